This design comes from an exercise in tuning for small area on the open sky130 flow, not from production work. Function was checked by simulation only, so behaviour that the tests miss may differ from the original. Order is by start time. A run may have started before the one above it ended, and the first run may already hold edits. The series may have gaps, and a smaller design here may also do less where the tests do not look. Power figures rest on the tool's default switching activity, not on a simulated workload.

==> design/flow/design.v <==
package cpu_pkg;
    typedef logic [32-1:0]       word_t;
    typedef logic [5-1:0] reg_addr_t;
endpackage
`timescale 1ns/1ps
module instr_decoder (
    input  cpu_pkg::word_t instr,
    input  logic           instr_valid,
    output logic           reg_write,   
    output logic           is_imm,      
    output logic           is_lui       
);
    logic [6:0] opcode;
    logic [2:0] funct3;
    logic [6:0] funct7;
    logic       f7_base;
    logic       f7_alt;
    logic       supported;
    assign opcode  = instr[6:0];
    assign funct3  = instr[14:12];
    assign funct7  = instr[31:25];
    assign f7_base = (funct7 == 7'b0000000);
    assign f7_alt  = (funct7 == 7'b0100000);
    assign is_imm = (opcode == 7'b0010011);
    assign is_lui = (opcode == 7'b0110111);
    always_comb begin
        case (opcode)
            7'b0110011: supported = f7_base ||
                                    (f7_alt && ((funct3 == 3'b000) || (funct3 == 3'b101)));
            7'b0010011: begin
                case (funct3)
                    3'b001:     supported = f7_base;
                    3'b101: supported = f7_base || f7_alt;
                    default:     supported = 1'b1;
                endcase
            end
            7'b0110111:   supported = 1'b1;
            default:    supported = 1'b0;
        endcase
    end
    assign reg_write = instr_valid && supported && (instr[11:7] != '0);
endmodule
`timescale 1ns/1ps
module rf_bit_next (
    input  logic we,
    input  logic we_n,
    input  logic d,
    input  logic q,
    output logic nxt
);
    assign nxt = (we & d) | (we_n & q);
endmodule
module rf_read3 (
    input  logic [2:0] sel,
    input  logic [2:0] q,
    output logic       y_n
);
    assign y_n = !(|(sel & q));
endmodule
module register_file (
    input  logic               clk,
    input  logic               arst_n,
    input  cpu_pkg::reg_addr_t rs1_addr,
    input  logic               rs1_en,
    input  cpu_pkg::reg_addr_t rs2_addr,
    input  logic               rs2_en,
    output cpu_pkg::word_t     rs1_data,
    output cpu_pkg::word_t     rs2_data,
    input  logic               we,
    input  cpu_pkg::reg_addr_t waddr,
    input  cpu_pkg::word_t     wdata
);
    localparam int N = 32;
    localparam int W = 32;
    logic [W-1:0] regs  [1:N-1];
    logic [W-1:0] nxt   [1:N-1];
    logic [N-1:1] written;
    logic [N-1:1] wsel;
    logic [N-1:1] wsel_n;
    logic [N-1:1] sel1;
    logic [N-1:1] sel2;
    always_comb begin
        for (int i = 1; i < N; i++) begin
            wsel[i]   = we && (waddr == i[4:0]);
            wsel_n[i] = !(we && (waddr == i[4:0]));
            sel1[i]   = rs1_en && written[i] && (rs1_addr == i[4:0]);
            sel2[i]   = rs2_en && written[i] && (rs2_addr == i[4:0]);
        end
    end
    always_ff @(posedge clk or negedge arst_n) begin
        if (!arst_n) begin
            written <= '0;
        end else begin
            written <= written | wsel;
        end
    end
    for (genvar i = 1; i < N; i++) begin : g_row
        for (genvar b = 0; b < W; b++) begin : g_bit
            rf_bit_next u_nxt (
                .we   (wsel[i]),
                .we_n (wsel_n[i]),
                .d    (wdata[b]),
                .q    (regs[i][b]),
                .nxt  (nxt[i][b])
            );
        end
        always_ff @(posedge clk) begin
            regs[i] <= nxt[i];
        end
    end
    for (genvar b = 0; b < W; b++) begin : g_col
        logic [10:0] g1_n;
        logic [10:0] g2_n;
        for (genvar g = 0; g < 10; g++) begin : g_grp
            logic [2:0] q3;
            assign q3 = {regs[3*g+3][b], regs[3*g+2][b], regs[3*g+1][b]};
            rf_read3 u_r1 (.sel(sel1[3*g+3:3*g+1]), .q(q3), .y_n(g1_n[g]));
            rf_read3 u_r2 (.sel(sel2[3*g+3:3*g+1]), .q(q3), .y_n(g2_n[g]));
        end
        assign g1_n[10] = !(sel1[N-1] && regs[N-1][b]);
        assign g2_n[10] = !(sel2[N-1] && regs[N-1][b]);
        assign rs1_data[b] = !(&g1_n);
        assign rs2_data[b] = !(&g2_n);
    end
endmodule
`timescale 1ns/1ps
module execute_stage (
    input  logic [31:7]    ins,       
    input  logic           is_imm,
    input  logic           is_lui,
    input  cpu_pkg::word_t rs1_data,  
    input  cpu_pkg::word_t rs2_data,  
    output cpu_pkg::word_t result
);
    logic [2:0]     f3;
    logic           alt;
    logic           is_reg;
    logic           sub;
    logic           arith;
    cpu_pkg::word_t imm;
    cpu_pkg::word_t a;
    cpu_pkg::word_t b;
    cpu_pkg::word_t bx;
    logic [33:0]    t;
    cpu_pkg::word_t sum;
    logic           lt;
    logic [4:0]     shamt;
    logic           left;
    cpu_pkg::word_t sh_in;
    logic [32:0]    sh_wide;
    cpu_pkg::word_t shr;
    cpu_pkg::word_t sh_out;
    assign f3     = ins[14:12];
    assign alt    = ins[30];
    assign is_reg = !is_imm && !is_lui;
    assign sub = !is_lui && ((is_reg && (f3 == 3'b000) && alt) ||
                             (f3 == 3'b010) || (f3 == 3'b011));
    assign imm = is_lui ? {ins[31:12], 12'b0} : {{20{ins[31]}}, ins[31:20]};
    assign a   = rs1_data;
    assign b   = is_reg ? rs2_data : imm;
    assign bx  = b ^ {32{sub}};
    assign t   = {1'b0, a, 1'b1} + {1'b0, bx, sub};
    assign sum = t[32:1];
    assign lt  = (f3[0] ? 1'b1 : (a[31] ^ bx[31])) ^ t[33];
    assign shamt = b[4:0];
    assign left  = (f3 == 3'b001);
    assign arith = alt && a[31];
    always_comb begin
        for (int i = 0; i < 32; i++) begin
            sh_in[i] = left ? a[31-i] : a[i];
        end
    end
    assign sh_wide = $signed({arith && !left, sh_in}) >>> shamt;
    assign shr     = sh_wide[31:0];
    always_comb begin
        for (int i = 0; i < 32; i++) begin
            sh_out[i] = left ? shr[31-i] : shr[i];
        end
    end
    always_comb begin
        if (is_lui) begin
            result = sum;
        end else begin
            case (f3)
                3'b000:          result = sum;
                3'b001, 3'b101: result = sh_out;
                3'b010, 3'b011:    result = {31'b0, lt};
                3'b100:              result = a ^ b;
                3'b110:               result = a | b;
                default:              result = a & b;
            endcase
        end
    end
endmodule
`timescale 1ns/1ps
module rv_alu_core (
    input  logic           clk,
    input  logic           arst_n,
    input  cpu_pkg::word_t instr,
    input  logic           instr_valid,
    output logic [37:0]    retire
);
    logic           dec_write;
    logic           dec_imm;
    logic           dec_lui;
    logic           s1_v;
    logic           s1_imm;
    logic           s1_lui;
    logic [31:7]    s1_ins;
    cpu_pkg::word_t rs1_data;
    cpu_pkg::word_t rs2_data;
    cpu_pkg::word_t result;
    logic           r_v;
    logic [4:0]     r_rd;
    cpu_pkg::word_t r_data;
    instr_decoder dec0 (
        .instr       (instr),
        .instr_valid (instr_valid),
        .reg_write   (dec_write),
        .is_imm      (dec_imm),
        .is_lui      (dec_lui)
    );
    always_ff @(posedge clk or negedge arst_n) begin
        if (!arst_n) begin
            s1_v <= 1'b0;
        end else begin
            s1_v <= dec_write;
        end
    end
    always_ff @(posedge clk) begin
        s1_imm <= dec_imm;
        s1_lui <= dec_lui;
        s1_ins <= instr[31:7];
    end
    register_file rf0 (
        .clk      (clk),
        .arst_n   (arst_n),
        .rs1_addr (s1_ins[19:15]),
        .rs1_en   (!s1_lui),
        .rs2_addr (s1_ins[24:20]),
        .rs2_en   (!s1_imm && !s1_lui),
        .rs1_data (rs1_data),
        .rs2_data (rs2_data),
        .we       (s1_v),
        .waddr    (s1_ins[11:7]),
        .wdata    (result)
    );
    execute_stage ex0 (
        .ins      (s1_ins),
        .is_imm   (s1_imm),
        .is_lui   (s1_lui),
        .rs1_data (rs1_data),
        .rs2_data (rs2_data),
        .result   (result)
    );
    always_ff @(posedge clk or negedge arst_n) begin
        if (!arst_n) begin
            r_v <= 1'b0;
        end else begin
            r_v <= s1_v;
        end
    end
    always_ff @(posedge clk) begin
        r_rd   <= s1_ins[11:7];
        r_data <= result;
    end
    assign retire = {r_v, r_rd, r_data};
endmodule
==> design/flow/run.sh <==
#!/bin/bash
# synth_recipe.tcl (not shown) runs the flow's synth.tcl, then flattens the netlist and writes it again
# the make line also repeats each setting of config.mk as NAME=value (left out here)
make -C /OpenROAD-flow-scripts/flow DESIGN_CONFIG=/design/flow/config.mk WORK_HOME=/design/flow/orfs CLKGATE_MAP_FILE= SYNTH_SCRIPT=/design/flow/synth_recipe.tcl finish
==> design/flow/config.mk <==
export PLATFORM = sky130hd
export DESIGN_NAME = rv_alu_core
export DESIGN_NICKNAME = rv_alu_core
export VERILOG_FILES = /design/flow/design.v
export SDC_FILE = /design/flow/constraint.sdc
export NUM_CORES = 4
export LEC_CHECK = 0
export CAP_MARGIN = 20
export CORE_MARGIN = 2
export CORE_UTILIZATION = 50
export SLEW_MARGIN = 20
export SYNTH_HIERARCHICAL = 1
export SYNTH_MINIMUM_KEEP_SIZE = 0
==> design/flow/constraint.sdc <==
create_clock -name core_clock -period 6.0 [get_ports {clk}]
set_input_delay 1.2000 -clock core_clock [delete_from_list [all_inputs] [get_ports {clk}]]
set_output_delay 1.2000 -clock core_clock [all_outputs]
set_load 0.01 [all_outputs]
==> results of run 1 <==
through the flow:
step,power (mW),hold slack (ns)
floorplan,7.76,0.368
global placement,8.17,0.387
detailed placement,8.17,0.390
CTS,15.3,0.402
global route,15.6,0.420
finish,15.3,0.418
what timing repair did:
action | in CTS | in global routing
cloned | 0 | 10
gates resized for setup | 3 | 101
setup buffers | 0 | 31
endpoints found under the setup margin | 113 | 714
pin swaps | 2 | 69
hold endpoints to repair | 0 | 0
Yosys stat by module (local to each module, per instance):
module	flops+latches	area [µm²]	cells
rv_alu_core	66	1350	69
register_file	1023	23600	1491
execute_stage	0	7480	1109
instr_decoder	0	136	19
rf_read3	0	10.0	1
rf_bit_next	0	8.76	1
metal layers:
metal / vias up / GRT usage, % / share of wire, %
met1: 24306 / 60.4 / 37
li1: 20275 / - / -
met5: - / 0 / 0.020
met2: 4432 / 65.3 / 41
met3: 878 / 13.4 / 15
met4: 8 / 28.1 / 7.5
sequential cells by signal, indices dropped and copies added (netlist names):
signal,count
s1_ins,25
r_rd,5
rf0.written,31
r_data,32
r_v,1
s1_imm,1
rf0.regs,992
s1_lui,1
s1_v,1
logic make-up (layout without fill, tap and decap cells):
logic type | count (synthesis) | count (layout) | synth area share, %
AO/OA/AOI/OAI | 2063 | 2063 | 38.1
flip-flops | 1089 | 1089 | 46.1
AND/OR/NAND/NOR | 652 | 655 | 7.01
buffers and inverters | 232 | 981 | 2.11
multiplexers | 152 | 152 | 3.50
adder cells (fa/ha/maj) | 96 | 96 | 2.52
XOR/XNOR | 36 | 36 | 0.661
other | 0 | 2 | 0
power by group through the flow:
stage / clock network [mW] / logic, mW / registers [mW]
finish: 7.28 / 0.749 / 7.32
global route: 7.55 / 0.764 / 7.32
CTS: 7.26 / 0.694 / 7.32
detailed placement: 0 / 0.691 / 7.48
global placement: 0 / 0.692 / 7.48
floorplan: 0 / 0.288 / 7.47
cell usage in the layout, fill, tap and decap left out, types with 64 or more instances in the layout:
cell type / synthesis / routed
dfxtp_1: 1056 / 1047
a22o_1: 997 / 997
a222oi_1: 640 / 640
buf_4: 4 / 484
nand2_1: 182 / 157
nand4_1: 138 / 138
inv_1: 130 / 129
nor2_1: 131 / 123
clkbuf_16: 0 / 118
mux2i_1: 119 / 116
ha_1: 96 / 93
a21oi_1: 95 / 87
clkdlybuf4s50_1: 0 / 71
buf_12: 0 / 71
a2111o_1: 64 / 64
worst paths after layout:
check	slack, ns	end	cells past startpoint	start
max in group asynchronous	4.76	rf0.written[6]	1	arst_n
min in group asynchronous	0.60	r_v	1	arst_n
setup reg to reg	-0.07	rf0.regs[15][28]	17	s1_ins[17]
hold / removal	0.42	r_rd[2]	0	s1_ins[9]
hold reg to reg	0.42	r_rd[2]	0	s1_ins[9]
setup / recovery	-0.07	rf0.regs[15][28]	17	s1_ins[17]
final cells by class:
type	count	area, µm²
Fill cell	7831	35400
Sequential cell	1089	22000
Clock buffer	166	3270
Inverter	132	495
Antenna cell	2	5.00
Clock inverter	42	523
Tap cell	1265	1580
Multi-Input combinational cell	3002	25500
Timing Repair Buffer	641	6000
worst max-delay path, delay by kind of cell, from the launching register on:
kind	cells	cell delay (ns)
compound gates	6	1.88
simple gates	4	1.66
mux	4	1.05
buf+inv	3	0.73
flops	1	0.56
==> flow_summary.ini, run 1 <==
[outcome]
status = failed layout checks
failed_checks = setup timing

[pwr]
switching_share_pct = 23.8
comb_power_share_pct = 4.9
clockPowerShare_pct = 47.4
pwr_density_cell_mw_per_mm2 = 259
p_int_mw = 11.7
leakagePower_nw = 24.3
vdd_drop_max_mv = 0.245
seqPwrFrac_pct = 47.7
p_switching_mw = 3.65

[floorplanning]
die_area_mm2 = 0.0979
die_h_um = 313
die_w_um = 313
core_mm2 = 0.0947
fp-row-count = 113
start_util_pct = 50.3
ioPinCount = 73

[clock_network]
hold_buffers = 0
root_buffer = clkbuf_16
numCtsBuffers = 112
clock_sinks = 1089
clk_pin_slew_ns = 0.06
clock_latency_ns = 0.74
max-clock-path-buffers = 3
cts_tree = done
h-tree-depth = 3

[global_routing]
grt_pass1_wl_mm = 331
grt_util_all_layers_pct = 45.6
grt_max_degree = 55
grt_pass1_vias = 45745
overflow = 0
antenna_found_initial = 7

[synth]
synth.avg_cell_area_um2 = 11.0
synth.area.top_cells = dfxtp_1, a22o_1, a222oi_1
synth_cell_types = 81
yosysTopAreaCell = dfxtp_1
synthFlopType = dfxtp_1
yosysWarnings = 13
synth_seq_cells = 1089
syn-instance-count = 4320
seq_area_frac_synth_pct = 46.1
netlist_area_mm2 = 0.0477
synth_commonest_cells = dfxtp_1, a22o_1, a222oi_1
synth_most_common_cell = dfxtp_1
synth_edf_count = 0
synth_top_area_share_pct = 44.3
async_reset_ff_share_pct = 3.03

[placement]
post-dp-hpwl_mm = 155
portBuffers = 72
place_inst = 6088
gp_congestion = 1.05
pre_cts_slack_ns = -0.132
dpl_cell_area_mm2 = 0.0547

[final_layout]
finalInstanceArea_mm2 = 0.0594
area_delta_synth_final_pct = 24.5
stdcell_count = 6339
layout-drive-gt1-share_pct = 18.8
final_nets = 5109
utilization_pct = 62.7

[critical_path]
arrival_ns = 6.64
path_cells = nor2_1 -> and3_2 -> buf_4 -> a222oi_1 -> nand4_1 -> a2111o_1 -> mux2i_1 -> mux2i_1 -> mux2i_1 -> mux2i_1 -> a22o_1 -> a221oi_2 -> buf_4 -> o21ai_1 -> or3_4 -> buf_12 -> a22o_1
cp_max_fo = 23
cpPeakStageDelay_ns = 0.60
start_kind = flip-flop
critical_path_class = reg2reg
end_kind = flip-flop
cp_common_cell = mux2i_1
cp_slowest_cell = a2111o_1
worstPathRequired_ns = 6.57

[timing]
setup_violations = 52
fin_worst_skew_ns = 0.0661
tns_ns = -1.67
fin_crit_sh_pct = 101
fmaxAchievable_mhz = 165
setup_ws_ns = -0.0708
slew_headroom_pct = 21.4
fin_crit_ns = 6.07
finalMaxSlewViolations = 0
max_slew.worst_pin.slew_ns = 1.17
hold_violations = 0

[worst_hold_path]
hold_path.class = reg2reg

[routing]
ant_nets = 0
routed_via_density = 7.87
initialDrtViolationCount = 12469
wire_per_inst_um = 37.7
first_pass_iters = 15
vias = 49899
wl_mm = 239
route.detailed.drc = 0

[job]
max-cap-violations = 0
==> inputs of run 2 (changes only) <==
--- a/design/flow/design.v
+++ b/design/flow/design.v
@@ -60,13 +60,15 @@
 module register_file (
     input  logic               clk,
     input  logic               arst_n,
-    input  cpu_pkg::reg_addr_t rs1_addr,
-    input  logic               rs1_en,
-    input  cpu_pkg::reg_addr_t rs2_addr,
-    input  logic               rs2_en,
+    input  cpu_pkg::reg_addr_t rs1_addr_d,
+    input  logic               rs1_en_d,
+    input  cpu_pkg::reg_addr_t rs2_addr_d,
+    input  logic               rs2_en_d,
+    input  logic               ex_we,
+    input  cpu_pkg::reg_addr_t ex_waddr,
     output cpu_pkg::word_t     rs1_data,
     output cpu_pkg::word_t     rs2_data,
-    input  logic               we,
+    input  logic               we,       
     input  cpu_pkg::reg_addr_t waddr,
     input  cpu_pkg::word_t     wdata
 );
@@ -77,16 +79,29 @@
     logic [N-1:1] written;
     logic [N-1:1] wsel;
     logic [N-1:1] wsel_n;
+    logic [N-1:1] rd_ok;
+    logic [N-1:1] rd_ok_d;
+    logic [N-1:1] sel1_d;
+    logic [N-1:1] sel2_d;
     logic [N-1:1] sel1;
     logic [N-1:1] sel2;
+    logic         fwd1;
+    logic         fwd2;
     always_comb begin
         for (int i = 1; i < N; i++) begin
-            wsel[i]   = we && (waddr == i[4:0]);
-            wsel_n[i] = !(we && (waddr == i[4:0]));
-            sel1[i]   = rs1_en && written[i] && (rs1_addr == i[4:0]);
-            sel2[i]   = rs2_en && written[i] && (rs2_addr == i[4:0]);
+            wsel[i]    = we && (waddr == i[4:0]);
+            wsel_n[i]  = !(we && (waddr == i[4:0]));
+            rd_ok_d[i] = (written[i] || wsel[i]) && !(ex_we && (ex_waddr == i[4:0]));
+            sel1_d[i]  = rs1_en_d && (rs1_addr_d == i[4:0]) && rd_ok_d[i];
+            sel2_d[i]  = rs2_en_d && (rs2_addr_d == i[4:0]) && rd_ok_d[i];
         end
     end
+    always_ff @(posedge clk) begin
+        sel1 <= sel1_d;
+        sel2 <= sel2_d;
+        fwd1 <= rs1_en_d && ex_we && (rs1_addr_d == ex_waddr);
+        fwd2 <= rs2_en_d && ex_we && (rs2_addr_d == ex_waddr);
+    end
     always_ff @(posedge clk or negedge arst_n) begin
         if (!arst_n) begin
             written <= '0;
@@ -117,13 +132,106 @@
             rf_read3 u_r1 (.sel(sel1[3*g+3:3*g+1]), .q(q3), .y_n(g1_n[g]));
             rf_read3 u_r2 (.sel(sel2[3*g+3:3*g+1]), .q(q3), .y_n(g2_n[g]));
         end
-        assign g1_n[10] = !(sel1[N-1] && regs[N-1][b]);
-        assign g2_n[10] = !(sel2[N-1] && regs[N-1][b]);
+        assign g1_n[10] = !((sel1[N-1] && regs[N-1][b]) || (fwd1 && wdata[b]));
+        assign g2_n[10] = !((sel2[N-1] && regs[N-1][b]) || (fwd2 && wdata[b]));
         assign rs1_data[b] = !(&g1_n);
         assign rs2_data[b] = !(&g2_n);
     end
 endmodule
 `timescale 1ns/1ps
+module alu_carry (
+    input  logic [31:0] p,
+    input  logic [31:0] g,
+    input  logic        cin,
+    output logic [32:0] c
+);
+    logic [31:0] gg [0:5];
+    logic [31:0] pp [0:5];
+    always_comb begin
+        gg[0] = g;
+        pp[0] = p;
+        gg[0][0] = g[0] | (p[0] & cin);
+        for (int l = 1; l <= 5; l++) begin
+            gg[l] = gg[l-1];
+            pp[l] = pp[l-1];
+            for (int i = 0; i < 32; i++) begin
+                if (((i + 1) % (1 << l)) == 0) begin
+                    gg[l][i] = gg[l-1][i] | (pp[l-1][i] & gg[l-1][i - (1 << (l-1))]);
+                    pp[l][i] = pp[l-1][i] & pp[l-1][i - (1 << (l-1))];
+                end
+            end
+        end
+    end
+    logic [31:0] G;
+    always_comb begin
+        G = gg[5];
+        for (int l = 4; l >= 1; l--) begin
+            for (int i = 0; i < 32; i++) begin
+                if ((((i + 1) % (1 << l)) == (1 << (l-1))) && (i >= (1 << l))) begin
+                    G[i] = gg[5][i] | (pp[5][i] & G[i - (1 << (l-1))]);
+                end
+            end
+        end
+    end
+    assign c[0] = cin;
+    assign c[32:1] = G;
+endmodule
+module alu_pre (
+    input  logic a,
+    input  logic b,
+    input  logic sub,
+    output logic p,
+    output logic g
+);
+    logic bx;
+    assign bx = b ^ sub;
+    assign p  = a ^ bx;
+    assign g  = a & bx;
+endmodule
+module alu_post (
+    input  logic p,
+    input  logic g,
+    input  logic c,
+    input  logic sh_n,
+    input  logic k_p,    
+    input  logic k_c,
+    input  logic k_g,
+    input  logic k_sh,
+    output logic y
+);
+    assign y = (k_p & (p ^ (k_c & c))) | (k_g & g) | (k_sh & !sh_n);
+endmodule
+module alu_shift (
+    input  logic [31:0] x,
+    input  logic        fill,    
+    input  logic [4:0]  ml,      
+    input  logic [4:0]  mr,      
+    input  logic [4:0]  mn,      
+    output logic [31:0] y_n
+);
+    logic [31:0] v [0:5];
+    logic        fill_n;
+    assign v[0]   = x;
+    assign fill_n = !fill;
+    for (genvar l = 0; l < 5; l++) begin : g_lvl
+        localparam int K = 1 << l;
+        localparam logic ZERO = (l % 2 == 0) ? 1'b0 : 1'b1;
+        logic f;
+        assign f = (l % 2 == 0) ? fill : fill_n;
+        for (genvar i = 0; i < 32; i++) begin : g_bit
+            logic [2:0] d;
+            assign d[0] = v[l][i];
+            assign d[1] = (i >= K)     ? v[l][i-K] : ZERO;
+            assign d[2] = (i + K < 32) ? v[l][i+K] : f;
+            if ((i >= K) && (i + K < 32)) begin : g_full
+                rf_read3 u_c (.sel({mr[l], ml[l], mn[l]}), .q(d), .y_n(v[l+1][i]));
+            end else begin : g_edge
+                assign v[l+1][i] = !((mn[l] & d[0]) | (ml[l] & d[1]) | (mr[l] & d[2]));
+            end
+        end
+    end
+    assign y_n = v[5];
+endmodule
 module execute_stage (
     input  logic [31:7]    ins,       
     input  logic           is_imm,
@@ -136,61 +244,52 @@
     logic           alt;
     logic           is_reg;
     logic           sub;
-    logic           arith;
-    cpu_pkg::word_t imm;
+    cpu_pkg::word_t immg;
     cpu_pkg::word_t a;
     cpu_pkg::word_t b;
     cpu_pkg::word_t bx;
-    logic [33:0]    t;
-    cpu_pkg::word_t sum;
+    cpu_pkg::word_t p;
+    cpu_pkg::word_t g;
+    logic [32:0]    c;
     logic           lt;
-    logic [4:0]     shamt;
-    logic           left;
-    cpu_pkg::word_t sh_in;
-    logic [32:0]    sh_wide;
-    cpu_pkg::word_t shr;
-    cpu_pkg::word_t sh_out;
+    logic           op_sum, op_xor, op_or, op_and, op_sr, op_sl, op_lt;
+    logic           k_p, k_c, k_g, k_sh;
+    logic [4:0]     ml, mr, mn;
+    cpu_pkg::word_t sh_n;
+    cpu_pkg::word_t r;
     assign f3     = ins[14:12];
     assign alt    = ins[30];
     assign is_reg = !is_imm && !is_lui;
-    assign sub = !is_lui && ((is_reg && (f3 == 3'b000) && alt) ||
-                             (f3 == 3'b010) || (f3 == 3'b011));
-    assign imm = is_lui ? {ins[31:12], 12'b0} : {{20{ins[31]}}, ins[31:20]};
-    assign a   = rs1_data;
-    assign b   = is_reg ? rs2_data : imm;
-    assign bx  = b ^ {32{sub}};
-    assign t   = {1'b0, a, 1'b1} + {1'b0, bx, sub};
-    assign sum = t[32:1];
-    assign lt  = (f3[0] ? 1'b1 : (a[31] ^ bx[31])) ^ t[33];
-    assign shamt = b[4:0];
-    assign left  = (f3 == 3'b001);
-    assign arith = alt && a[31];
-    always_comb begin
-        for (int i = 0; i < 32; i++) begin
-            sh_in[i] = left ? a[31-i] : a[i];
-        end
+    assign op_sum = is_lui || (f3 == 3'b000);
+    assign op_xor = !is_lui && (f3 == 3'b100);
+    assign op_or  = !is_lui && (f3 == 3'b110);
+    assign op_and = !is_lui && (f3 == 3'b111);
+    assign op_sr  = !is_lui && (f3 == 3'b101);
+    assign op_sl  = !is_lui && (f3 == 3'b001);
+    assign op_lt  = !is_lui && (f3[2:1] == 2'b01);
+    assign sub = (is_reg && (f3 == 3'b000) && alt) || op_lt;
+    assign immg = is_lui ? {ins[31:12], 12'b0} :
+                  is_imm ? {{20{ins[31]}}, ins[31:20]} : 32'b0;
+    assign a  = rs1_data;
+    assign b  = rs2_data | immg;
+    for (genvar i = 0; i < 32; i++) begin : g_pre
+        alu_pre u_pre (.a(a[i]), .b(b[i]), .sub(sub), .p(p[i]), .g(g[i]));
     end
-    assign sh_wide = $signed({arith && !left, sh_in}) >>> shamt;
-    assign shr     = sh_wide[31:0];
-    always_comb begin
-        for (int i = 0; i < 32; i++) begin
-            sh_out[i] = left ? shr[31-i] : shr[i];
-        end
-    end
-    always_comb begin
-        if (is_lui) begin
-            result = sum;
-        end else begin
-            case (f3)
-                3'b000:          result = sum;
-                3'b001, 3'b101: result = sh_out;
-                3'b010, 3'b011:    result = {31'b0, lt};
-                3'b100:              result = a ^ b;
-                3'b110:               result = a | b;
-                default:              result = a & b;
-            endcase
-        end
+    alu_carry u_carry (.p(p), .g(g), .cin(sub), .c(c));
+    assign lt  = (f3[0] ? 1'b1 : p[31]) ^ c[32];
+    assign k_p  = op_sum || op_xor || op_or;
+    assign k_c  = op_sum;
+    assign k_g  = op_and || op_or;
+    assign k_sh = op_sl || op_sr;
+    assign ml   = {5{op_sl}} & b[4:0];
+    assign mr   = {5{op_sr}} & b[4:0];
+    assign mn   = ~b[4:0];
+    alu_shift u_shift (.x(a), .fill(alt && a[31]), .ml(ml), .mr(mr), .mn(mn), .y_n(sh_n));
+    for (genvar i = 0; i < 32; i++) begin : g_post
+        alu_post u_post (.p(p[i]), .g(g[i]), .c(c[i]), .sh_n(sh_n[i]), .k_p(k_p), .k_c(k_c),
+                         .k_g(k_g), .k_sh(k_sh), .y(r[i]));
     end
+    assign result = {r[31:1], r[0] | (op_lt & lt)};
 endmodule
 `timescale 1ns/1ps
 module rv_alu_core (
@@ -235,15 +334,17 @@
     register_file rf0 (
         .clk      (clk),
         .arst_n   (arst_n),
-        .rs1_addr (s1_ins[19:15]),
-        .rs1_en   (!s1_lui),
-        .rs2_addr (s1_ins[24:20]),
-        .rs2_en   (!s1_imm && !s1_lui),
+        .rs1_addr_d (instr[19:15]),
+        .rs1_en_d   (!dec_lui),
+        .rs2_addr_d (instr[24:20]),
+        .rs2_en_d   (!dec_imm && !dec_lui),
+        .ex_we      (s1_v),
+        .ex_waddr   (s1_ins[11:7]),
         .rs1_data (rs1_data),
         .rs2_data (rs2_data),
-        .we       (s1_v),
-        .waddr    (s1_ins[11:7]),
-        .wdata    (result)
+        .we       (r_v),
+        .waddr    (r_rd),
+        .wdata    (r_data)
     );
     execute_stage ex0 (
         .ins      (s1_ins),
--- a/design/flow/config.mk
+++ b/design/flow/config.mk
@@ -7,7 +7,10 @@
 export LEC_CHECK = 0
 export CAP_MARGIN = 20
 export CORE_MARGIN = 2
-export CORE_UTILIZATION = 50
+export CORE_UTILIZATION = 55
+export CTS_CLUSTER_DIAMETER = 100
+export CTS_CLUSTER_SIZE = 30
+export GPL_TIMING_DRIVEN = 0
 export SLEW_MARGIN = 20
 export SYNTH_HIERARCHICAL = 1
 export SYNTH_MINIMUM_KEEP_SIZE = 0
==> flow_summary.ini, run 2 <==
[outcome]
status = failed layout checks
failed_checks = setup timing

[placement]
gp_congestion = 1.02
pre_cts_slack_ns = 0.374
place_inst = 5487
portBuffers = 72
post-dp-hpwl_mm = 141

[synth]
netlist_area_mm2 = 0.0470
yosysWarnings = 17
synth_commonest_cells = dfxtp_1, a22o_1, a222oi_1
yosysTopAreaCell = dfxtp_1
seq_area_frac_synth_pct = 49.5
synth_seq_cells = 1153
synth_top_area_share_pct = 47.7
synth_most_common_cell = dfxtp_1
async_reset_ff_share_pct = 2.86
syn-instance-count = 4112
synthFlopType = dfxtp_1
synth_edf_count = 0
synth.area.top_cells = dfxtp_1, a22o_1, a222oi_1
synth.avg_cell_area_um2 = 11.4
synth_cell_types = 70

[clock_network]
h-tree-depth = 2
clk_pin_slew_ns = 0.12
max-clock-path-buffers = 3
post_cts_buffers = 0
clock_latency_ns = 0.68
clock_sinks = 1153
hold_buffers = 0
numCtsBuffers = 46
root_buffer = clkbuf_16
cts_resized = 0
cts_tree = done

[timing]
fin_worst_skew_ns = 0.0569
fin_crit_ns = 6.03
slew_headroom_pct = 35.2
setup_violations = 2
setup_ws_ns = -0.0277
rsz0062_at_grt = false
fin_crit_sh_pct = 100
fmaxAchievable_mhz = 166
finalMaxSlewViolations = 0
hold_violations = 0
max_slew.worst_pin.slew_ns = 0.971

[routing]
ant_nets = 0
route.detailed.drc = 0
wire_per_inst_um = 39.1
routed_via_density = 8.42
wl_mm = 217
first_pass_iters = 19
vias = 46747
initialDrtViolationCount = 11829

[worst_hold_path]
hold_path.class = reg2reg

[critical_path]
cp_max_fo = 18
critical_path_class = reg2reg
start_kind = flip-flop
end_kind = flip-flop
worstPathRequired_ns = 6.57
arrival_ns = 6.60

[final_layout]
top_register = rf0.regs
area_delta_synth_final_pct = 15.7
top_regs = rf0.regs: 992 flops, r_data: 32 flops
final_common_cell = dfxtp_1
stdcell_count = 5553
layout-drive-gt1-share_pct = 10.6
largest_register_ffs = 992
final_nets = 4458
final_cell_mix = dfxtp_1, a22o_1, a222oi_1, nand4_1, nand2_1

[floorplanning]
fp-row-count = 107
die_area_mm2 = 0.0878
die_w_um = 296
core_mm2 = 0.0849
start_util_pct = 55.4
die_h_um = 296
ioPinCount = 73

[pwr]
leakagePower_nw = 20.1
p_total_mw = 12.3
pwr_density_cell_mw_per_mm2 = 226
vdd_drop_max_mv = 0.211

[global_routing]
grt_pass1_wl_mm = 305
overflow = 0
grt_util_all_layers_pct = 47.4
grt_max_degree = 34
grt_pass1_vias = 43601
antenna_found_initial = 6

[job]
max-cap-violations = 0
run 2: cell types whose count changed in the layout (fill, tap and decap cells not counted), moves of 72 or more:
| cell | delta |
|---|---|
| a222oi_1 | +102 |
| clkbuf_16 | -72 |
| mux2i_1 | -116 |
| inv_1 | -85 |
| dfxtp_2 | +83 |
| buf_4 | -447 |
run 2: layout make-up:
cell class              count  area (µm²)
fillers                  6843       30500
flip-flops and latches   1153       23400
multi-input cells        2787       23100
repair buffers            231        4300
well taps                1144        1430
clock buffers              56        1200
plain buffers              96         569
inverters                  76         285
clock inverters             8         134
diodes                      2        5.00
run 2: per-module statistics from Yosys, one instance, submodules excluded, excerpt:
module         flip-flops and latches  area (µm²)
rf_read3                            0        10.0
rv_alu_core                        66        1350
instr_decoder                       0         136
alu_pre                             0        21.3
alu_shift                           0         666
register_file                    1087       25800
rf_bit_next                         0        8.76
run 2: per-stage QoR:
step / cell area, µm² / hold WS (ns) / setup TNS (ns) / util (%)
2_1_floorplan: 47000 / 0.326 / 0 / -
3_3_place_gp: 49100 / 0.335 / -31.84 / 57.9
3_5_place_dp: 53000 / 0.336 / 0 / 62.5
4_1_cts: 54300 / 0.358 / 0 / 64.0
5_1_grt: 54400 / 0.366 / 0 / 64.0
6_report: 54400 / 0.359 / -0.0417 / 64.0
run 2: worst paths after layout:
check	to	start	depth (start not counted)	slack, ns
max in group asynchronous	rf0.written[25]	arst_n	2	5.16
hold reg to reg	r_rd[3]	s1_ins[10]	0	0.36
hold / removal	r_rd[3]	s1_ins[10]	0	0.36
setup reg to reg	r_data[13]	rf0.sel1[7]	13	-0.03
setup / recovery	r_data[13]	rf0.sel1[7]	13	-0.03
min in group asynchronous	rf0.written[7]	arst_n	1	0.40
run 2: report_power, final:
| part | switching, mW | internal (mW) |
|---|---|---|
| logic | 0.280 | 0.197 |
| clock network | 2.52 | 1.51 |
| registers | 0.0959 | 7.70 |
| total | 2.90 | 9.40 |
run 2: worst max-delay path, stage by stage (launching register included):
cell	delay [ns]
dfxtp_2	0.57
buf_16	0.28
a222oi_1	0.39
nand4_1	0.40
nor2_1	0.53
nand4_1	0.43
a222oi_1	0.81
a222oi_1	0.38
a222oi_1	0.70
a222oi_1	0.25
a22oi_1	0.54
nor2b_1	0.15
a221o_1	0.33
buf_4	0.14
run 2: cells by family (layout without fill, tap and decap cells):
family | after synthesis | in the layout | share of synthesized area [%]
AND/OR/NAND/NOR | 650 | 650 | 7.47
flip-flops | 1153 | 1153 | 49.5
AO/OA/AOI/OAI | 2030 | 2030 | 39.0
XOR/XNOR | 75 | 75 | 1.40
adder cells (fa/ha/maj) | 32 | 32 | 0.852
buffers and inverters | 172 | 467 | 1.82
other | 0 | 2 | 0
run 2: per-layer routing:
| layer | track usage, % | wire length [µm] | up-vias |
|---|---|---|---|
| met3 | 17.1 | 35600 | 1022 |
| met2 | 67.3 | 88300 | 4327 |
| met4 | 30.2 | 16700 | 10 |
| met1 | 60.5 | 76600 | 22446 |
| li1 | - | - | 18942 |
| met5 | 1.44 | 241 | - |
==> inputs of run 3 (changes only) <==
--- a/design/flow/design.v
+++ b/design/flow/design.v
@@ -50,6 +50,18 @@
 );
     assign nxt = (we & d) | (we_n & q);
 endmodule
+module rf_nand4 (
+    input  logic [3:0] a_n,
+    output logic       y
+);
+    assign y = !(&a_n);
+endmodule
+module rf_nand3 (
+    input  logic [2:0] a_n,
+    output logic       y
+);
+    assign y = !(&a_n);
+endmodule
 module rf_read3 (
     input  logic [2:0] sel,
     input  logic [2:0] q,
@@ -134,8 +146,15 @@
         end
         assign g1_n[10] = !((sel1[N-1] && regs[N-1][b]) || (fwd1 && wdata[b]));
         assign g2_n[10] = !((sel2[N-1] && regs[N-1][b]) || (fwd2 && wdata[b]));
-        assign rs1_data[b] = !(&g1_n);
-        assign rs2_data[b] = !(&g2_n);
+        logic [2:0] t1, t2;
+        rf_nand4 u_c1a (.a_n(g1_n[3:0]),  .y(t1[0]));
+        rf_nand4 u_c1b (.a_n(g1_n[7:4]),  .y(t1[1]));
+        rf_nand3 u_c1c (.a_n(g1_n[10:8]), .y(t1[2]));
+        rf_nand4 u_c2a (.a_n(g2_n[3:0]),  .y(t2[0]));
+        rf_nand4 u_c2b (.a_n(g2_n[7:4]),  .y(t2[1]));
+        rf_nand3 u_c2c (.a_n(g2_n[10:8]), .y(t2[2]));
+        assign rs1_data[b] = |t1;
+        assign rs2_data[b] = |t2;
     end
 endmodule
 `timescale 1ns/1ps
@@ -192,14 +211,20 @@
     input  logic p,
     input  logic g,
     input  logic c,
-    input  logic sh_n,
     input  logic k_p,    
     input  logic k_c,
     input  logic k_g,
-    input  logic k_sh,
+    output logic x_n
+);
+    assign x_n = !((k_p & (p ^ (k_c & c))) | (k_g & g));
+endmodule
+module alu_out (
+    input  logic x_n,
+    input  logic sh_n,
+    input  logic k_sh_n,
     output logic y
 );
-    assign y = (k_p & (p ^ (k_c & c))) | (k_g & g) | (k_sh & !sh_n);
+    assign y = !((k_sh_n | sh_n) & x_n);
 endmodule
 module alu_shift (
     input  logic [31:0] x,
@@ -286,8 +311,10 @@
     assign mn   = ~b[4:0];
     alu_shift u_shift (.x(a), .fill(alt && a[31]), .ml(ml), .mr(mr), .mn(mn), .y_n(sh_n));
     for (genvar i = 0; i < 32; i++) begin : g_post
-        alu_post u_post (.p(p[i]), .g(g[i]), .c(c[i]), .sh_n(sh_n[i]), .k_p(k_p), .k_c(k_c),
-                         .k_g(k_g), .k_sh(k_sh), .y(r[i]));
+        logic x_n;
+        alu_post u_post (.p(p[i]), .g(g[i]), .c(c[i]), .k_p(k_p), .k_c(k_c), .k_g(k_g),
+                         .x_n(x_n));
+        alu_out u_out (.x_n(x_n), .sh_n(sh_n[i]), .k_sh_n(!k_sh), .y(r[i]));
     end
     assign result = {r[31:1], r[0] | (op_lt & lt)};
 endmodule
--- a/design/flow/config.mk
+++ b/design/flow/config.mk
@@ -11,6 +11,7 @@
 export CTS_CLUSTER_DIAMETER = 100
 export CTS_CLUSTER_SIZE = 30
 export GPL_TIMING_DRIVEN = 0
+export SETUP_SLACK_MARGIN = 0.6
 export SLEW_MARGIN = 20
 export SYNTH_HIERARCHICAL = 1
 export SYNTH_MINIMUM_KEEP_SIZE = 0
==> flow_summary.ini, run 3 <==
[final_layout]
final_nets = 4524
top_register = rf0.regs
top_regs = rf0.regs: 992 flops, r_data: 32 flops
final_cell_mix = dfxtp_1, a22o_1, a222oi_1, nand4_1, nand2_1
area_delta_synth_final_pct = 16.4
final_common_cell = dfxtp_1
finalInstanceArea_mm2 = 0.0552
layout-drive-gt1-share_pct = 13.3
stdcell_count = 5620
largest_register_ffs = 992
utilization_pct = 64.7

[timing]
setup_violations = 0
hold_violations = 0
slew_headroom_pct = 26.2
fin_worst_skew_ns = 0.0329
rsz0062_at_grt = true
fin_crit_sh_pct = 91.8
max_slew.worst_pin.slew_ns = 1.11
fmaxAchievable_mhz = 182
finalMaxSlewViolations = 0
fin_crit_ns = 5.51
holdWs_ns = 0.351

[clock_network]
numCtsBuffers = 45
cts_tree = done
hold_buffers = 0
root_buffer = clkbuf_16
clock_latency_ns = 0.68
clock_sinks = 1153
max-clock-path-buffers = 3
h-tree-depth = 2
clk_pin_slew_ns = 0.11

[pwr]
seqPwrFrac_pct = 64.0
vdd_drop_max_mv = 0.253
comb_power_share_pct = 3.6
switching_share_pct = 23.7
p_switching_mw = 2.89
clockPowerShare_pct = 32.4
pwr_density_cell_mw_per_mm2 = 221
leakagePower_nw = 20.7
p_int_mw = 9.30

[synth]
synthFlopType = dfxtp_1
synth_edf_count = 0
yosysTopAreaCell = dfxtp_1
synth.avg_cell_area_um2 = 11.5
synth_top_area_share_pct = 47.3
netlist_area_mm2 = 0.0474
synth.area.top_cells = dfxtp_1, a22o_1, a222oi_1
yosysWarnings = 17
syn-instance-count = 4128
synth_seq_cells = 1153
seq_area_frac_synth_pct = 49.0
synth_cell_types = 73
synth_commonest_cells = dfxtp_1, a22o_1, a222oi_1
synth_most_common_cell = dfxtp_1
async_reset_ff_share_pct = 2.86

[floorplanning]
fp-row-count = 107
die_area_mm2 = 0.0886
die_w_um = 298
ioPinCount = 73
start_util_pct = 55.6
die_h_um = 298
core_mm2 = 0.0853

[outcome]
status = finished clean

[global_routing]
overflow = 0
grt_pass1_wl_mm = 311
grt_max_degree = 65
antenna_found_initial = 11
grt_pass1_vias = 43458
grt_util_all_layers_pct = 47.0

[critical_path]
arrival_ns = 6.10
cp_max_fo = 17
end_kind = flip-flop
critical_path_class = reg2reg
worstPathRequired_ns = 6.59
rrSetupSlack_ns = 0.49
start_kind = flip-flop

[placement]
place_inst = 5493
dpl_cell_area_mm2 = 0.0530
portBuffers = 72
gp_congestion = 1.01
post-dp-hpwl_mm = 143

[routing]
wl_mm = 223
routed_via_density = 8.60
initialDrtViolationCount = 13245
first_pass_iters = 15
ant_nets = 0
route.detailed.drc = 0
vias = 48332
wire_per_inst_um = 39.7

[worst_hold_path]
hold_path.class = reg2reg

[job]
max-cap-violations = 0
## run 3: cell type report
cell class | instances | area [µm²]
clock buffers | 51 | 1170
repair buffers | 282 | 4510
well taps | 1144 | 1430
plain buffers | 98 | 553
clock inverters | 7 | 92.6
fillers | 6815 | 30100
multi-input cells | 2801 | 23700
inverters | 76 | 293
diodes | 8 | 20.0
flip-flops and latches | 1153 | 23400
## run 3: worst paths after layout
kind,start,endpoint,cells past startpoint
worst max-delay path,rf0.sel1[12],r_data[25],11
worst min-delay path,s1_ins[9],r_rd[2],0
worst max register to register,rf0.sel1[12],r_data[25],11
worst min register to register,s1_ins[9],r_rd[2],0
max in group asynchronous,arst_n,rf0.written[15],2
min in group asynchronous,arst_n,rf0.written[4],1
## run 3: worst max-delay path, cell delays in order, from the launching register on
cell      delay, ns
dfxtp_2        0.55
buf_16         0.28
a222oi_1       0.38
nand4_1        0.38
or3_1          0.61
a222oi_1       0.86
a222oi_1       0.30
a222oi_1       0.59
a222oi_1       0.26
a221oi_2       0.68
o21ai_1        0.28
buf_4          0.20
## run 3: cell families (layout without fill, tap and decap cells)
kind of cell | count (synthesis) | in the layout | share of synthesized area, %
xor gates and xnor gates | 43 | 43 | 0.794
AOI/OAI and AO/OA | 2062 | 2062 | 39.3
buffers and inverters | 174 | 514 | 1.77
other | 0 | 8 | 0
DFF | 1153 | 1153 | 49.0
and+or+nand+nor | 664 | 664 | 8.27
adders and majority gates | 32 | 32 | 0.845
## run 3: routing by layer
layer  vias to the layer above  routed length, µm  global-route usage, %
li1                      19236                  -                      -
met1                     23357              80500                   61.4
met2                      4749              86900                   64.5
met3                       972              37700                   18.6
met4                        18              17700                   29.4
met5                         -                299                      0
## run 3: power by group through the flow
| stage | combinational (mW) | clock, mW | sequential [mW] |
|---|---|---|---|
| detailed placement | 0.417 | 0 | 7.97 |
| global placement | 0.300 | 0 | 8.04 |
| floorplan | 0.176 | 0 | 7.96 |
| finish | 0.437 | 3.95 | 7.80 |
| global route | 0.454 | 4.18 | 7.80 |
| CTS | 0.419 | 3.94 | 7.80 |
## run 3: what timing repair did
| item | 4_1_cts | 5_1_grt |
|---|---|---|
| cloned | 0 | 5 |
| pin swaps | 10 | 62 |
| setup buffers | 3 | 53 |
| setup endpoints to repair | 13 | 25 |
| resized for setup | 17 | 50 |
## run 3: per-module statistics from Yosys (local to each module, per instance), a selection
module         cell area, µm²  cells inside  flip-flops and latches  copies in the design
rf_bit_next              8.76             1                       0                   992
alu_shift                 666            92                       0                     1
alu_pre                  21.3             2                       0                    32
rf_nand4                 6.26             1                       0                   128
register_file           24800          1588                    1087                     1
rv_alu_core              1350            69                      66                     1
execute_stage             773           132                       0                     1
alu_out                  5.00             1                       0                    32
rf_read3                 10.0             1                       0                   738
rf_nand3                 5.00             1                       0                    64
alu_post                 35.0             4                       0                    32
## run 3: per-stage QoR
stage                     power, mW  TNS [ns]  setup slack [ns]
after floorplan                8.14         0              1.41
after global placement         8.34    -32.19             -1.37
after detailed placement       8.39         0             0.161
after CTS                      12.2         0             0.554
after global routing           12.4         0             0.466
final                          12.2         0             0.491
==> inputs of run 4 (changes only) <==
==> design/flow/flow/run.sh (new file) <==
#!/bin/bash
# The standard synthesis, then the standard layout with two additions:
# ABC's buffers are removed at floorplan (REMOVE_ABC_BUFFERS), and before the
# placement-stage repair_design the drivers of high-fanout nets are sized up
# (flow/presize.tcl, run through ORFS's PRE_RESIZE_TCL hook).
set -euo pipefail
work=$(pwd)
bash standard.sh synth > "$work/synth.log" 2>&1
bash standard.sh REMOVE_ABC_BUFFERS=1 PRE_RESIZE_TCL="$work/flow/presize.tcl" finish > "$work/layout.log" 2>&1
==> design/flow/flow/presize.tcl (new file) <==
# Runs before the placement-stage repair_design (PRE_RESIZE_TCL). Nets with
# many loads (register-file word and bit lines, ALU controls) get a driver one
# size up, so repair_design needs few buffers on them.
proc presize_high_fanout {min_loads size} {
  set n 0
  set block [ord::get_db_block]
  foreach net [$block getNets] {
    set its [$net getITerms]
    if {[llength $its] < [expr {$min_loads + 1}]} continue
    set drv ""
    foreach it $its {
      if {[$it isOutputSignal]} { set drv [$it getInst] }
    }
    if {$drv eq ""} continue
    set m [[$drv getMaster] getName]
    regsub {_[0-9]+$} $m "_$size" m2
    if {$m2 eq $m} continue
    set cells [get_lib_cells -quiet */$m2]
    if {[llength $cells] == 0} continue
    replace_cell [get_cells [$drv getName]] [lindex $cells 0]
    incr n
  }
  puts "presize_high_fanout: resized $n drivers to size $size"
}
presize_high_fanout 16 2
==> design/flow/standard.sh (new file) <==
#!/bin/bash
# synth_recipe.tcl (not shown) runs the flow's synth.tcl, then flattens the netlist and writes it again
# the make line also repeats each setting of config.mk as NAME=value (left out here)
make -C /OpenROAD-flow-scripts/flow DESIGN_CONFIG=/design/flow/config.mk WORK_HOME=/design/flow/orfs CLKGATE_MAP_FILE= SYNTH_SCRIPT=/design/flow/synth_recipe.tcl "${@:-finish}"
--- a/design/flow/config.mk
+++ b/design/flow/config.mk
@@ -11,6 +11,7 @@
 export CTS_CLUSTER_DIAMETER = 100
 export CTS_CLUSTER_SIZE = 30
 export GPL_TIMING_DRIVEN = 0
+export PLACE_DENSITY = 0.65
 export SETUP_SLACK_MARGIN = 0.6
 export SLEW_MARGIN = 20
 export SYNTH_HIERARCHICAL = 1
removed: design/flow/run.sh
==> flow_summary.ini, run 4 <==
[global_routing]
overflow = 0
antenna_found_initial = 2
grt_util_all_layers_pct = 44.2
grt_pass1_vias = 42299
grt_pass1_wl_mm = 294
grt_max_degree = 65

[placement]
post-dp-hpwl_mm = 114
place_inst = 5248
gp_congestion = 1.02
portBuffers = 72
dpl_cell_area_mm2 = 0.0494

[final_layout]
stdcell_count = 5357
top_regs = rf0.regs: 992 flops, r_data: 32 flops
final_common_cell = dfxtp_1
final_nets = 4267
layout-drive-gt1-share_pct = 8.74
area_delta_synth_final_pct = 9.18
top_register = rf0.regs
largest_register_ffs = 992
utilization_pct = 60.7
final_cell_mix = dfxtp_1, a22o_1, a222oi_1, nand4_1, nand2_1
finalInstanceArea_mm2 = 0.0518

[routing]
first_pass_iters = 15
wl_mm = 210
route.detailed.drc = 0
wl_met1_mm = 76.0
vias = 46001
wl_met3_mm = 34.4
wire_per_inst_um = 39.3
ant_nets = 0
highest_layer = met5
routed_via_density = 8.59
routed-wl-met2_mm = 83.4
initialDrtViolationCount = 10865

[critical_path]
cp_max_fo = 32
end_kind = flip-flop
start_kind = flip-flop
critical_path_class = reg2reg
worstPathRequired_ns = 6.57
arrival_ns = 5.98

[synth]
async_reset_ff_share_pct = 2.86
synth_top_area_share_pct = 47.3
synth_cell_types = 73
syn-instance-count = 4128
synth_edf_count = 0
synth.area.top_cells = dfxtp_1, a22o_1, a222oi_1
yosysWarnings = 17
synth_most_common_cell = dfxtp_1
yosysTopAreaCell = dfxtp_1
synth_seq_cells = 1153
synth.avg_cell_area_um2 = 11.5
synthFlopType = dfxtp_1
synth_commonest_cells = dfxtp_1, a22o_1, a222oi_1
netlist_area_mm2 = 0.0474
seq_area_frac_synth_pct = 49.0

[clock_network]
clock_latency_ns = 0.66
hold_buffers = 0
max-clock-path-buffers = 3
root_buffer = clkbuf_16
clk_pin_slew_ns = 0.12
clock_sinks = 1153
h-tree-depth = 2
cts_tree = done
numCtsBuffers = 45

[pwr]
leakagePower_nw = 19.0
p_total_mw = 12.2
vdd_drop_max_mv = 0.200
pwr_density_cell_mw_per_mm2 = 236

[timing]
slew_headroom_pct = 11.2
setup_violations = 0
finalMaxSlewViolations = 0
fin_worst_skew_ns = 0.0403
tns_ns = 0
hold_violations = 0
fin_crit_ns = 5.41
max_slew.worst_pin.slew_ns = 1.33
fin_crit_sh_pct = 90.1
fmaxAchievable_mhz = 185
rsz0062_at_grt = false

[floorplanning]
start_util_pct = 55.6
ioPinCount = 73
die_w_um = 298
core_mm2 = 0.0853
fp-row-count = 107
die_h_um = 298
die_area_mm2 = 0.0886

[job]
max-cap-violations = 0

[worst_hold_path]
hold_path.class = reg2reg

[outcome]
status = finished clean
run 4: per-layer routing:
metal	up-vias	track usage [%]
li1	18672	-
met2	4280	61.0
met5	-	0.216
met3	848	13.6
met1	22197	59.4
met4	4	28.9
run 4: cell families after synthesis:
family	Yosys count	share of synthesized area, %
compound gates	2062	39.3
xor+xnor	43	0.794
fa+ha+maj	32	0.845
buf+inv	174	1.77
flops	1153	49.0
simple gates	664	8.27
run 4: path summary, 6_finish.rpt:
path | to | slack (ns) | cells past startpoint | startpoint
max | r_data[0] | 0.59 | 12 | rf0.sel2[7]
min | r_rd[1] | 0.46 | 0 | s1_ins[8]
max reg2reg | r_data[0] | 0.59 | 12 | rf0.sel2[7]
min reg2reg | r_rd[1] | 0.46 | 0 | s1_ins[8]
max in group asynchronous | rf0.written[3] | 4.37 | 1 | arst_n
min in group asynchronous | s1_v | 1.07 | 1 | arst_n
run 4: worst max-delay path, cell delays in order, from the launching register on:
cell and delay, ns:
dfxtp_4 0.38, a222oi_1 0.57, nand4_1 0.41, or3_4 0.52, buf_4 0.16, a21oi_4 0.62
a222oi_1 0.34, a222oi_1 0.83, a222oi_1 0.29, a222oi_1 0.42, a32oi_1 0.21, o21ai_1 0.34
a41o_1 0.24
run 4: per-stage QoR:
| step | hold WS, ns | setup slack, ns |
|---|---|---|
| floorplan | 0.413 | 1.30 |
| global placement | 0.435 | -1.17 |
| detailed placement | 0.443 | 0.121 |
| CTS | 0.454 | 0.609 |
| global route | 0.476 | 0.575 |
| finish | 0.456 | 0.594 |
run 4: power by group:
| group | switching, mW | internal, mW | leakage, nW |
|---|---|---|---|
| Clock | 2.48 | 1.58 | 0.648 |
| Combinational | 0.169 | 0.128 | 8.82 |
| Sequential | 0.181 | 7.68 | 9.55 |
run 4: Yosys stat by module (local to each module, per instance), a selection:
module         cells inside  times used  cell area [µm²]  flip-flops and latches
alu_carry                82           1              539                       0
alu_out                   1          32             5.00                       0
alu_post                  4          32             35.0                       0
alu_pre                   2          32             21.3                       0
alu_shift                92           1              666                       0
execute_stage           132           1              773                       0
instr_decoder            19           1              136                       0
register_file          1588           1            24800                    1087
rf_bit_next               1         992             8.76                       0
rf_nand3                  1          64             5.00                       0
rf_nand4                  1         128             6.26                       0
run 4: timing repair:
action,CTS,global route
pin swaps,9,33
endpoints found under the setup margin,8,4
gates resized for setup,31,25
setup buffers,19,28
run 4: final cells by class:
class	count	area, µm²
Antenna cell	1	2.50
Clock buffer	52	1190
Clock inverter	7	138
Fill cell	7108	33500
Inverter	76	288
Multi-Input combinational cell	2801	23700
Sequential cell	1153	23500
Tap cell	1144	1430
Timing Repair Buffer	123	1520
==> inputs of run 5 (changes only) <==
--- a/design/flow/design.v
+++ b/design/flow/design.v
@@ -50,18 +50,6 @@
 );
     assign nxt = (we & d) | (we_n & q);
 endmodule
-module rf_nand4 (
-    input  logic [3:0] a_n,
-    output logic       y
-);
-    assign y = !(&a_n);
-endmodule
-module rf_nand3 (
-    input  logic [2:0] a_n,
-    output logic       y
-);
-    assign y = !(&a_n);
-endmodule
 module rf_read3 (
     input  logic [2:0] sel,
     input  logic [2:0] q,
@@ -146,15 +134,8 @@
         end
         assign g1_n[10] = !((sel1[N-1] && regs[N-1][b]) || (fwd1 && wdata[b]));
         assign g2_n[10] = !((sel2[N-1] && regs[N-1][b]) || (fwd2 && wdata[b]));
-        logic [2:0] t1, t2;
-        rf_nand4 u_c1a (.a_n(g1_n[3:0]),  .y(t1[0]));
-        rf_nand4 u_c1b (.a_n(g1_n[7:4]),  .y(t1[1]));
-        rf_nand3 u_c1c (.a_n(g1_n[10:8]), .y(t1[2]));
-        rf_nand4 u_c2a (.a_n(g2_n[3:0]),  .y(t2[0]));
-        rf_nand4 u_c2b (.a_n(g2_n[7:4]),  .y(t2[1]));
-        rf_nand3 u_c2c (.a_n(g2_n[10:8]), .y(t2[2]));
-        assign rs1_data[b] = |t1;
-        assign rs2_data[b] = |t2;
+        assign rs1_data[b] = !(&g1_n);
+        assign rs2_data[b] = !(&g2_n);
     end
 endmodule
 `timescale 1ns/1ps
@@ -211,20 +192,14 @@
     input  logic p,
     input  logic g,
     input  logic c,
+    input  logic sh_n,
     input  logic k_p,    
     input  logic k_c,
     input  logic k_g,
-    output logic x_n
-);
-    assign x_n = !((k_p & (p ^ (k_c & c))) | (k_g & g));
-endmodule
-module alu_out (
-    input  logic x_n,
-    input  logic sh_n,
-    input  logic k_sh_n,
+    input  logic k_sh,
     output logic y
 );
-    assign y = !((k_sh_n | sh_n) & x_n);
+    assign y = (k_p & (p ^ (k_c & c))) | (k_g & g) | (k_sh & !sh_n);
 endmodule
 module alu_shift (
     input  logic [31:0] x,
@@ -311,10 +286,8 @@
     assign mn   = ~b[4:0];
     alu_shift u_shift (.x(a), .fill(alt && a[31]), .ml(ml), .mr(mr), .mn(mn), .y_n(sh_n));
     for (genvar i = 0; i < 32; i++) begin : g_post
-        logic x_n;
-        alu_post u_post (.p(p[i]), .g(g[i]), .c(c[i]), .k_p(k_p), .k_c(k_c), .k_g(k_g),
-                         .x_n(x_n));
-        alu_out u_out (.x_n(x_n), .sh_n(sh_n[i]), .k_sh_n(!k_sh), .y(r[i]));
+        alu_post u_post (.p(p[i]), .g(g[i]), .c(c[i]), .sh_n(sh_n[i]), .k_p(k_p), .k_c(k_c),
+                         .k_g(k_g), .k_sh(k_sh), .y(r[i]));
     end
     assign result = {r[31:1], r[0] | (op_lt & lt)};
 endmodule
--- a/design/flow/config.mk
+++ b/design/flow/config.mk
@@ -7,11 +7,11 @@
 export LEC_CHECK = 0
 export CAP_MARGIN = 20
 export CORE_MARGIN = 2
-export CORE_UTILIZATION = 55
+export CORE_UTILIZATION = 60
 export CTS_CLUSTER_DIAMETER = 100
 export CTS_CLUSTER_SIZE = 30
 export GPL_TIMING_DRIVEN = 0
-export PLACE_DENSITY = 0.65
+export PLACE_DENSITY = 0.72
 export SETUP_SLACK_MARGIN = 0.6
 export SLEW_MARGIN = 20
 export SYNTH_HIERARCHICAL = 1
==> flow_summary.ini, run 5 <==
[timing]
max_slew.worst_pin.slew_ns = 1.31
fin_crit_sh_pct = 92.5
fin_worst_skew_ns = 0.0533
slew_headroom_pct = 12.2
hold_violations = 0
finalMaxSlewViolations = 0
fmaxAchievable_mhz = 180
rsz0062_at_grt = true
fin_crit_ns = 5.55
setup_violations = 0

[final_layout]
final_common_cell = dfxtp_1
final_nets = 4252
largest_register_ffs = 992
top_register = rf0.regs
stdcell_count = 5237
fillers = 6170
layout-drive-gt1-share_pct = 7.74
final_cell_mix = dfxtp_1, a22o_1, a222oi_1, nand4_1, nand2_1
antennaDiodeCount = 0
area_delta_synth_final_pct = 8.44
top_regs = rf0.regs: 992 flops, r_data: 32 flops

[synth]
yosysWarnings = 17
synthFlopType = dfxtp_1
synth_cell_types = 70
synth_commonest_cells = dfxtp_1, a22o_1, a222oi_1
syn-instance-count = 4112
synth_most_common_cell = dfxtp_1
yosysTopAreaCell = dfxtp_1
seq_area_frac_synth_pct = 49.5
synth_edf_count = 0
async_reset_ff_share_pct = 2.86
synth.avg_cell_area_um2 = 11.4
synth_top_area_share_pct = 47.7
synth_seq_cells = 1153
netlist_area_mm2 = 0.0470
synth.area.top_cells = dfxtp_1, a22o_1, a222oi_1

[routing]
wire_per_inst_um = 41.0
vias = 46694
wl_mm = 215
ant_nets = 0
routed_via_density = 8.92
first_pass_iters = 15
initialDrtViolationCount = 12170
route.detailed.drc = 0

[outcome]
status = finished clean

[pwr]
pwr_density_cell_mw_per_mm2 = 237
switching_share_pct = 23.5
leakagePower_nw = 18.6
seqPwrFrac_pct = 65.3
p_int_mw = 9.24
vdd_drop_max_mv = 0.259
comb_power_share_pct = 2.3
p_total_mw = 12.1
clockPowerShare_pct = 32.4
p_switching_mw = 2.83

[critical_path]
worstPathRequired_ns = 6.54
cp_common_cell = a222oi_1
critical_path_class = reg2reg
worst-path-buf-inv = 0
path_delay_family = compound AO/OA/AOI/OAI gates
cp_slowest_cell = a221oi_1
cpPeakStageDelay_ns = 0.65
start_kind = flip-flop
path_cells = a222oi_1 -> nand4_1 -> nor2_1 -> nand4_1 -> a222oi_1 -> a222oi_1 -> a222oi_1 -> a222oi_1 -> a221oi_1 -> nor2b_1 -> a221o_1
end_kind = flip-flop
cp_max_fo = 32
arrival_ns = 6.09
rrSetupSlack_ns = 0.45

[floorplanning]
ioPinCount = 73
die_h_um = 284
start_util_pct = 60.7
die_area_mm2 = 0.0806
die_w_um = 284
core_mm2 = 0.0775
fp-row-count = 102

[clock_network]
cts_tree = done
numCtsBuffers = 45
hold_buffers = 0
clock_sinks = 1153
root_buffer = clkbuf_16
clk_pin_slew_ns = 0.12
h-tree-depth = 2
max-clock-path-buffers = 3
clock_latency_ns = 0.68

[global_routing]
grt_pass1_wl_mm = 294
overflow = 0
grt_util_all_layers_pct = 48.9
antenna_found_initial = 5
grt_pass1_vias = 42923
grt_max_degree = 35

[worst_hold_path]
hold_path.class = reg2reg

[placement]
gp_congestion = 1.01
portBuffers = 72
post-dp-hpwl_mm = 116
place_inst = 5131

[job]
max-cap-violations = 0
run 5: routing by layer:
metal	vias to the layer above	wire length, µm	track usage [%]
li1	18494	-	-
met1	22176	72500	60.9
met2	4768	85200	68.6
met3	1246	38700	21.3
met4	10	18400	31.7
met5	-	171	0
run 5: final cells by class:
class                   count  area [µm²]  area share, %
repair buffers            122        1380           2.71
clock buffers              55        1180           2.33
flip-flops and latches   1153       23500           46.1
well taps                1040        1300           2.55
multi-input cells        2787       23200           45.6
clock inverters             4        75.1          0.147
inverters                  76         285          0.560
run 5: timing repair:
action	in CTS	in global routing
endpoints found under the setup margin	4	16
cloned	0	0
resized for setup	30	45
setup buffers	3	44
pin swaps	3	27
run 5: worst paths after layout:
| path | startpoint | endpoint | depth (start not counted) |
|---|---|---|---|
| worst max-delay path | rf0.sel1[10] | r_data[18] | 11 |
| worst min-delay path | rf0.written[17] | rf0.written[17] | 2 |
| worst max register to register | rf0.sel1[10] | r_data[18] | 11 |
| worst min register to register | rf0.written[17] | rf0.written[17] | 2 |
| max in group asynchronous | arst_n | rf0.written[26] | 1 |
| min in group asynchronous | arst_n | rf0.written[13] | 1 |
run 5: logic make-up (layout without fill, tap and decap cells):
logic type	Yosys count	after routing	synth area share (%)
AOI/OAI and AO/OA	2030	2030	39.0
xor gates and xnor gates	75	75	1.40
adders and majority gates	32	32	0.852
buffers and inverters	172	257	1.82
DFF	1153	1153	49.5
and+or+nand+nor	650	650	7.47
run 5: worst min-delay path, stage by stage (launching register included):
cell and delay (ns):
dfrtp_1 0.34, a21oi_1 0.06, inv_1 0.05
run 5: stage by stage:
stage / utilization (%) / setup TNS [ns] / worst slack [ns] / instance area, µm² / hold slack (ns)
floorplan: - / 0 / 1.33 / 46400 / 0.413
global route: 65.8 / 0 / 0.571 / 51000 / 0.484
finish: 65.8 / 0 / 0.451 / 51000 / 0.470
detailed placement: 63.1 / 0 / 0.403 / 48900 / 0.444
CTS: 64.8 / 0 / 0.588 / 50200 / 0.471
global placement: 62.5 / -28.78 / -1.21 / 48400 / 0.438
run 5: power groups by stage:
stage	registers, mW	clock network, mW	logic [mW]
2_1_floorplan	7.96	0	0.142
4_1_cts	7.87	3.87	0.269
6_report	7.88	3.91	0.277
5_1_grt	7.88	4.12	0.291
3_5_place_dp	8.06	0	0.268
3_3_place_gp	8.06	0	0.257
run 5: modules after synthesis (local to each module, per instance):
module / cells / flip-flops and latches / cell area (µm²)
alu_post: 4 / 0 / 28.8
instr_decoder: 19 / 0 / 136
alu_pre: 2 / 0 / 21.3
alu_shift: 92 / 0 / 666
rf_read3: 1 / 0 / 10.0
alu_carry: 82 / 0 / 539
rv_alu_core: 69 / 66 / 1350
execute_stage: 133 / 0 / 777
rf_bit_next: 1 / 0 / 8.76
register_file: 1795 / 1087 / 25800
==> inputs of run 6 (changes only) <==
--- a/design/flow/config.mk
+++ b/design/flow/config.mk
@@ -12,7 +12,7 @@
 export CTS_CLUSTER_SIZE = 30
 export GPL_TIMING_DRIVEN = 0
 export PLACE_DENSITY = 0.72
-export SETUP_SLACK_MARGIN = 0.6
+export SETUP_SLACK_MARGIN = 0.3
 export SLEW_MARGIN = 20
 export SYNTH_HIERARCHICAL = 1
 export SYNTH_MINIMUM_KEEP_SIZE = 0
==> flow_summary.ini, run 6 <==
[synth]
synth.area.top_cells = dfxtp_1, a22o_1, a222oi_1
syn-instance-count = 4112
async_reset_ff_share_pct = 2.86
seq_area_frac_synth_pct = 49.5
synth_top_area_share_pct = 47.7
synth_cell_types = 70
synth.avg_cell_area_um2 = 11.4
netlist_area_mm2 = 0.0470
yosysWarnings = 17
yosysTopAreaCell = dfxtp_1
synthFlopType = dfxtp_1
synth_edf_count = 0
synth_most_common_cell = dfxtp_1
synth_seq_cells = 1153
synth_commonest_cells = dfxtp_1, a22o_1, a222oi_1

[critical_path]
worstPathRequired_ns = 6.54
cp_max_fo = 32
end_kind = flip-flop
arrival_ns = 6.48
start_kind = flip-flop
critical_path_class = reg2reg

[clock_network]
clock_sinks = 1153
hold_buffers = 0
numCtsBuffers = 45
h-tree-depth = 2
max-clock-path-buffers = 3
cts_tree = done
clock_latency_ns = 0.68
clk_pin_slew_ns = 0.12
root_buffer = clkbuf_16

[pwr]
p_switching_mw = 2.82
p_int_mw = 9.25
comb_power_share_pct = 2.3
seqPwrFrac_pct = 65.4
leakagePower_nw = 18.2
clockPowerShare_pct = 32.3
p_total_mw = 12.1
vdd_drop_max_mv = 0.259
switching_share_pct = 23.3
pwr_density_cell_mw_per_mm2 = 240

[final_layout]
top_regs = rf0.regs: 992 flops, r_data: 32 flops
stdcell_count = 5191
fillers = 6249
utilization_pct = 64.9
largest_register_ffs = 992
area_delta_synth_final_pct = 6.96
final_nets = 4206
layout-drive-gt1-share_pct = 6.41
antennaDiodeCount = 0
top_register = rf0.regs
final_common_cell = dfxtp_1
final_cell_mix = dfxtp_1, a22o_1, a222oi_1, nand4_1, nand2_1

[routing]
initialDrtViolationCount = 11306
route.detailed.drc = 0
wl_mm = 210
wire_per_inst_um = 40.4
ant_nets = 0
vias = 46147
routed_via_density = 8.89
first_pass_iters = 14

[floorplanning]
ioPinCount = 73
die_area_mm2 = 0.0806
die_h_um = 284
core_mm2 = 0.0775
fp-row-count = 102
start_util_pct = 60.7
die_w_um = 284

[global_routing]
grtUsageMet2_pct = 68.3
grt_max_degree = 35
busiest_layer = met2
antenna_found_initial = 7
use_met3_pct = 21.6
overflow = 0
grt_util_all_layers_pct = 48.8
grtUsageMet1_pct = 60.6
grt_pass1_vias = 42907
grt_pass1_wl_mm = 294

[timing]
hold_violations = 0
rsz0062_at_grt = true
setup_violations = 0
slew_headroom_pct = 13.5
max_slew.worst_pin.slew_ns = 1.29
finalMaxSlewViolations = 0
holdWs_ns = 0.470
fmaxAchievable_mhz = 168
fin_crit_ns = 5.94
fin_crit_sh_pct = 99.0
fin_worst_skew_ns = 0.0547
tns_ns = 0

[job]
max-cap-violations = 0

[placement]
portBuffers = 72
gp_congestion = 1.01
post-dp-hpwl_mm = 116
place_inst = 5131

[outcome]
status = finished clean

[worst_hold_path]
hold_path.class = reg2reg
## run 6: through the flow
stage          cell area [µm²]  setup WS [ns]
2_1_floorplan            46400           1.33
3_3_place_gp             48400          -1.21
3_5_place_dp             48900          0.403
4_1_cts                  50100          0.351
5_1_grt                  50300          0.289
6_report                 50300         0.0575
## run 6: timing repair
item / CTS / global route
gates resized for setup: 0 / 36
setup buffers: 0 / 1
endpoints found under the setup margin: 0 / 8
endpoints found under the hold margin: 0 / 0
## run 6: per-layer routing
layer,up-vias,routed length [µm]
met5,-,44
li1,18405,-
met3,1146,38500
met2,4627,83000
met1,21961,71300
met4,8,16600
## run 6: layout make-up
class / count / area [µm²] / area share (%)
clock buffers: 55 / 1180 / 2.36
multi-input cells: 2787 / 23200 / 46.1
well taps: 1040 / 1300 / 2.59
clock inverters: 4 / 75.1 / 0.149
flip-flops and latches: 1153 / 23400 / 46.6
inverters: 76 / 285 / 0.568
repair buffers: 76 / 796 / 1.58
## run 6: critical path, stage by stage (launching register included)
cell and delay, ns:
dfxtp_2 0.68, a222oi_1 0.55, nand4_1 0.37, nor2_1 0.66, nand4_1 0.48, a222oi_1 0.76, a222oi_1 0.28, a222oi_1 0.68
a222oi_1 0.26, a221oi_1 0.64, nor2b_1 0.11, a221o_1 0.31
## run 6: modules after synthesis, one instance, submodules excluded
module,times used,flip-flops and latches,cells inside
register_file,1,1087,1795
rv_alu_core,1,66,69
execute_stage,1,0,133
alu_shift,1,0,92
alu_carry,1,0,82
instr_decoder,1,0,19
alu_post,32,0,4
alu_pre,32,0,2
rf_read3,738,0,1
rf_bit_next,992,0,1
## run 6: kinds of logic (layout without fill, tap and decap cells)
group           Yosys count  in the layout  share of synthesized area (%)
buf+inv                 172            211                           1.82
fa+ha+maj                32             32                          0.852
xor+xnor                 75             75                           1.40
compound gates         2030           2030                           39.0
flops                  1153           1153                           49.5
simple gates            650            650                           7.47
## run 6: final timing paths
path | endpoint | cells past startpoint | start | slack [ns]
max | r_data[18] | 11 | rf0.sel1[10] | 0.06
min | rf0.written[17] | 2 | rf0.written[17] | 0.47
max reg2reg | r_data[18] | 11 | rf0.sel1[10] | 0.06
min reg2reg | rf0.written[17] | 2 | rf0.written[17] | 0.47
max in group asynchronous | rf0.written[26] | 1 | arst_n | 4.30
min in group asynchronous | rf0.written[13] | 1 | arst_n | 1.07
## run 6: power by group through the flow
stage / clock network (mW) / registers (mW) / logic [mW]
global placement: 0 / 8.06 / 0.257
detailed placement: 0 / 8.06 / 0.268
global route: 4.13 / 7.89 / 0.289
CTS: 3.87 / 7.89 / 0.269
finish: 3.90 / 7.89 / 0.275
floorplan: 0 / 7.96 / 0.142
==> inputs of run 7 (changes only) <==
==> design/flow/flow/run.sh (replaced) <==
#!/bin/bash
# The standard synthesis, then the standard layout with three changes:
# ABC's buffers are removed at floorplan (REMOVE_ABC_BUFFERS), every port is
# buffered with the smallest buffer (buf_1), and before the placement-stage
# repair_design the drivers of high-fanout nets are sized up (flow/presize.tcl,
# run through ORFS's PRE_RESIZE_TCL hook).
set -euo pipefail
work=$(pwd)
bash standard.sh synth > "$work/synth.log" 2>&1
bash standard.sh REMOVE_ABC_BUFFERS=1 \
    "BUFFER_PORTS_ARGS=-buffer_cell sky130_fd_sc_hd__buf_1" \
    PRE_RESIZE_TCL="$work/flow/presize.tcl" finish > "$work/layout.log" 2>&1
--- a/design/flow/config.mk
+++ b/design/flow/config.mk
@@ -12,7 +12,7 @@
 export CTS_CLUSTER_SIZE = 30
 export GPL_TIMING_DRIVEN = 0
 export PLACE_DENSITY = 0.72
-export SETUP_SLACK_MARGIN = 0.3
+export SETUP_SLACK_MARGIN = 0.45
 export SLEW_MARGIN = 20
 export SYNTH_HIERARCHICAL = 1
 export SYNTH_MINIMUM_KEEP_SIZE = 0
==> flow_summary.ini, run 7 <==
[routing]
routed_via_density = 8.81
first_pass_iters = 22
vias = 45831
ant_nets = 0
initialDrtViolationCount = 10922
wl_mm = 205
wire_per_inst_um = 39.5
route.detailed.drc = 0

[final_layout]
final_nets = 4212
layout-drive-gt1-share_pct = 6.71
top_regs = rf0.regs: 992 flops, r_data: 32 flops
stdcell_count = 5200
final_cell_mix = dfxtp_1, a22o_1, a222oi_1, nand4_1, nand2_1
finalInstanceArea_mm2 = 0.0499
top_register = rf0.regs
final_common_cell = dfxtp_1
largest_register_ffs = 992
area_delta_synth_final_pct = 6.16

[global_routing]
overflow = 0
grt_pass1_vias = 42339
grt_max_degree = 35
grt_util_all_layers_pct = 48.0
antenna_found_initial = 9
grt_pass1_wl_mm = 290

[synth]
synth_most_common_cell = dfxtp_1
synth_top_area_share_pct = 47.7
seq_area_frac_synth_pct = 49.5
synth_cell_types = 70
synth_seq_cells = 1153
yosysWarnings = 17
synth_edf_count = 0
synth-simple-area-share_pct = 7.47
synth.avg_cell_area_um2 = 11.4
syn-instance-count = 4112
synth_compound_area_share_pct = 39.0
yosys-mux-area-fraction_pct = 0
synth.area.top_cells = dfxtp_1, a22o_1, a222oi_1
synthXorXnorAreaFrac_pct = 1.40
yosysTopAreaCell = dfxtp_1
netlist_area_mm2 = 0.0470
synthFlopType = dfxtp_1
synth_commonest_cells = dfxtp_1, a22o_1, a222oi_1
synth_comb_area_leader = compound AO/OA/AOI/OAI gates
async_reset_ff_share_pct = 2.86
synth_adder_area_share_pct = 0.852

[pwr]
pwr_density_cell_mw_per_mm2 = 241
vdd_drop_max_mv = 0.222
leakagePower_nw = 18.1

[timing]
fin_crit_sh_pct = 94.7
fin_worst_skew_ns = 0.0505
finalMaxSlewViolations = 0
hold_violations = 0
fin_crit_ns = 5.68
fmaxAchievable_mhz = 176
setup_ws_ns = 0.315
slew_headroom_pct = 14.5
rsz0062_at_grt = true
max_slew.worst_pin.slew_ns = 1.28
setup_violations = 0

[critical_path]
worstPathRequired_ns = 6.55
setup.worst_path.end = r_data[27]
critical_path_class = reg2reg
rrSetupSlack_ns = 0.32
start_kind = flip-flop
path_delay_family = compound AO/OA/AOI/OAI gates
ff2ff_path_depth = 11
cp_common_cell = a222oi_1
cp_slowest_cell = dfxtp_2
cp.depth = 11
path_cells = a222oi_1 -> nand4_1 -> nor2_1 -> nand4_1 -> a222oi_1 -> a222oi_1 -> a222oi_1 -> a222oi_1 -> a221oi_1 -> nor2b_1 -> a221o_1
startpoint = rf0.sel1[12]
end_kind = flip-flop
cp_max_fo = 32
cpPeakStageDelay_ns = 0.71
worst-path-buf-inv = 0
arrival_ns = 6.23
r2r_end = r_data[27]
reg2reg_from = rf0.sel1[12]

[placement]
post-dp-hpwl_mm = 115
portBuffers = 72
pre_cts_slack_ns = 0.374
place_inst = 5132
dpl_cell_area_mm2 = 0.0484
gp_congestion = 1.01

[floorplanning]
start_util_pct = 60.7
core_mm2 = 0.0775
ioPinCount = 73
die_w_um = 284
die_area_mm2 = 0.0806
fp-row-count = 102
die_h_um = 284

[clock_network]
clk_pin_slew_ns = 0.12
root_buffer = clkbuf_16
clock_sinks = 1153
clock_latency_ns = 0.67
cts_tree = done
numCtsBuffers = 45
max-clock-path-buffers = 3
h-tree-depth = 2

[outcome]
status = finished clean

[job]
max-cap-violations = 0

[worst_hold_path]
hold_path.class = reg2reg
worstHoldPathCells = 2
[run 7: cell counts after synthesis]
No cell type changed its count.
[run 7: layer usage]
metal	track usage (%)	share of wire, %	vias to the layer above
met4	32.2	8.4	16
met1	58.9	34	21906
met5	1.07	0.13	-
met3	21.2	17	1119
li1	-	-	18433
met2	67.7	40	4357
[run 7: report_power, final]
part	switching (mW)	internal, mW	total [mW]
sequential	0.208	7.68	7.89
clock	2.47	1.44	3.91
combinational	0.145	0.0972	0.243
[run 7: stage by stage]
step | TNS [ns] | hold slack [ns] | utilization (%) | total power [mW]
floorplan | 0 | 0.413 | - | 8.11
global placement | -27.06 | 0.436 | 61.9 | 8.28
detailed placement | 0 | 0.442 | 62.5 | 8.30
CTS | 0 | 0.467 | 64.2 | 12.0
global route | 0 | 0.486 | 64.4 | 12.3
finish | 0 | 0.468 | 64.4 | 12.0
[run 7: final cells by class]
type,count,area (µm²)
Timing Repair Buffer,82,394
Sequential cell,1153,23400
Clock buffer,55,1180
Multi-Input combinational cell,2787,23200
Tap cell,1040,1300
Clock inverter,4,71.3
Fill cell,6320,27600
Inverter,76,285
Antenna cell,3,7.51
[run 7: what timing repair did]
item	CTS	global route
endpoints found under the setup margin	1	13
hold buffers	0	0
setup buffers	0	4
resized for setup	16	30
endpoints found under the hold margin	0	0
pin swaps	0	6
gates cloned	0	0
[run 7: worst min-delay path, stage by stage, from the launching register on]
cell and delay (ns):
dfrtp_1 0.34, a21oi_1 0.06, inv_1 0.05
[run 7: how the worst min path moves through the flow]
stage / startpoint / to
after floorplan: s1_ins[9] / r_rd[2]
after CTS: rf0.written[21] / rf0.written[21]
final: rf0.written[26] / rf0.written[26]
after global routing: rf0.written[11] / rf0.written[11]
after global placement: rf0.written[25] / rf0.written[25]
after detailed placement: rf0.written[27] / rf0.written[27]
[run 7: logic make-up after synthesis]
logic type / after synthesis
simple gates: 650
buf+inv: 172
fa+ha+maj: 32
xor+xnor: 75
compound gates: 2030
flops: 1153
[run 7: modules after synthesis (local to each module, per instance), a selection]
module / times used / cell area (µm²) / flip-flops and latches
register_file: 1 / 25800 / 1087
alu_carry: 1 / 539 / 0
rv_alu_core: 1 / 1350 / 66
rf_bit_next: 992 / 8.76 / 0
alu_shift: 1 / 666 / 0
rf_read3: 738 / 10.0 / 0
==> inputs of run 8 (changes only) <==
--- a/design/flow/design.v
+++ b/design/flow/design.v
@@ -43,12 +43,12 @@
 `timescale 1ns/1ps
 module rf_bit_next (
     input  logic we,
-    input  logic we_n,
+    input  logic hold,
     input  logic d,
     input  logic q,
     output logic nxt
 );
-    assign nxt = (we & d) | (we_n & q);
+    assign nxt = (we & d) | (hold & q);
 endmodule
 module rf_read3 (
     input  logic [2:0] sel,
@@ -76,10 +76,9 @@
     localparam int W = 32;
     logic [W-1:0] regs  [1:N-1];
     logic [W-1:0] nxt   [1:N-1];
-    logic [N-1:1] written;
+    logic         cleared;
     logic [N-1:1] wsel;
-    logic [N-1:1] wsel_n;
-    logic [N-1:1] rd_ok;
+    logic [N-1:1] hold;
     logic [N-1:1] rd_ok_d;
     logic [N-1:1] sel1_d;
     logic [N-1:1] sel2_d;
@@ -90,8 +89,8 @@
     always_comb begin
         for (int i = 1; i < N; i++) begin
             wsel[i]    = we && (waddr == i[4:0]);
-            wsel_n[i]  = !(we && (waddr == i[4:0]));
-            rd_ok_d[i] = (written[i] || wsel[i]) && !(ex_we && (ex_waddr == i[4:0]));
+            hold[i]    = cleared && !(we && (waddr == i[4:0]));
+            rd_ok_d[i] = !(ex_we && (ex_waddr == i[4:0]));
             sel1_d[i]  = rs1_en_d && (rs1_addr_d == i[4:0]) && rd_ok_d[i];
             sel2_d[i]  = rs2_en_d && (rs2_addr_d == i[4:0]) && rd_ok_d[i];
         end
@@ -104,16 +103,16 @@
     end
     always_ff @(posedge clk or negedge arst_n) begin
         if (!arst_n) begin
-            written <= '0;
+            cleared <= 1'b0;
         end else begin
-            written <= written | wsel;
+            cleared <= 1'b1;
         end
     end
     for (genvar i = 1; i < N; i++) begin : g_row
         for (genvar b = 0; b < W; b++) begin : g_bit
             rf_bit_next u_nxt (
                 .we   (wsel[i]),
-                .we_n (wsel_n[i]),
+                .hold (hold[i]),
                 .d    (wdata[b]),
                 .q    (regs[i][b]),
                 .nxt  (nxt[i][b])
==> flow_summary.ini, run 8 <==
[outcome]
status = finished clean

[synth]
synth_commonest_cells = dfxtp_1, a22o_1, a222oi_1
synth.avg_cell_area_um2 = 11.5
yosysWarnings = 17
netlist_area_mm2 = 0.0457
syn-instance-count = 3991
yosysTopAreaCell = dfxtp_1
synth_most_common_cell = dfxtp_1
async_reset_ff_share_pct = 0.267
synth_edf_count = 0
synth.area.top_cells = dfxtp_1, a22o_1, a222oi_1
synth_top_area_share_pct = 49.0
synth_seq_cells = 1123
synthFlopType = dfxtp_1
synth_cell_types = 62
seq_area_frac_synth_pct = 49.2

[critical_path]
arrival_ns = 6.14
worstPathRequired_ns = 6.56
critical_path_class = reg2reg
end_kind = flip-flop
cp_max_fo = 32
r2r_end = r_data[0]
start_kind = flip-flop
ff2ff_path_depth = 15
reg2reg_from = rf0.sel1[9]
rrSetupSlack_ns = 0.43

[timing]
fin_crit_sh_pct = 92.9
setup_ws_ns = 0.429
fin_crit_ns = 5.57
hold_violations = 0
max_slew.worst_pin.slew_ns = 1.28
rsz0062_at_grt = false
setup_violations = 0
fmaxAchievable_mhz = 179
slew_headroom_pct = 14.8
finalMaxSlewViolations = 0
fin_worst_skew_ns = 0.0761

[final_layout]
final_cell_mix = dfxtp_1, a22o_1, a222oi_1, nand4_1, nand2_1
largest_register_ffs = 992
final_common_cell = dfxtp_1
layout-drive-gt1-share_pct = 7.87
utilization_pct = 66.6
top_regs = rf0.regs: 992 flops, r_data: 32 flops
area_delta_synth_final_pct = 10.2
final_nets = 4154
top_register = rf0.regs

[placement]
post-dp-hpwl_mm = 120
portBuffers = 72
pre_cts_slack_ns = 0.452
gp_congestion = 1.04

[global_routing]
overflow = 0
grt_pass1_wl_mm = 286
antenna_found_initial = 17
grt_util_all_layers_pct = 48.9
grt_pass1_vias = 42170
grt_max_degree = 35

[routing]
vias = 45619
initialDrtViolationCount = 12229
ant_nets = 0
first_pass_iters = 13
wl_mm = 207
wire_per_inst_um = 40.7
routed_via_density = 8.98
route.detailed.drc = 0

[clock_network]
clk_pin_slew_ns = 0.12
numCtsBuffers = 44
root_buffer = clkbuf_16
clock_sinks = 1123
hold_buffers = 0
h-tree-depth = 2
cts_tree = done
max-clock-path-buffers = 3
clock_latency_ns = 0.70

[floorplanning]
core_mm2 = 0.0757
die_h_um = 280
start_util_pct = 60.4
ioPinCount = 73
fp-row-count = 101
die_w_um = 280
die_area_mm2 = 0.0785

[worst_hold_path]
hold_path.class = in2async

[job]
max-cap-violations = 0

[pwr]
pwr_density_cell_mw_per_mm2 = 240
leakagePower_nw = 17.8
vdd_drop_max_mv = 0.240
==> run 8: changes by cell type in the layout (fill, tap and decap cells not counted), moves of 22 or more <==
cell	before	now
a21oi_1	65	34
dfrtp_1	33	2
nor3_1	28	50
inv_2	33	3
buf_12	2	27
nor4b_1	27	0
nor2_4	1	32
nand2_1	165	141
inv_1	43	11
buf_16	0	39
nand2_2	30	0
==> run 8: worst max-delay path by stage <==
stage	start	to	slack, ns	cells after the start
final	rf0.sel1[9]	r_data[0]	0.43	15
after CTS	rf0.sel2[22]	r_data[0]	0.45	18
after detailed placement	rf0.sel2[16]	r_data[0]	0.45	18
after global placement	rf0.sel2[16]	r_data[26]	-1.03	13
after floorplan	s1_lui	r_data[0]	1.33	14
after global routing	rf0.sel2[25]	r_data[0]	0.46	18
==> run 8: worst max-delay path, cell delays in order (launching register included) <==
cell and delay [ns]:
dfxtp_4 0.58, a222oi_1 0.42, nand4_1 0.56, nor2_1 0.44, nand4_1 0.45, ha_1 0.52, and4_1 0.18, and2_1 0.16
a211o_2 0.41, nand4_2 0.13, a21oi_2 0.09, a221o_1 0.43, a31oi_4 0.28, o21ai_1 0.12, or3_2 0.41, a41o_1 0.25
==> run 8: Yosys stat by module, one instance, submodules excluded <==
module	cell area, µm²	flops+latches
rv_alu_core	1350	66
instr_decoder	136	0
alu_carry	539	0
alu_post	28.8	0
execute_stage	777	0
alu_shift	666	0
rf_bit_next	8.76	0
register_file	24600	1057
alu_pre	21.3	0
rf_read3	10.0	0
==> run 8: logic make-up (layout without fill, tap and decap cells) <==
| kind of cell | after synthesis | after routing | synth area share [%] |
|---|---|---|---|
| xor+xnor | 75 | 75 | 1.44 |
| fa+ha+maj | 32 | 32 | 0.875 |
| compound gates | 2014 | 2014 | 40.0 |
| buf+inv | 104 | 205 | 1.20 |
| simple gates | 642 | 642 | 7.34 |
| other cells | 1 | 10 | 0.00820 |
| flops | 1123 | 1123 | 49.2 |
==> run 8: final cells by class <==
class	count	area (µm²)
repair buffers	140	1910
clock buffers	48	1170
multi-input cells	2764	23300
fillers	5863	25300
inverters	14	52.6
flip-flops and latches	1123	22700
well taps	978	1220
clock inverters	3	66.3
diodes	9	22.5
==> run 8: per-stage QoR <==
step                setup TNS (ns)  hold WS (ns)  area, µm²  instances  power (mW)
floorplan                        0         0.412      45200       3901        7.98
global placement           -241.82         0.473      46700       4951        8.30
detailed placement               0         0.476      48700       5002        8.36
CTS                              0         0.354      49900       5053        12.0
global route                     0         0.341      50400       5074        12.3
finish                           0         0.353      50400       5079        12.1
==> run 8: timing repair <==
item / 4_1_cts / 5_1_grt
gates resized for setup: 7 / 38
pin swaps: 0 / 8
endpoints found under the setup margin: 1 / 17
setup buffers: 0 / 17
==> run 8: per-layer routing <==
layer	share of wire (%)	track usage, %
met4	8.5	33.4
met5	0.066	0.438
met1	34	59.8
met3	18	21.5
met2	40	69.1
==> run 8: power breakdown <==
group / leakage (nW) / internal [mW] / total [mW] / switching, mW
clock network: 0.603 / 1.43 / 3.84 / 2.42
registers: 9.13 / 7.47 / 7.78 / 0.307
logic: 8.03 / 0.131 / 0.471 / 0.340
total: 17.8 / 9.03 / 12.1 / 3.06
==> inputs of run 9 (changes only) <==
--- a/design/flow/design.v
+++ b/design/flow/design.v
@@ -50,6 +50,27 @@
 );
     assign nxt = (we & d) | (hold & q);
 endmodule
+module rf_row_ctl (
+    input  logic wsel_n,
+    input  logic cleared,
+    output logic we,
+    output logic hold
+);
+    assign we   = !wsel_n;
+    assign hold = cleared & wsel_n;
+endmodule
+module rf_nand4 (
+    input  logic [3:0] a_n,
+    output logic       y
+);
+    assign y = !(&a_n);
+endmodule
+module rf_nand3 (
+    input  logic [2:0] a_n,
+    output logic       y
+);
+    assign y = !(&a_n);
+endmodule
 module rf_read3 (
     input  logic [2:0] sel,
     input  logic [2:0] q,
@@ -67,7 +88,8 @@
     input  logic               ex_we,
     input  cpu_pkg::reg_addr_t ex_waddr,
     output cpu_pkg::word_t     rs1_data,
-    output cpu_pkg::word_t     rs2_data,
+    output cpu_pkg::word_t     rs2_data,   
+    input  cpu_pkg::word_t     rs2_or,
     input  logic               we,       
     input  cpu_pkg::reg_addr_t waddr,
     input  cpu_pkg::word_t     wdata
@@ -79,28 +101,36 @@
     logic         cleared;
     logic [N-1:1] wsel;
     logic [N-1:1] hold;
-    logic [N-1:1] rd_ok_d;
-    logic [N-1:1] sel1_d;
-    logic [N-1:1] sel2_d;
+    logic [N-1:1] wsel_n;
+    logic [7:0]   hi1, hi2;
+    logic [3:0]   lo1, lo2;
     logic [N-1:1] sel1;
     logic [N-1:1] sel2;
     logic         fwd1;
     logic         fwd2;
+    logic         fwd1_d;
+    logic         fwd2_d;
+    assign fwd1_d = rs1_en_d && ex_we && (rs1_addr_d == ex_waddr);
+    assign fwd2_d = rs2_en_d && ex_we && (rs2_addr_d == ex_waddr);
+    always_ff @(posedge clk) begin
+        for (int j = 0; j < 8; j++) begin
+            hi1[j] <= rs1_en_d && !fwd1_d && (rs1_addr_d[4:2] == j[2:0]);
+            hi2[j] <= rs2_en_d && !fwd2_d && (rs2_addr_d[4:2] == j[2:0]);
+        end
+        for (int j = 0; j < 4; j++) begin
+            lo1[j] <= (rs1_addr_d[1:0] == j[1:0]);
+            lo2[j] <= (rs2_addr_d[1:0] == j[1:0]);
+        end
+        fwd1 <= fwd1_d;
+        fwd2 <= fwd2_d;
+    end
     always_comb begin
         for (int i = 1; i < N; i++) begin
-            wsel[i]    = we && (waddr == i[4:0]);
-            hold[i]    = cleared && !(we && (waddr == i[4:0]));
-            rd_ok_d[i] = !(ex_we && (ex_waddr == i[4:0]));
-            sel1_d[i]  = rs1_en_d && (rs1_addr_d == i[4:0]) && rd_ok_d[i];
-            sel2_d[i]  = rs2_en_d && (rs2_addr_d == i[4:0]) && rd_ok_d[i];
+            wsel_n[i] = !(we && (waddr == i[4:0]));
+            sel1[i] = hi1[i/4] && lo1[i%4];
+            sel2[i] = hi2[i/4] && lo2[i%4];
         end
     end
-    always_ff @(posedge clk) begin
-        sel1 <= sel1_d;
-        sel2 <= sel2_d;
-        fwd1 <= rs1_en_d && ex_we && (rs1_addr_d == ex_waddr);
-        fwd2 <= rs2_en_d && ex_we && (rs2_addr_d == ex_waddr);
-    end
     always_ff @(posedge clk or negedge arst_n) begin
         if (!arst_n) begin
             cleared <= 1'b0;
@@ -109,6 +139,7 @@
         end
     end
     for (genvar i = 1; i < N; i++) begin : g_row
+        rf_row_ctl u_ctl (.wsel_n(wsel_n[i]), .cleared(cleared), .we(wsel[i]), .hold(hold[i]));
         for (genvar b = 0; b < W; b++) begin : g_bit
             rf_bit_next u_nxt (
                 .we   (wsel[i]),
@@ -133,8 +164,15 @@
         end
         assign g1_n[10] = !((sel1[N-1] && regs[N-1][b]) || (fwd1 && wdata[b]));
         assign g2_n[10] = !((sel2[N-1] && regs[N-1][b]) || (fwd2 && wdata[b]));
-        assign rs1_data[b] = !(&g1_n);
-        assign rs2_data[b] = !(&g2_n);
+        logic [2:0] t1, t2;
+        rf_nand4 u_c1a (.a_n(g1_n[3:0]),  .y(t1[0]));
+        rf_nand4 u_c1b (.a_n(g1_n[7:4]),  .y(t1[1]));
+        rf_nand3 u_c1c (.a_n(g1_n[10:8]), .y(t1[2]));
+        rf_nand4 u_c2a (.a_n(g2_n[3:0]),  .y(t2[0]));
+        rf_nand4 u_c2b (.a_n(g2_n[7:4]),  .y(t2[1]));
+        rf_nand3 u_c2c (.a_n(g2_n[10:8]), .y(t2[2]));
+        assign rs1_data[b] = |t1;
+        assign rs2_data[b] = (|t2) | rs2_or[b];
     end
 endmodule
 `timescale 1ns/1ps
@@ -175,6 +213,23 @@
     assign c[0] = cin;
     assign c[32:1] = G;
 endmodule
+module alu_out0 (
+    input  logic x_n,
+    input  logic lt_n,
+    input  logic sh_n,
+    input  logic k_sh_n,
+    output logic y
+);
+    assign y = !((k_sh_n | sh_n) & x_n & lt_n);
+endmodule
+module alu_sel2 (
+    input  logic s,
+    input  logic a0,
+    input  logic a1,
+    output logic y
+);
+    assign y = s ? a1 : a0;
+endmodule
 module alu_pre (
     input  logic a,
     input  logic b,
@@ -236,21 +291,18 @@
     input  logic           is_imm,
     input  logic           is_lui,
     input  cpu_pkg::word_t rs1_data,  
-    input  cpu_pkg::word_t rs2_data,  
+    input  cpu_pkg::word_t b,         
     output cpu_pkg::word_t result
 );
     logic [2:0]     f3;
     logic           alt;
     logic           is_reg;
     logic           sub;
-    cpu_pkg::word_t immg;
     cpu_pkg::word_t a;
-    cpu_pkg::word_t b;
     cpu_pkg::word_t bx;
     cpu_pkg::word_t p;
     cpu_pkg::word_t g;
     logic [32:0]    c;
-    logic           lt;
     logic           op_sum, op_xor, op_or, op_and, op_sr, op_sl, op_lt;
     logic           k_p, k_c, k_g, k_sh;
     logic [4:0]     ml, mr, mn;
@@ -267,15 +319,11 @@
     assign op_sl  = !is_lui && (f3 == 3'b001);
     assign op_lt  = !is_lui && (f3[2:1] == 2'b01);
     assign sub = (is_reg && (f3 == 3'b000) && alt) || op_lt;
-    assign immg = is_lui ? {ins[31:12], 12'b0} :
-                  is_imm ? {{20{ins[31]}}, ins[31:20]} : 32'b0;
     assign a  = rs1_data;
-    assign b  = rs2_data | immg;
     for (genvar i = 0; i < 32; i++) begin : g_pre
         alu_pre u_pre (.a(a[i]), .b(b[i]), .sub(sub), .p(p[i]), .g(g[i]));
     end
     alu_carry u_carry (.p(p), .g(g), .cin(sub), .c(c));
-    assign lt  = (f3[0] ? 1'b1 : p[31]) ^ c[32];
     assign k_p  = op_sum || op_xor || op_or;
     assign k_c  = op_sum;
     assign k_g  = op_and || op_or;
@@ -284,11 +332,18 @@
     assign mr   = {5{op_sr}} & b[4:0];
     assign mn   = ~b[4:0];
     alu_shift u_shift (.x(a), .fill(alt && a[31]), .ml(ml), .mr(mr), .mn(mn), .y_n(sh_n));
-    for (genvar i = 0; i < 32; i++) begin : g_post
+    for (genvar i = 1; i < 32; i++) begin : g_post
         alu_post u_post (.p(p[i]), .g(g[i]), .c(c[i]), .sh_n(sh_n[i]), .k_p(k_p), .k_c(k_c),
                          .k_g(k_g), .k_sh(k_sh), .y(r[i]));
     end
-    assign result = {r[31:1], r[0] | (op_lt & lt)};
+    logic x0_n;
+    logic lt_x;
+    logic lt_n;
+    assign x0_n = !((k_p & (p[0] ^ (k_c & c[0]))) | (k_g & g[0]));
+    assign lt_x = f3[0] | p[31];
+    alu_sel2 u_lt (.s(c[32]), .a0(!(op_lt & lt_x)), .a1(!(op_lt & !lt_x)), .y(lt_n));
+    alu_out0 u_r0 (.x_n(x0_n), .lt_n(lt_n), .sh_n(sh_n[0]), .k_sh_n(!k_sh), .y(r[0]));
+    assign result = r;
 endmodule
 `timescale 1ns/1ps
 module rv_alu_core (
@@ -307,6 +362,7 @@
     logic [31:7]    s1_ins;
     cpu_pkg::word_t rs1_data;
     cpu_pkg::word_t rs2_data;
+    cpu_pkg::word_t imm;
     cpu_pkg::word_t result;
     logic           r_v;
     logic [4:0]     r_rd;
@@ -341,16 +397,19 @@
         .ex_waddr   (s1_ins[11:7]),
         .rs1_data (rs1_data),
         .rs2_data (rs2_data),
+        .rs2_or   (imm),
         .we       (r_v),
         .waddr    (r_rd),
         .wdata    (r_data)
     );
+    assign imm = s1_lui ? {s1_ins[31:12], 12'b0} :
+                 s1_imm ? {{20{s1_ins[31]}}, s1_ins[31:20]} : 32'b0;
     execute_stage ex0 (
         .ins      (s1_ins),
         .is_imm   (s1_imm),
         .is_lui   (s1_lui),
         .rs1_data (rs1_data),
-        .rs2_data (rs2_data),
+        .b        (rs2_data),
         .result   (result)
     );
     always_ff @(posedge clk or negedge arst_n) begin
==> flow_summary.ini, run 9 <==
[routing]
initialDrtViolationCount = 12219
vias = 45617
routed_via_density = 9.16
wire_per_inst_um = 40.9
ant_nets = 0
first_pass_iters = 15
route.detailed.drc = 0
wl_mm = 204

[critical_path]
start_kind = flip-flop
end_kind = flip-flop
worstPathRequired_ns = 6.56
cp_max_fo = 32
ff2ff_path_depth = 13
critical_path_class = reg2reg
arrival_ns = 6.22

[final_layout]
final_cell_mix = dfxtp_1, a22o_1, a222oi_1, nand4_1, nand2_1
utilization_pct = 65.0
fillers = 5696
final_common_cell = dfxtp_1
top_regs = rf0.regs: 992 flops, r_data: 32 flops, s1_ins: 25 flops
largest_register_ffs = 992
regArea_mm2 = 0.0218
multi_input_comb_area_mm2 = 0.0230
top_register = rf0.regs
final_nets = 4067
layout-drive-gt1-share_pct = 8.01
area_delta_synth_final_pct = 7.72

[global_routing]
grt_max_degree = 36
grt_util_all_layers_pct = 49.3
grt_pass1_vias = 43560
overflow = 0
antenna_found_initial = 13
grt_pass1_wl_mm = 286

[floorplanning]
die_w_um = 277
fp-row-count = 100
die_area_mm2 = 0.0767
ioPinCount = 73
die_h_um = 277
start_util_pct = 60.4
core_mm2 = 0.0741

[timing]
hold_violations = 0
fmaxAchievable_mhz = 177
slew_headroom_pct = 18.0
fin_crit_sh_pct = 94.3
finalMaxSlewViolations = 0
fin_worst_skew_ns = 0.0442
fin_crit_ns = 5.66
rsz0062_at_grt = false
setup_violations = 0
max_slew.worst_pin.slew_ns = 1.23
holdWs_ns = 0.314
tns_ns = 0

[job]
max-cap-violations = 0

[synth]
seq_area_frac_synth_pct = 48.6
synth_most_common_cell = dfxtp_1
synth_seq_cells = 1085
synth.avg_cell_area_um2 = 11.6
synth.area.top_cells = dfxtp_1, a22o_1, a222oi_1
async_reset_ff_share_pct = 0.276
netlist_area_mm2 = 0.0447
yosysTopAreaCell = dfxtp_1
synthFlopType = dfxtp_1
syn-instance-count = 3865
synth_commonest_cells = dfxtp_1, a22o_1, a222oi_1
synth_top_area_share_pct = 48.4
synth_cell_types = 67
yosysWarnings = 17
synth_edf_count = 0

[placement]
portBuffers = 72
post-dp-hpwl_mm = 116
gp_congestion = 1.01

[pwr]
vdd_drop_max_mv = 0.259
pwr_density_cell_mw_per_mm2 = 244
p_total_mw = 11.7
leakagePower_nw = 17.5

[outcome]
status = finished clean

[clock_network]
clock_latency_ns = 0.67
clock_sinks = 1085
root_buffer = clkbuf_16
cts_tree = done
max-clock-path-buffers = 3
h-tree-depth = 2
numCtsBuffers = 43
clk_pin_slew_ns = 0.12

[worst_hold_path]
hold_path.class = in2async
## run 9: cell count changes after synthesis, sizes merged, moves of 32 or more
cell,before,now
nor2,139,20
and2,4,119
nand3,8,66
nor3,50,5
nand4,170,131
dfxtp,1120,1082
inv,14,50
a21oi,50,18
or4,2,34
## run 9: cells by family after synthesis
kind of cell    Yosys count  share of synthesized area, %
fa+ha+maj                32                         0.895
buf+inv                  92                         0.864
compound gates         1976                          40.3
xor+xnor                 74                          1.48
flops                  1085                          48.6
simple gates            604                          7.79
mux                       1                        0.0336
other cells               1                       0.00838
## run 9: worst paths after layout
| check | endpoint | start | slack (ns) |
|---|---|---|---|
| min reg2reg | r_rd[1] | s1_ins[8] | 0.41 |
| max reg2reg | r_data[26] | rf0.lo2[3] | 0.34 |
| min in group core_clock | r_rd[1] | s1_ins[8] | 0.41 |
| min | r_v | arst_n | 0.31 |
| max in group asynchronous | rf0.cleared | arst_n | 5.52 |
| max | r_data[26] | rf0.lo2[3] | 0.34 |
## run 9: what timing repair did
| item | CTS | global route |
|---|---|---|
| resized for setup | 30 | 36 |
| pin swaps | 12 | 36 |
| setup buffers | 10 | 32 |
| hold buffers | 0 | 0 |
| cloned | 0 | 6 |
| setup endpoints to repair | 32 | 32 |
## run 9: layer usage
metal	track usage (%)	part of all wire, %	up-vias
met2	69.5	40	4905
met1	61.2	33	21535
met4	37.1	9.4	8
met5	0.188	0.025	-
met3	18.4	18	1329
li1	-	-	17840
## run 9: modules after synthesis (local to each module, per instance), excerpt
module         times used  flip-flops and latches
execute_stage           1                       0
alu_shift               1                       0
alu_post               31                       0
rf_nand3               64                       0
alu_sel2                1                       0
rf_bit_next           992                       0
## run 9: through the flow
step	setup WS, ns	instance area (µm²)	instances
finish	0.344	48200	4979
global route	0.447	48200	4977
CTS	0.481	47800	4939
detailed placement	-0.336	46400	4876
global placement	-4.39	46000	4864
floorplan	-0.618	44500	3823
## run 9: area by class of cell
| cell class | instances | area share (%) |
|---|---|---|
| clock buffers | 46 | 2.30 |
| diodes | 2 | 0.0104 |
| clock inverters | 7 | 0.286 |
| multi-input cells | 2694 | 47.7 |
| repair buffers | 126 | 1.56 |
| inverters | 50 | 0.405 |
| well taps | 969 | 2.52 |
| flip-flops and latches | 1085 | 45.2 |
## run 9: worst max-delay path, cell delays in order, from the launching register on
cell and delay (ns):
dfxtp_2 0.51, and2_4 0.36, a222oi_1 0.50, nand4_1 0.36
or4_4 0.69, and2_2 0.40, a222oi_1 0.57, a222oi_1 0.33
a222oi_1 0.63, a222oi_1 0.26, buf_4 0.20, a221oi_2 0.34
nor2b_1 0.11, a221o_1 0.28
## run 9: power by group
part	internal, mW	total [mW]	switching (mW)
combinational	0.103	0.546	0.443
sequential	7.23	7.41	0.179
clock	1.45	3.79	2.34
total	8.79	11.7	2.96

## re-timing with driven ports
The results above use ideal ports. As a check the final layouts listed here were re-extracted and re-timed, cells and wires unchanged.
Step 1: set_driving_cell puts a clkbuf_16 on clk and a buf_2 on each other input, an assumption about the parent block.
Step 2, shift: input delay + t, output delay - t, t = (earliest + latest rising clock arrival at the registers) / 2. This alone moves slack from input paths to output paths.
a / b / c = ideal ports / drivers / drivers and shift; a / b = the first two.
| run | shift t [ns] | setup slack, ns | clock arrival spread, ns |
|---|---|---|---|
| run 1 | 0.789 | -0.071 / -0.071 / -0.071 | 0.066 / 0.066 |
| run 2 | 0.722 | -0.028 / -0.028 / -0.028 | 0.057 / 0.057 |
| run 3 | 0.740 | 0.491 / 0.491 / 0.491 | 0.035 / 0.035 |
| run 4 | 0.720 | 0.594 / 0.594 / 0.594 | 0.040 / 0.040 |
| run 5 | 0.726 | 0.451 / 0.451 / 0.451 | 0.053 / 0.053 |
| run 6 | 0.726 | 0.057 / 0.057 / 0.057 | 0.055 / 0.055 |
| run 7 | 0.720 | 0.315 / 0.315 / 0.315 | 0.050 / 0.050 |
| run 8 | 0.735 | 0.429 / 0.429 / 0.429 | 0.076 / 0.076 |
| run 9 | 0.729 | 0.344 / 0.344 / 0.344 | 0.044 / 0.044 |
